Background: an optimization exercise with open tools, aiming at small area and a short achievable clock period. Do not read the settings as production practice. RTL that was checked went through simulation tests only; none was proved equivalent to the original. Runs are listed by start time; runs that overlapped did not see each other's results, and the first one shown may already differ from the original design. Not every run is shown, and edits may drop behaviour that the tests do not exercise. No functional check of the RTL was part of run 2. Power and IR drop assume default switching activity.

--- design/flow/run.sh ---
#!/bin/bash
# synth_recipe.tcl (not shown) runs the flow's synth.tcl, then flattens the netlist and writes it again
# the make line also repeats each setting of config.mk as NAME=value (left out here)
make -C /OpenROAD-flow-scripts/flow DESIGN_CONFIG=/design/flow/config.mk WORK_HOME=/design/flow/orfs CLKGATE_MAP_FILE= SYNTH_SCRIPT=/design/flow/synth_recipe.tcl finish
--- design/flow/config.mk ---
export PLATFORM = sky130hd
export DESIGN_NAME = instruction_fetch_stage
export DESIGN_NICKNAME = instruction_fetch_stage
export VERILOG_FILES = /design/flow/design.v
export SDC_FILE = /design/flow/constraint.sdc
export NUM_CORES = 4
export LEC_CHECK = 0
export CAP_MARGIN = 20
export CORE_MARGIN = 2
export CORE_UTILIZATION = 40
export SLEW_MARGIN = 20
--- design/flow/constraint.sdc ---
create_clock -name core_clock -period 6.0 [get_ports {Clk}]
set_input_delay 1.2000 -clock core_clock [delete_from_list [all_inputs] [get_ports {Clk}]]
set_output_delay 1.2000 -clock core_clock [all_outputs]
set_load 0.01 [all_outputs]
--- design/flow/design.v ---
package fetch_pkg;
  typedef enum logic [1:0] {
    ST_BUBBLE  = 2'd0,
    ST_ACTIVE  = 2'd1,
    ST_STALLED = 2'd2,
    ST_FAULT   = 2'd3
  } fetch_state_e;
  localparam logic [31:0] NOP               = 32'h0000_0000;
  localparam int          DEFAULT_MEM_DEPTH = 128;
  function automatic logic addr_bad(input logic [31:0] pc, input logic [31:0] depth);
    logic [31:0] word_idx;
    word_idx = {2'b00, pc[31:2]};
    addr_bad = ((pc[1:0] != 2'b00) || (word_idx >= depth));
  endfunction
endpackage
module instruction_memory_sync #(
  parameter int DEPTH = 128,
  parameter int AW    = 7
) (
  input  logic          clk,
  input  logic          rst,
  input  logic          rd_en,
  input  logic [AW-1:0] rd_addr,
  output logic [31:0]   rd_data,
  input  logic          wr_en,
  input  logic [AW-1:0] wr_addr,
  input  logic [31:0]   wr_data
);
  logic [31:0] mem_q [DEPTH];
  logic [31:0] rd_data_q;
  logic [31:0] rd_data_d;
  always_comb begin
    rd_data_d = rd_data_q;
    if (rd_en) begin
      rd_data_d = mem_q[rd_addr];
    end else begin
      rd_data_d = rd_data_q;
    end
  end
  always_ff @(posedge clk or posedge rst) begin
    if (rst) begin
      rd_data_q <= 32'h0000_0000;
    end else begin
      rd_data_q <= rd_data_d;
    end
  end
  always_ff @(posedge clk) begin
    if (wr_en && !rst) begin
      mem_q[wr_addr] <= wr_data;
    end
  end
  assign rd_data = rd_data_q;
endmodule
module instruction_fetch_stage #(
  parameter int MEM_DEPTH = fetch_pkg::DEFAULT_MEM_DEPTH,
  parameter int IDX_W     = $clog2(MEM_DEPTH)
) (
  input  logic             Clk,
  input  logic             Reset,
  input  logic [31:0]      PCResult,
  input  logic             Stall,
  input  logic             Flush,
  input  logic             ProgWrEn,
  input  logic [IDX_W-1:0] ProgAddr,
  input  logic [31:0]      ProgData,
  output logic [31:0]      Instruction,
  output logic [31:0]      FetchPC,
  output logic [31:0]      PCPlus4,
  output logic             Valid,
  output logic             Fault,
  output logic [31:0]      FetchCount
);
  fetch_pkg::fetch_state_e state_q, state_d;
  logic [31:0]  fetch_pc_q, fetch_pc_d;
  logic [31:0]  pc_plus4_q, pc_plus4_d;
  logic         valid_q, valid_d;
  logic         fault_q, fault_d;
  logic [31:0]  count_q, count_d;
  logic         live_q, live_d;
  logic         rd_en_s;
  logic         bad_s;
  logic [31:0]  rd_data_s;
  assign bad_s = fetch_pkg::addr_bad(PCResult, 32'(MEM_DEPTH));
  instruction_memory_sync #(
    .DEPTH (MEM_DEPTH),
    .AW    (IDX_W)
  ) u_imem (
    .clk     (Clk),
    .rst     (Reset),
    .rd_en   (rd_en_s),
    .rd_addr (PCResult[IDX_W+1:2]),
    .rd_data (rd_data_s),
    .wr_en   (ProgWrEn),
    .wr_addr (ProgAddr),
    .wr_data (ProgData)
  );
  always_comb begin
    state_d    = state_q;
    fetch_pc_d = fetch_pc_q;
    pc_plus4_d = pc_plus4_q;
    valid_d    = valid_q;
    fault_d    = fault_q;
    count_d    = count_q;
    live_d     = live_q;
    rd_en_s    = 1'b0;
    case (state_q)
      fetch_pkg::ST_BUBBLE, fetch_pkg::ST_ACTIVE, fetch_pkg::ST_STALLED: begin
        if (Flush) begin
          fetch_pc_d = PCResult;
          pc_plus4_d = PCResult + 32'd4;
          valid_d    = 1'b0;
          live_d     = 1'b0;
          state_d    = fetch_pkg::ST_ACTIVE;
        end else if (Stall) begin
          state_d    = fetch_pkg::ST_STALLED;
        end else if (bad_s) begin
          fault_d    = 1'b1;
          valid_d    = 1'b0;
          live_d     = 1'b0;
          state_d    = fetch_pkg::ST_FAULT;
        end else begin
          rd_en_s    = 1'b1;
          fetch_pc_d = PCResult;
          pc_plus4_d = PCResult + 32'd4;
          valid_d    = 1'b1;
          live_d     = 1'b1;
          count_d    = count_q + 32'd1;
          state_d    = fetch_pkg::ST_ACTIVE;
        end
      end
      fetch_pkg::ST_FAULT: begin
        state_d = fetch_pkg::ST_FAULT;
      end
      default: begin
        state_d = fetch_pkg::ST_BUBBLE;
      end
    endcase
  end
  always_ff @(posedge Clk or posedge Reset) begin
    if (Reset) begin
      state_q    <= fetch_pkg::ST_BUBBLE;
      fetch_pc_q <= 32'h0000_0000;
      pc_plus4_q <= 32'h0000_0000;
      valid_q    <= 1'b0;
      fault_q    <= 1'b0;
      count_q    <= 32'h0000_0000;
      live_q     <= 1'b0;
    end else begin
      state_q    <= state_d;
      fetch_pc_q <= fetch_pc_d;
      pc_plus4_q <= pc_plus4_d;
      valid_q    <= valid_d;
      fault_q    <= fault_d;
      count_q    <= count_d;
      live_q     <= live_d;
    end
  end
  assign Instruction = live_q ? rd_data_s : fetch_pkg::NOP;
  assign FetchPC     = fetch_pc_q;
  assign PCPlus4     = pc_plus4_q;
  assign Valid       = valid_q;
  assign Fault       = fault_q;
  assign FetchCount  = count_q;
endmodule
==> flow_summary.ini, run 1 <==
[run_status]
status = complete, no violations

[die]
core_sq_um = 409000
initial_utilization_pct = 40.1
top_level_ports = 206
die_h_microns = 644
dieArea_sq_um = 415000
num_rows = 235
die_w_microns = 644

[power]
leakagePower_uw = 0.0605
p_sw_share_pct = 21.9
p_int_uw = 48400
p_seq_share_pct = 52.5
peakVddDrop_uv = 222
netSwitchingPower_uw = 13600
power_frac_comb_pct = 5.4
clkPwrFrac_pct = 42.1
pwr_density_cell_nw_per_um2 = 328

[place]
hpwlAfterDp_microns = 298000
post_dp_cell_area_sq_um = 175000
gp_congestion = 0.893
io_buffers = 205

[yosys]
synth_edf_count = 4096
ys_top_cells_by_area = edfxtp_1 (75%), mux4_2 (9.6%), mux2i_1 (3.8%), dfrtp_1 (2.0%), mux2_2 (0.84%)
yosysTopAreaCell = edfxtp_1
ys_ff_latch = 4226
synthFlopType = edfxtp_1
synthMuxAreaShare_pct = 14.3
synth_cell_types = 70
synth-simple-area-share_pct = 2.67
synth-xor-area-share_pct = 0.315
synth_comb_area_leader = multiplexers
syn_area_sq_um = 164000
synth-compound-area-share_pct = 4.07
synth_warnings = 2
synth_most_common_cell = edfxtp_1
synth_top_area_share_pct = 75.1
async_reset_ff_share_pct = 3.08
syn_inst = 8139
syn_area_per_cell_sq_um = 20.1
synth_common_cells = edfxtp_1 (4096), mux4_2 (700), mux2i_1 (622)
ys_seq_area_share_pct = 77.1
synthAdderAreaFrac_pct = 0.0229

[clocking]
insertion_delay_ns = 1.00
root_buffer = clkbuf_16
cts_setup_buffers = 0
post_cts_resized = 0
cts.sinks = 4226
numCtsBuffers = 431
cts_tree = done
cts_buffer_depth = 4
htree_levels = 5
clk_pin_slew_ns = 0.06
hold_buffers = 0

[layout]
fillers = 33900
postLayoutCellArea_sq_um = 189000
drive_above_1_share_pct = 23.0
area_delta_synth_final_pct = 15.3
nets = 8817

[routing]
vias = 87900
wl_per_cell_microns = 34.3
drtPass1Iterations = 9
wirelength_microns = 499000
drc = 0
drt_iter0_drc = 12300
viasPerCell = 6.04
ant_nets = 0

[setup_path]
timing.rr.end = u_imem.rd_data_q[20]
worstPathRequired_ns = 6.83
cp-end-kind = register
crit_type = in -> reg
start_kind = input pin
path_max_fanout = 14
r2r_slack_ns = 2.22
cp.arrival_ns = 5.64
r2r_start = state_q[0]
r2r_cells = 8

[min_path]
hold_depth = 1
hold_path_end = u_imem.mem_q[86][16]
min-delay-start = ProgData[16]
hold_class = in -> reg

[timing]
final-hold-violation-count = 0
setup_viol = 0
finClkSkew_ns = 0.0847
max_slew_margin_pct = 15.4
rsz0062_at_grt = false
hold_ws_ns = 0.421
fin_setup_tns_ns = 0
period_share_pct = 80.1
clock.fmax_mhz = 208
drv_slew = 0
worst_pin_slew_ns = 1.27
final.min_clock_period_ns = 4.81

[global_routing]
grt_pass1_vias = 86000
grt_overflow_total = 0
use_met3_pct = 5.38
grt_most_used_layer = met2
grt_max_degree = 128
grtUsageMet2_pct = 36.9
grt.total_usage_pct = 23.6
use_met1_pct = 32.4
antenna_found_initial = 58
grt_pass1_wl_microns = 688000

[flow_run]
maxCapViolCount = 0
==> flip-flops by register name, summed over array words and instances, names as in the netlist <==
| name | count |
|---|---|
| fetch_pc_q | 32 |
| state_q | 2 |
| valid_q | 1 |
| pc_plus4_q | 30 |
| u_imem.mem_q | 4096 |
| fault_q | 1 |
| u_imem.rd_data_q | 32 |
| count_q | 32 |
==> how the worst max path moves through the flow <==
| stage | start | to | slack [ns] | cells past startpoint |
|---|---|---|---|---|
| final | PCResult[27] | u_imem.rd_data_q[20] | 1.19 | 9 |
| after global routing | PCResult[27] | u_imem.rd_data_q[20] | 1.27 | 9 |
| after CTS | PCResult[27] | u_imem.rd_data_q[20] | 1.33 | 9 |
| after detailed placement | PCResult[28] | u_imem.rd_data_q[20] | 0.27 | 9 |
| after global placement | PCResult[2] | u_imem.rd_data_q[2] | -0.34 | 9 |
| after floorplan | Reset | count_q[0] | 1.33 | 1 |
==> power by group through the flow <==
| stage | Clock [uW] | Sequential (uW) | Combinational [uW] |
|---|---|---|---|
| 2_1_floorplan | 0 | 33200 | 1540 |
| 3_3_place_gp | 0 | 33200 | 3280 |
| 3_5_place_dp | 0 | 33200 | 3330 |
| 4_1_cts | 26300 | 32500 | 3340 |
| 5_1_grt | 27500 | 32500 | 3500 |
| 6_report | 26100 | 32500 | 3360 |
==> cells by family after synthesis <==
logic type / count (synthesis)
compound gates: 987
simple gates: 927
fa+ha+maj: 3
xor+xnor: 59
buf+inv: 493
mux: 1444
flops: 4226
==> stage by stage <==
stage	util (%)	power, uW	setup WS [ns]	instances
floorplan	-	34700	1.33	8139
global placement	42.8	36400	-0.343	13700
detailed placement	42.9	36500	0.269	13800
CTS	46.2	62200	1.33	14500
global route	46.2	63500	1.27	14500
finish	46.2	61900	1.19	14600
==> cells in the final DEF (no fill, tap or decap), drive strengths merged, types with 37 or more instances in the layout <==
| cell type | instances |
|---|---|
| and2 | 38 |
| a211oi | 41 |
| edfxtp | 4096 |
| xnor2 | 41 |
| mux4 | 700 |
| o21ai | 213 |
| and3 | 37 |
| nand2 | 294 |
| a22oi | 180 |
| nand3 | 160 |
| mux2i | 622 |
| a21oi | 197 |
| clkbuf | 542 |
| dfrtp | 130 |
| clkdlybuf4s50 | 167 |
| nor3 | 51 |
| mux2 | 122 |
| a221oi | 96 |
| clkinv | 192 |
| buf | 477 |
| nor2 | 212 |
==> area by class of cell <==
class	instances	area [sq um]	share of cell area [%]
Antenna cell	18	45.0	0.0238
Timing Repair Buffer	644	5950	3.15
Multi-Input combinational cell	3420	36200	19.2
Sequential cell	4226	126000	66.8
Inverter	15	76.3	0.0404
Clock inverter	245	2140	1.13
Clock buffer	542	11500	6.06
Tap cell	5451	6820	3.61
==> routing by layer <==
| metal | share of wire [%] | up-vias |
|---|---|---|
| li1 | - | 35000 |
| met1 | 39 | 46900 |
| met2 | 46 | 5192 |
| met3 | 11 | 831 |
| met4 | 4.1 | 24 |
| met5 | 0.031 | - |
==> critical path, stage by stage <==
cell	delay, ns
clkdlybuf4s50_1	0.49
nor4_1	0.61
nand3_1	0.38
nor3_4	0.64
and2_0	0.21
buf_4	0.32
o2111ai_1	0.58
a31oi_1	0.99
a211oi_1	0.17
==> run 2: changes to the inputs <==
==> design/flow/design.v (replaced) <==
package fetch_pkg;
  localparam logic [31:0] NOP               = 32'h0000_0000;
  localparam int          DEFAULT_MEM_DEPTH = 128;
endpackage
module imem_bit (
  input  logic clk,
  input  logic we,
  input  logic hold,
  input  logic wr_data,
  output logic q
);
  always_ff @(posedge clk) begin
    q <= (q & hold) | (wr_data & we);
  end
endmodule
module imem_col (
  input  logic [127:0] sel,
  input  logic [127:0] bits,
  input  logic         q,
  input  logic         hold,
  output logic         d
);
  assign d = (|(sel & bits)) | (q & hold);
endmodule
module instruction_fetch_stage (
  input  logic        Clk,
  input  logic        Reset,
  input  logic [31:0] PCResult,
  input  logic        Stall,
  input  logic        Flush,
  input  logic        ProgWrEn,
  input  logic [6:0]  ProgAddr,
  input  logic [31:0] ProgData,
  output logic [31:0] Instruction,
  output logic [31:0] FetchPC,
  output logic [31:0] PCPlus4,
  output logic        Valid,
  output logic        Fault,
  output logic [31:0] FetchCount
);
  logic [31:0] instr_q;
  logic [31:0] fetch_pc_q;
  logic [31:2] pc_plus4_q;    
  logic [31:0] count_q;
  logic        valid_q;
  logic        fault_q;
  logic bad, update, capture, load_pc, set_fault;
  assign bad       = (PCResult[1:0] != 2'b00) || (PCResult[31:9] != 23'd0);
  assign update    = !fault_q && (Flush || !Stall);    
  assign capture   = update && !Flush && !bad;
  assign load_pc   = update && (Flush || !bad);
  assign set_fault = update && !Flush && bad;
  logic [127:0] wr_sel;
  logic [127:0] rd_sel;
  logic [127:0] col_bits [32];
  logic [31:0]  instr_d;
  genvar r, b;
  generate
    for (r = 0; r < 128; r++) begin : g_row
      assign wr_sel[r] = ProgWrEn && !Reset && (ProgAddr == r[6:0]);
      assign rd_sel[r] = capture && (PCResult[8:2] == r[6:0]);
      for (b = 0; b < 32; b++) begin : g_bit
        imem_bit u_bit (
          .clk     (Clk),
          .we      (wr_sel[r]),
          .hold    (!wr_sel[r]),
          .wr_data (ProgData[b]),
          .q       (col_bits[b][r])
        );
      end
    end
    for (b = 0; b < 32; b++) begin : g_col
      imem_col u_col (
        .sel  (rd_sel),
        .bits (col_bits[b]),
        .q    (instr_q[b]),
        .hold (!update),
        .d    (instr_d[b])
      );
    end
  endgenerate
  always_ff @(posedge Clk or posedge Reset) begin
    if (Reset) begin
      instr_q    <= 32'h0000_0000;
      fetch_pc_q <= 32'h0000_0000;
      pc_plus4_q <= 30'd0;
      count_q    <= 32'h0000_0000;
      valid_q    <= 1'b0;
      fault_q    <= 1'b0;
    end else begin
      instr_q <= instr_d;
      if (update) valid_q <= capture;
      if (load_pc) begin
        fetch_pc_q <= PCResult;
        pc_plus4_q <= PCResult[31:2] + 30'd1;
      end
      if (capture) count_q <= count_q + 32'd1;
      if (set_fault) fault_q <= 1'b1;
    end
  end
  assign Instruction = instr_q;
  assign FetchPC     = fetch_pc_q;
  assign PCPlus4     = {pc_plus4_q, fetch_pc_q[1:0]};
  assign Valid       = valid_q;
  assign Fault       = fault_q;
  assign FetchCount  = count_q;
endmodule
--- a/design/flow/config.mk
+++ b/design/flow/config.mk
@@ -8,4 +8,7 @@
 export CAP_MARGIN = 20
 export CORE_MARGIN = 2
-export CORE_UTILIZATION = 40
+export CORE_UTILIZATION = 55
+export SETUP_SLACK_MARGIN = 3.0
 export SLEW_MARGIN = 20
+export SYNTH_HIERARCHICAL = 1
+export SYNTH_MINIMUM_KEEP_SIZE = 0
==> flow_summary.ini, run 2 <==
[setup_path]
cpPeakStageDelay_ns = 0.67
start_kind = input pin
worstPathCellList = buf_4 -> nor4_4 -> nand4_4 -> nor3b_4 -> buf_12 -> buf_16 -> buf_6 -> nand3_4 -> buf_12 -> buf_4 -> nor2_2 -> buf_12 -> a221oi_2 -> buf_4 -> nand4_1 -> nor3_4 -> nand4_1
path_max_fanout = 32
worstPathRequired_ns = 6.84
cp.arrival_ns = 4.62
cp-end-kind = register
r2r_slack_ns = 2.24
critPathTopFamily = simple AND/OR/NAND/NOR gates
critical_path.n_buffers_inverters = 8
slowest_stage = nor3_4
crit_type = in -> reg

[global_routing]
grt_overflow_total = 0
grt_pass1_vias = 125000
grt_pass1_wl_microns = 939000
grt.total_usage_pct = 47.1
grt_max_degree = 103
antenna_found_initial = 51

[yosys]
syn_area_sq_um = 146000
synth_common_cells = a22o_1 (4576), dfxtp_1 (4096), a22oi_1 (1056)
syn_inst = 11700
yosysTopAreaCell = dfxtp_1
synth_top_area_share_pct = 56.1
synth_most_common_cell = a22o_1
syn_area_per_cell_sq_um = 12.5
ys_ff_latch = 4224
synth_edf_count = 0
ys_seq_area_share_pct = 58.3
synthFlopType = dfxtp_1
async_reset_ff_share_pct = 3.03
synth_cell_types = 46
synth_warnings = 9
ys_top_cells_by_area = dfxtp_1 (56%), a22o_1 (27%), a22oi_1 (5.4%), a221oi_1 (2.7%), dfrtp_1 (2.2%)

[clocking]
htree_levels = 5
numCtsBuffers = 417
cts.sinks = 4224
clk_pin_slew_ns = 0.06
cts_tree = done
cts_buffer_depth = 4
root_buffer = clkbuf_16
insertion_delay_ns = 1.00

[die]
core_sq_um = 265000
dieArea_sq_um = 270000
top_level_ports = 206
initial_utilization_pct = 55.2
die_h_microns = 519
die_w_microns = 519
num_rows = 189

[power]
peakVddDrop_uv = 365
leakagePower_uw = 0.0730
pwr_density_cell_nw_per_um2 = 326

[routing]
drtPass1Iterations = 8
vias = 134000
viasPerCell = 7.64
drc = 0
ant_nets = 0
drt_iter0_drc = 19200
wl_per_cell_microns = 38.2
wirelength_microns = 668000

[layout]
instances_no_fill = 17500
fillers = 18700
final_util_pct = 70.1
final_common_cell = a22o_1
nets = 13700
largest_register = g_row.g_bit.u_bit.q
area_delta_synth_final_pct = 26.9
mostFrequentLayoutCells = a22o_1 (4572), dfxtp_1 (4096), a22oi_1 (1025), buf_4 (888), clkbuf_16 (440)
drive_above_1_share_pct = 21.3
largest_reg_flops = 4096

[timing]
clock.fmax_mhz = 265
final.min_clock_period_ns = 3.78
final-hold-violation-count = 0
period_share_pct = 63.0
worst_pin_slew_ns = 1.27
finClkSkew_ns = 0.0496
rsz0062_at_grt = true
max_slew_margin_pct = 15.2
fin_ws_ns = 2.22
drv_slew = 0
hold_ws_ns = 0.478
setup_viol = 0

[run_status]
status = complete, no violations

[place]
dp_slack_ns = -0.180
dp_cells = 16100
io_buffers = 205
gp_congestion = 1.03
hpwlAfterDp_microns = 392000

[min_path]
hold_class = reg -> reg

[flow_run]
maxCapViolCount = 0
run 2: metal layers:
metal	part of all wire (%)	global-route usage, %
met1	37	60.2
met2	41	65.8
met3	14	16.1
met4	9.1	35.0
met5	0.057	0.755
run 2: cell families after synthesis:
family | count (synthesis) | share of synthesized area, %
compound gates | 6148 | 36.1
flops | 4224 | 58.3
simple gates | 1090 | 4.29
buf+inv | 126 | 0.374
mux | 63 | 0.500
xor+xnor | 59 | 0.354
fa+ha+maj | 5 | 0.0428
run 2: final cells by class:
class                   count  area, sq um  share of cell area (%)
flip-flops and latches   4224        85300                    46.0
multi-input cells        7390        65400                    35.3
repair buffers           1442        15100                    8.14
clock buffers             628        12500                    6.76
well taps                3533         4420                    2.38
clock inverters           142         1880                    1.01
inverters                  73          518                   0.279
repair inverters           33          248                   0.134
diodes                     28         70.1                  0.0378
run 2: path summary, 6_finish.rpt:
| check | from | to | depth (start not counted) |
|---|---|---|---|
| worst max register to register | fault_q | instr_q[2] | 15 |
| min in group asynchronous | Reset | instr_q[10] | 2 |
| worst min register to register | count_q[31] | count_q[31] | 1 |
| max in group asynchronous | Reset | pc_plus4_q[23] | 3 |
| worst min-delay path | count_q[31] | count_q[31] | 1 |
| worst max-delay path | PCResult[12] | instr_q[2] | 17 |
run 2: Yosys stat by module (local to each module, per instance):
module,cells inside,flops+latches,times used,cell area [sq um]
instruction_fetch_stage,899,128,1,7510
imem_bit,2,1,4096,28.8
imem_col,82,0,32,647
run 2: per-stage QoR:
step | total power (uW) | TNS, ns | cell area (sq um)
finish | 60400 | 0 | 185000
floorplan | 32000 | 0 | 148000
detailed placement | 33200 | -0.356 | 160000
global placement | 33000 | -1.56 | 160000
global route | 61700 | 0 | 185000
CTS | 60200 | 0 | 184000
run 2: power breakdown:
group / internal, uW / total, uW / leakage, uW / switching [uW]
clock network: 16100 / 27600 / 0.00708 / 11400
logic: 1250 / 2580 / 0.0309 / 1320
registers: 29400 / 30200 / 0.0350 / 803
run 2: worst reg2reg max path, cell delays in order (launching register included):
cell	delay (ns)
dfrtp_1	0.36
nor3_2	0.06
nor3b_4	0.16
buf_12	0.13
buf_16	0.15
buf_6	0.14
nand3_4	0.21
buf_12	0.19
buf_4	0.12
nor2_2	0.05
buf_12	0.17
a221oi_2	0.35
buf_4	0.23
nand4_1	0.50
nor3_4	0.68
nand4_1	0.17
run 2: timing repair:
action,4_1_cts,5_1_grt
setup buffers,444,83
resized for setup,1061,102
endpoints found under the setup margin,3905,2117
pin swaps,309,108
gates cloned,86,15
hold buffers,0,0
==> run 3: changes to the inputs <==
--- a/design/flow/design.v
+++ b/design/flow/design.v
@@ -14,12 +14,89 @@
   end
 endmodule
+module imem_wdec (
+  input  logic         en,
+  input  logic [6:0]   addr,
+  output logic [127:0] we,
+  output logic [127:0] hold
+);
+  always_comb begin
+    for (int r = 0; r < 128; r++) begin
+      we[r]   = en && (addr == r[6:0]);
+      hold[r] = !we[r];
+    end
+  end
+endmodule
+module imem_rdec (
+  input  logic [6:0]   addr,
+  output logic [127:0] sel
+);
+  always_comb begin
+    for (int r = 0; r < 128; r++) begin
+      sel[r] = (addr == r[6:0]);
+    end
+  end
+endmodule
+module imem_or8 (
+  input  logic [7:0] a,
+  input  logic [7:0] b,
+  output logic       y
+);
+  assign y = |(a & b);
+endmodule
+module imem_nand2 (
+  input  logic [1:0] a,
+  output logic       y
+);
+  assign y = !(&a);
+endmodule
+module imem_nor2 (
+  input  logic [1:0] a,
+  output logic       y
+);
+  assign y = !(|a);
+endmodule
+module imem_oai21 (
+  input  logic [1:0] a,
+  input  logic       en,
+  output logic       y
+);
+  assign y = !((|a) & en);
+endmodule
+module imem_nand3 (
+  input  logic [2:0] a,
+  output logic       y
+);
+  assign y = !(&a);
+endmodule
 module imem_col (
   input  logic [127:0] sel,
   input  logic [127:0] bits,
+  input  logic         cap,
   input  logic         q,
   input  logic         hold,
   output logic         d
 );
-  assign d = (|(sel & bits)) | (q & hold);
+  logic [15:0] l2;    
+  logic [7:0]  l3;    
+  logic [3:0]  l4;    
+  logic [1:0]  l5;    
+  logic        qh_n;
+  genvar i;
+  generate
+    for (i = 0; i < 16; i++) begin : g_l2
+      imem_or8 u (.a(sel[8*i +: 8]), .b(bits[8*i +: 8]), .y(l2[i]));
+    end
+    for (i = 0; i < 8; i++) begin : g_l3
+      imem_nor2 u (.a(l2[2*i +: 2]), .y(l3[i]));
+    end
+    for (i = 0; i < 4; i++) begin : g_l4
+      imem_nand2 u (.a(l3[2*i +: 2]), .y(l4[i]));
+    end
+    for (i = 0; i < 2; i++) begin : g_l5
+      imem_oai21 u (.a(l4[2*i +: 2]), .en(cap), .y(l5[i]));
+    end
+  endgenerate
+  imem_nand2 u_qh (.a({q, hold}), .y(qh_n));
+  imem_nand3 u_l6 (.a({qh_n, l5}), .y(d));
 endmodule
 module instruction_fetch_stage (
@@ -51,18 +128,26 @@
   assign load_pc   = update && (Flush || !bad);
   assign set_fault = update && !Flush && bad;
-  logic [127:0] wr_sel;
+  logic [127:0] wr_we, wr_hold;
   logic [127:0] rd_sel;
   logic [127:0] col_bits [32];
   logic [31:0]  instr_d;
+  imem_wdec u_wdec (
+    .en   (ProgWrEn && !Reset),
+    .addr (ProgAddr),
+    .we   (wr_we),
+    .hold (wr_hold)
+  );
+  imem_rdec u_rdec (
+    .addr (PCResult[8:2]),
+    .sel  (rd_sel)
+  );
   genvar r, b;
   generate
     for (r = 0; r < 128; r++) begin : g_row
-      assign wr_sel[r] = ProgWrEn && !Reset && (ProgAddr == r[6:0]);
-      assign rd_sel[r] = capture && (PCResult[8:2] == r[6:0]);
       for (b = 0; b < 32; b++) begin : g_bit
         imem_bit u_bit (
           .clk     (Clk),
-          .we      (wr_sel[r]),
-          .hold    (!wr_sel[r]),
+          .we      (wr_we[r]),
+          .hold    (wr_hold[r]),
           .wr_data (ProgData[b]),
           .q       (col_bits[b][r])
@@ -74,4 +159,5 @@
         .sel  (rd_sel),
         .bits (col_bits[b]),
+        .cap  (capture),
         .q    (instr_q[b]),
         .hold (!update),
--- a/design/flow/config.mk
+++ b/design/flow/config.mk
@@ -9,6 +9,9 @@
 export CORE_MARGIN = 2
 export CORE_UTILIZATION = 55
-export SETUP_SLACK_MARGIN = 3.0
+export CTS_CLUSTER_DIAMETER = 100
+export CTS_CLUSTER_SIZE = 30
+export SETUP_SLACK_MARGIN = 2.9
 export SLEW_MARGIN = 20
 export SYNTH_HIERARCHICAL = 1
 export SYNTH_MINIMUM_KEEP_SIZE = 0
+export TNS_END_PERCENT = 5
==> flow_summary.ini, run 3 <==
[layout]
mostFrequentLayoutCells = a22o_1 (4096), dfxtp_1 (4096), a22oi_1 (2036), buf_4 (639), nand4_1 (542)
largest_register = g_row.g_bit.u_bit.q
largest_reg_flops = 4096
drive_above_1_share_pct = 11.7
final_util_pct = 63.0
instances_no_fill = 16900
postLayoutCellArea_sq_um = 167000
area_delta_synth_final_pct = 13.8
fillers = 21100
nets = 13300

[die]
num_rows = 189
initial_utilization_pct = 55.3
die_w_microns = 521
die_h_microns = 521
top_level_ports = 206
dieArea_sq_um = 271000
core_sq_um = 265000

[clocking]
htree_levels = 4
cts.sinks = 4224
cts_buffer_depth = 3
cts_tree = done
numCtsBuffers = 159
insertion_delay_ns = 0.92
clk_pin_slew_ns = 0.11
root_buffer = clkbuf_16

[timing]
final.min_clock_period_ns = 3.39
worst_pin_slew_ns = 1.24
drv_slew = 0
max_slew_margin_pct = 16.9
period_share_pct = 56.6
clock.fmax_mhz = 295
rsz0062_at_grt = true
hold_ws_ns = 0.487
fin_setup_tns_ns = 0
final-hold-violation-count = 0
setup_viol = 0
finClkSkew_ns = 0.0347

[global_routing]
grt_pass1_vias = 121000
antenna_found_initial = 31
grt_pass1_wl_microns = 883000
grt.total_usage_pct = 43.8
grt_max_degree = 109
grt_overflow_total = 0

[yosys]
synth_warnings = 11
synth_common_cells = a22o_1 (4096), dfxtp_1 (4096), a22oi_1 (2048)
syn_inst = 12200
ys_seq_area_share_pct = 58.0
synth_edf_count = 0
ys_ff_latch = 4224
yosysTopAreaCell = dfxtp_1
ys_top_cells_by_area = dfxtp_1 (56%), a22o_1 (24%), a22oi_1 (10%), nand4_1 (2.3%), dfrtp_1 (2.2%)
synthFlopType = dfxtp_1
syn_area_sq_um = 147000
async_reset_ff_share_pct = 3.03
syn_area_per_cell_sq_um = 12.0
synth_cell_types = 54
synth_top_area_share_pct = 55.9

[routing]
ant_nets = 0
drc = 0
wl_per_cell_microns = 36.9
drt_iter0_drc = 18500
wirelength_microns = 623000
topRoutingLayerUsed = met5
drtPass1Iterations = 9
route.met3.wl_microns = 86200
dr_wl_met2_microns = 250000
viasPerCell = 7.65
vias = 129000
wirelength_met1_microns = 242000

[min_path]
hold_class = reg -> reg

[setup_path]
crit_start = Reset
r2r_start = g_row[35].g_bit[10].u_bit.q
cp.arrival_ns = 4.25
start_kind = input pin
worstPathRequired_ns = 6.86
crit_type = in -> reg
r2r_cells = 6
cp-end-kind = register
timing.rr.end = instr_q[10]
crit_end = g_row[34].g_bit[17].u_bit.q
r2r_slack_ns = 3.58
path_max_fanout = 23

[place]
io_buffers = 205
post_dp_cell_area_sq_um = 159000
dp_cells = 16500
gp_congestion = 0.927
hpwlAfterDp_microns = 381000

[power]
pwr_density_cell_nw_per_um2 = 287
peakVddDrop_uv = 299
leakagePower_uw = 0.0626

[flow_run]
maxCapViolCount = 0

[run_status]
status = complete, no violations
==> run 3: cell count changes after synthesis, sizes merged, moves of 70 or more <==
cell	change
nor3	-72
inv	-70
a22o	-480
nand4	+167
a221oi	-480
a22oi	+992
nand2	+118
nor2	+268
==> run 3: critical path: stages <==
cell and delay (ns):
clkdlybuf4s50_1 0.74, nor2b_4 0.26, buf_12 0.16, buf_12 0.12, nand4bb_2 0.10, buf_4 0.33, nor2_4 0.83, buf_4 0.29
a22o_1 0.14
==> run 3: kinds of logic after synthesis <==
family	Yosys count	synth area share (%)
multiplexers	63	0.610
buffers and inverters	119	0.410
AND/OR/NAND/NOR	1542	5.43
AO/OA/AOI/OAI	6212	35.1
flip-flops	4224	58.0
XOR/XNOR	59	0.352
adder cells (fa/ha/maj)	2	0.0170
==> run 3: modules after synthesis (local to each module, per instance), excerpt <==
| module | cell area [sq um] | times used | flip-flops and latches |
|---|---|---|---|
| imem_or8 | 36.3 | 512 | 0 |
| imem_nor2 | 3.75 | 256 | 0 |
| imem_nand2 | 3.75 | 160 | 0 |
| imem_rdec | 907 | 1 | 0 |
| imem_wdec | 1960 | 1 | 0 |
| imem_oai21 | 5.00 | 64 | 0 |
| imem_nand3 | 5.00 | 32 | 0 |
| imem_bit | 28.8 | 4096 | 1 |
| instruction_fetch_stage | 5450 | 1 | 128 |
==> run 3: worst min path at each step <==
stage / from / to / slack (ns) / cells past startpoint
2_1_floorplan: g_row[0].g_bit[0].u_bit.q / g_row[0].g_bit[0].u_bit.q / 0.46 / 1
3_3_place_gp: valid_q / valid_q / 0.46 / 1
3_5_place_dp: valid_q / valid_q / 0.47 / 1
4_1_cts: valid_q / valid_q / 0.49 / 1
5_1_grt: valid_q / valid_q / 0.50 / 1
6_report: valid_q / valid_q / 0.49 / 1
==> run 3: power by group <==
group	internal (uW)	switching, uW
sequential	29600	869
clock	5090	8840
combinational	1800	1770
==> run 3: layout make-up <==
cell class	count	area, sq um	area share (%)
sequential	4224	85200	51.0
tap	3533	4420	2.65
timing repair buffer	957	9110	5.46
clock inverter	16	189	0.113
clock buffer	195	4220	2.53
antenna	18	45.0	0.0270
inverter	3	15.0	0.00899
multi-input combinational	7905	63800	38.2
==> run 3: layer usage <==
metal  global-route usage [%]  vias up
li1                         -    52900
met1                     59.3    65100
met2                     60.7     9341
met3                     14.1     1519
met4                     26.4       14
met5                    0.333        -
==> run 3: what timing repair did <==
action / CTS / global route
gates cloned: 30 / 9
setup buffers: 107 / 24
hold buffers: 0 / 0
gates resized for setup: 413 / 68
pin swaps: 124 / 34
setup endpoints to repair: 4051 / 2629
==> run 3: metrics by stage <==
step,setup WS (ns),power [uW]
after CTS,2.61,47800
after detailed placement,-0.0733,34400
final,2.61,48000
after floorplan,1.79,32600
after global routing,2.65,49200
after global placement,-0.115,34300
==> run 4: changes to the inputs <==
--- a/design/flow/design.v
+++ b/design/flow/design.v
@@ -14,4 +14,35 @@
   end
 endmodule
+module imem_pre3 (
+  input  logic       en,
+  input  logic [2:0] a,
+  output logic [7:0] y
+);
+  always_comb begin
+    for (int j = 0; j < 8; j++) y[j] = en && (a == j[2:0]);
+  end
+endmodule
+module imem_pre4 (
+  input  logic [3:0]  a,
+  output logic [15:0] y
+);
+  always_comb begin
+    for (int j = 0; j < 16; j++) y[j] = (a == j[3:0]);
+  end
+endmodule
+module imem_and2 (
+  input  logic hi,
+  input  logic lo,
+  output logic y
+);
+  assign y = hi && lo;
+endmodule
+module imem_nand2r (
+  input  logic hi,
+  input  logic lo,
+  output logic y
+);
+  assign y = !(hi && lo);
+endmodule
 module imem_wdec (
   input  logic         en,
@@ -20,10 +51,15 @@
   output logic [127:0] hold
 );
-  always_comb begin
-    for (int r = 0; r < 128; r++) begin
-      we[r]   = en && (addr == r[6:0]);
-      hold[r] = !we[r];
-    end
-  end
+  logic [7:0]  hi;
+  logic [15:0] lo;
+  imem_pre3 u_hi (.en(en), .a(addr[6:4]), .y(hi));
+  imem_pre4 u_lo (.a(addr[3:0]), .y(lo));
+  genvar r;
+  generate
+    for (r = 0; r < 128; r++) begin : g_r
+      imem_and2   u_we   (.hi(hi[r / 16]), .lo(lo[r % 16]), .y(we[r]));
+      imem_nand2r u_hold (.hi(hi[r / 16]), .lo(lo[r % 16]), .y(hold[r]));
+    end
+  endgenerate
 endmodule
 module imem_rdec (
@@ -31,9 +67,14 @@
   output logic [127:0] sel
 );
-  always_comb begin
-    for (int r = 0; r < 128; r++) begin
-      sel[r] = (addr == r[6:0]);
-    end
-  end
+  logic [7:0]  hi;
+  logic [15:0] lo;
+  imem_pre3 u_hi (.en(1'b1), .a(addr[6:4]), .y(hi));
+  imem_pre4 u_lo (.a(addr[3:0]), .y(lo));
+  genvar r;
+  generate
+    for (r = 0; r < 128; r++) begin : g_r
+      imem_and2 u_sel (.hi(hi[r / 16]), .lo(lo[r % 16]), .y(sel[r]));
+    end
+  endgenerate
 endmodule
 module imem_or8 (
==> design/flow/flow/run.sh (new file) <==
#!/bin/bash
# Own layout flow: the standard ORFS flow (standard.sh, synthesis
# unchanged) with one difference: the buffers that buffer_ports puts on every
# input and output port are sky130_fd_sc_hd__buf_4 instead of the cell the
# resizer picks by default (a clkdlybuf4s50_1 delay buffer). Every port still
# gets its own buffer. The full make output goes to flow_make.log here; ORFS
# keeps each tool's log under orfs/logs/.
set -euo pipefail
cd "$(dirname "$0")/.."
bash standard.sh 'BUFFER_PORTS_ARGS=-buffer_cell sky130_fd_sc_hd__buf_4' finish > flow_make.log 2>&1
==> design/flow/standard.sh (new file) <==
#!/bin/bash
# synth_recipe.tcl (not shown) runs the flow's synth.tcl, then flattens the netlist and writes it again
# the make line also repeats each setting of config.mk as NAME=value (left out here)
make -C /OpenROAD-flow-scripts/flow DESIGN_CONFIG=/design/flow/config.mk WORK_HOME=/design/flow/orfs CLKGATE_MAP_FILE= SYNTH_SCRIPT=/design/flow/synth_recipe.tcl "${@:-finish}"
--- a/design/flow/config.mk
+++ b/design/flow/config.mk
@@ -9,6 +9,6 @@
 export CORE_MARGIN = 2
 export CORE_UTILIZATION = 55
-export CTS_CLUSTER_DIAMETER = 100
-export CTS_CLUSTER_SIZE = 30
+export CTS_CLUSTER_DIAMETER = 80
+export CTS_CLUSTER_SIZE = 24
 export SETUP_SLACK_MARGIN = 2.9
 export SLEW_MARGIN = 20
removed: design/flow/run.sh
==> flow_summary.ini, run 4 <==
[run_status]
status = complete, no violations

[yosys]
syn_area_sq_um = 147000
synth_cell_types = 43
ys_seq_area_share_pct = 58.0
syn_inst = 12100
ys_top_cells_by_area = dfxtp_1 (56%), a22o_1 (24%), a22oi_1 (10%), nand4_1 (2.3%), dfrtp_1 (2.2%)
synth_common_cells = a22o_1 (4096), dfxtp_1 (4096), a22oi_1 (2048)
synth_warnings = 11
synth_top_area_share_pct = 55.9
yosysTopAreaCell = dfxtp_1
async_reset_ff_share_pct = 3.03
syn_area_per_cell_sq_um = 12.1
synth_edf_count = 0
ys_ff_latch = 4224
synthFlopType = dfxtp_1

[timing]
drv_slew = 0
clock.fmax_mhz = 297
max_slew_margin_pct = 16.6
setup_viol = 0
finClkSkew_ns = 0.0550
final-hold-violation-count = 0
worst_pin_slew_ns = 1.24
rsz0062_at_grt = true
fin_setup_tns_ns = 0
final.min_clock_period_ns = 3.36
period_share_pct = 56.0

[place]
hpwlAfterDp_microns = 367000
io_buffers = 205
gp_congestion = 0.909

[layout]
drive_above_1_share_pct = 10.8
largest_reg_flops = 4096
mostFrequentLayoutCells = a22o_1 (4096), dfxtp_1 (4096), a22oi_1 (2038), buf_4 (746), nand4_1 (536)
final_util_pct = 62.1
area_delta_synth_final_pct = 12.2
largest_register = g_row.g_bit.u_bit.q
nets = 13200

[setup_path]
cp-end-kind = register
worstPathRequired_ns = 6.82
timing.rr.end = fetch_pc_q[12]
r2r_slack_ns = 2.93
crit_end = instr_q[24]
start_kind = input pin
r2r_cells = 5
cp.arrival_ns = 4.18
crit_start = PCResult[6]
crit_type = in -> reg
path_max_fanout = 16
r2r_start = fault_q

[die]
top_level_ports = 206
num_rows = 189
die_w_microns = 521
die_h_microns = 521
initial_utilization_pct = 55.3
dieArea_sq_um = 271000
core_sq_um = 265000

[clocking]
hold_buffers = 0
htree_levels = 4
numCtsBuffers = 202
clk_pin_slew_ns = 0.10
root_buffer = clkbuf_16
cts.sinks = 4224
insertion_delay_ns = 0.97
cts_buffer_depth = 4
cts_tree = done

[global_routing]
grt_overflow_total = 0
grt_max_degree = 102
antenna_found_initial = 52
grt_pass1_wl_microns = 857000
grt.total_usage_pct = 42.2
grt_pass1_vias = 121000

[power]
power_frac_comb_pct = 6.5
leakagePower_uw = 0.0630
clkPwrFrac_pct = 32.0
p_seq_share_pct = 61.5
peakVddDrop_uv = 301
p_sw_share_pct = 23.5
pwr_density_cell_nw_per_um2 = 301
netSwitchingPower_uw = 11600
finalPower_uw = 49500
p_int_uw = 37900

[routing]
viasPerCell = 7.54
ant_nets = 0
drt_iter0_drc = 16500
wl_per_cell_microns = 35.9
drc = 0
vias = 126000
wirelength_microns = 600000
drtPass1Iterations = 7

[min_path]
hold_class = in -> async

[flow_run]
maxCapViolCount = 0
run 4: what timing repair did:
| action | CTS | global route |
|---|---|---|
| endpoints found under the hold margin | 0 | 0 |
| setup endpoints to repair | 838 | 92 |
| gates resized for setup | 365 | 48 |
| setup buffers | 16 | 11 |
| pin swaps | 79 | 32 |
| gates cloned | 0 | 3 |
run 4: modules after synthesis, one instance, submodules excluded, excerpt:
module	flip-flops and latches	times used	cell area [sq um]	cells
imem_bit	1	4096	28.8	2
imem_nand2	0	160	3.75	1
imem_nand2r	0	128	3.75	1
imem_nand3	0	32	5.00	1
imem_nor2	0	256	3.75	1
imem_or8	0	512	36.3	5
imem_pre3	0	2	96.3	8
imem_pre4	0	2	277	20
instruction_fetch_stage	128	1	5450	387
run 4: final cells by class:
cell class,count,area [sq um]
fillers,21300,101000
clock buffers,246,5430
well taps,3533,4420
repair buffers,814,6610
multi-input cells,7848,62700
inverters,3,15.0
clock inverters,22,302
flip-flops and latches,4224,85200
diodes,33,82.6
run 4: kinds of logic (layout without fill, tap and decap cells):
kind of cell	after synthesis	in the layout	share of synthesized area, %
simple gates	1501	1504	5.66
buf+inv	30	1085	0.159
flops	4224	4224	58.0
fa+ha+maj	2	2	0.0170
other cells	1	41	0.00255
xor+xnor	59	59	0.352
mux	63	63	0.610
compound gates	6212	6212	35.2
run 4: power by group through the flow:
stage / Combinational, uW / Clock, uW / Sequential, uW
5_1_grt: 3350 / 16900 / 30600
2_1_floorplan: 1660 / 0 / 30900
3_3_place_gp: 3010 / 0 / 31000
3_5_place_dp: 3110 / 0 / 31000
4_1_cts: 3140 / 15900 / 30400
6_report: 3210 / 15900 / 30400
run 4: stage by stage:
stage | setup WS (ns) | area (sq um) | hold slack, ns | cells
finish | 2.64 | 165000 | 0.304 | 16700
global route | 2.75 | 165000 | 0.298 | 16700
CTS | 2.68 | 164000 | 0.264 | 16700
detailed placement | 0.274 | 157000 | 0.471 | 16400
global placement | 0.198 | 157000 | 0.466 | 16400
floorplan | 1.85 | 147000 | 0.456 | 12100
run 4: worst min path at each step:
stage          slack, ns  cells past startpoint                         from                     endpoint
2_1_floorplan       0.46                      1    g_row[0].g_bit[0].u_bit.q    g_row[0].g_bit[0].u_bit.q
3_3_place_gp        0.47                      1  g_row[43].g_bit[21].u_bit.q  g_row[43].g_bit[21].u_bit.q
3_5_place_dp        0.47                      1  g_row[16].g_bit[22].u_bit.q  g_row[16].g_bit[22].u_bit.q
4_1_cts             0.26                      3                        Reset                   instr_q[1]
5_1_grt             0.30                      3                        Reset                   instr_q[6]
6_report            0.30                      3                        Reset                   instr_q[6]
run 4: per-layer routing:
layer | share of wire (%) | wire, microns | global-route usage [%] | vias to the layer above
met3 | 11 | 68800 | 10.9 | 1571
met2 | 42 | 251000 | 61.3 | 8379
met1 | 39 | 231000 | 54.7 | 63700
met5 | 0.035 | 209 | 0 | -
met4 | 8.0 | 48000 | 29.7 | 28
li1 | - | - | - | 52400
run 4: worst max-delay path, stage by stage:
cell,delay (ns)
buf_6,0.23
and4b_4,0.35
and2_2,0.36
buf_4,0.27
a22oi_1,0.26
nand4_1,0.34
nor2_2,0.42
nand2_1,0.36
o21ai_1,0.24
nand3_1,0.10
==> run 5: changes to the inputs <==
==> design/flow/run.sh (new file) <==
#!/bin/bash
# synth_recipe.tcl (not shown) runs the flow's synth.tcl, then flattens the netlist and writes it again
# the make line also repeats each setting of config.mk as NAME=value (left out here)
make -C /OpenROAD-flow-scripts/flow DESIGN_CONFIG=/design/flow/config.mk WORK_HOME=/design/flow/orfs CLKGATE_MAP_FILE= SYNTH_SCRIPT=/design/flow/synth_recipe.tcl finish
removed: design/flow/flow/run.sh
removed: design/flow/standard.sh
==> flow_summary.ini, run 5 <==
[run_status]
status = complete, no violations

[timing]
fin_ws_ns = 2.59
setup_viol = 0
drv_slew = 0
clock.fmax_mhz = 293
max_slew_margin_pct = 20.3
rsz0062_at_grt = true
worst_pin_slew_ns = 1.19
final-hold-violation-count = 0
finClkSkew_ns = 0.0257
final.min_clock_period_ns = 3.41
period_share_pct = 56.9

[yosys]
ys_top_cells_by_area = dfxtp_1 (56%), a22o_1 (24%), a22oi_1 (10%), nand4_1 (2.3%), dfrtp_1 (2.2%)
async_reset_ff_share_pct = 3.03
synth_common_cells = a22o_1 (4096), dfxtp_1 (4096), a22oi_1 (2048)
synth_cell_types = 43
syn_area_per_cell_sq_um = 12.1
ys_ff_latch = 4224
ys_seq_area_share_pct = 58.0
synth_top_area_share_pct = 55.9
syn_area_sq_um = 147000
syn_inst = 12100
synth_edf_count = 0
yosysTopAreaCell = dfxtp_1
synthFlopType = dfxtp_1
synth_warnings = 11

[routing]
wirelength_microns = 600000
drc = 0
dr_wl_met2_microns = 251000
vias = 126000
drtPass1Iterations = 6
route.met3.wl_microns = 71700
ant_nets = 0
drt_iter0_drc = 16100
wl_per_cell_microns = 35.9
viasPerCell = 7.54
wirelength_met1_microns = 230000
topRoutingLayerUsed = met5

[layout]
drive_above_1_share_pct = 9.12
multi_input_area_sq_um = 62300
final_util_pct = 62.6
area_delta_synth_final_pct = 13.1
nets = 13200
seq_area_sq_um = 85200
fillers = 21100
mostFrequentLayoutCells = a22o_1 (4096), dfxtp_1 (4096), a22oi_1 (2044), nand4_1 (536), buf_4 (498)
largest_register = g_row.g_bit.u_bit.q
largest_reg_flops = 4096

[power]
netSwitchingPower_uw = 11600
pwr_density_cell_nw_per_um2 = 298
clkPwrFrac_pct = 31.7
p_int_uw = 37800
peakVddDrop_uv = 393
leakagePower_uw = 0.0628
p_sw_share_pct = 23.5
power_frac_comb_pct = 6.7
p_seq_share_pct = 61.6

[setup_path]
r2r_start = fault_q
path_max_fanout = 13
cp-end-kind = register
worstPathCellList = buf_6 -> buf_12 -> and4bb_4 -> buf_12 -> buf_6 -> and2_4 -> buf_6 -> a22oi_1 -> nand4_1 -> nor2_1 -> nand2_1 -> o21ai_1 -> buf_4 -> nand3_1
cp.arrival_ns = 4.22
crit_start = PCResult[5]
slowest_stage = nor2_1
crit_top_cell = buf_6
cpPeakStageDelay_ns = 0.43
critical_path.n_buffers_inverters = 6
crit_type = in -> reg
critPathTopFamily = simple AND/OR/NAND/NOR gates
start_kind = input pin
worstPathRequired_ns = 6.81

[die]
top_level_ports = 206
dieArea_sq_um = 271000
num_rows = 189
die_w_microns = 521
die_h_microns = 521
initial_utilization_pct = 55.3
core_sq_um = 265000

[global_routing]
grt.total_usage_pct = 42.4
grt_overflow_total = 0
grt_pass1_vias = 121000
grt_max_degree = 129
grt_pass1_wl_microns = 857000
antenna_found_initial = 47

[clocking]
cts_tree = done
cts.sinks = 4224
hold_buffers = 0
htree_levels = 4
numCtsBuffers = 202
cts_buffer_depth = 4
clk_pin_slew_ns = 0.09
root_buffer = clkbuf_16
insertion_delay_ns = 0.95

[min_path]
hold_class = reg -> reg
min-delay-start = g_row[45].g_bit[10].u_bit.q

[flow_run]
maxCapViolCount = 0

[place]
hpwlAfterDp_microns = 356000
io_buffers = 205
dp_slack_ns = -0.0153
gp_congestion = 0.894
## run 5: cell count changes in the layout (fill, tap and decap cells not counted), moves of 13 or more
cell,before,now
buf_4,746,498
clkdlybuf4s50_1,0,162
buf_12,25,108
and2_1,161,217
and2_4,48,19
and2_2,51,24
nor2_4,43,19
o21ai_2,1,18
nor2_1,184,200
o21ai_4,32,19
## run 5: per-stage QoR
step / TNS (ns) / std cells / instance area, sq um / hold slack (ns) / total power [uW]
finish: 0 / 16700 / 166000 / 0.489 / 49400
global route: 0 / 16700 / 166000 / 0.500 / 50700
CTS: 0 / 16700 / 166000 / 0.491 / 49400
detailed placement: -0.0153 / 16400 / 159000 / 0.471 / 34300
global placement: 0 / 16400 / 159000 / 0.466 / 34100
floorplan: 0 / 12100 / 147000 / 0.456 / 32500
## run 5: area by class of cell
class / instances / share of cell area, %
clock inverters: 21 / 0.142
clock buffers: 240 / 3.24
diodes: 36 / 0.0543
inverters: 3 / 0.00905
well taps: 3533 / 2.66
flip-flops and latches: 4224 / 51.3
repair buffers: 829 / 5.01
multi-input cells: 7847 / 37.5
## run 5: final timing paths
kind / end / slack [ns] / cells past startpoint
min in group asynchronous: instr_q[17] / 0.67 / 2
min: g_row[45].g_bit[10].u_bit.q / 0.49 / 1
max in group asynchronous: fetch_pc_q[26] / 4.00 / 3
max reg2reg: count_q[25] / 3.59 / 5
min reg2reg: g_row[45].g_bit[10].u_bit.q / 0.49 / 1
max: instr_q[14] / 2.59 / 14
## run 5: repair_timing
action / in CTS / in global routing
pin swaps: 59 / 0
resized for setup: 351 / 14
gates cloned: 7 / 0
endpoints found under the setup margin: 2413 / 2166
setup buffers: 19 / 3
## run 5: kinds of logic after synthesis
| logic type | after synthesis | share of synthesized area (%) |
|---|---|---|
| flops | 4224 | 58.0 |
| xor+xnor | 59 | 0.352 |
| buf+inv | 30 | 0.159 |
| fa+ha+maj | 2 | 0.0170 |
| compound gates | 6212 | 35.2 |
| simple gates | 1501 | 5.66 |
| mux | 63 | 0.610 |
| other cells | 1 | 0.00255 |
## run 5: power by group through the flow
stage               sequential, uW  combinational, uW  clock, uW
floorplan                    30900               1660          0
global placement             31000               3120          0
detailed placement           31000               3220          0
CTS                          30400               3250      15700
global route                 30600               3460      16700
finish                       30400               3310      15700
## run 5: modules after synthesis (local to each module, per instance), a selection
| module | flops+latches | cells | cell area (sq um) | times used |
|---|---|---|---|---|
| instruction_fetch_stage | 128 | 387 | 5450 | 1 |
| imem_nand2r | 0 | 1 | 3.75 | 128 |
| imem_pre3 | 0 | 8 | 96.3 | 2 |
| imem_oai21 | 0 | 1 | 5.00 | 64 |
| imem_bit | 1 | 2 | 28.8 | 4096 |
| imem_pre4 | 0 | 20 | 277 | 2 |
| imem_nand3 | 0 | 1 | 5.00 | 32 |
| imem_or8 | 0 | 5 | 36.3 | 512 |
| imem_nand2 | 0 | 1 | 3.75 | 160 |
| imem_and2 | 0 | 1 | 6.26 | 256 |
| imem_rdec | 0 | 1 | 3.75 | 1 |
| imem_nor2 | 0 | 1 | 3.75 | 256 |
## run 5: metal layers
metal | global-route usage (%) | vias up
li1 | - | 52400
met1 | 54.7 | 64000
met2 | 61.5 | 8235
met3 | 11.5 | 1483
met4 | 29.4 | 24
met5 | 0 | -
==> run 6: changes to the inputs <==
==> design/flow/flow/run.sh (new file) <==
#!/bin/bash
# Own layout flow: the standard ORFS flow (standard.sh, synthesis
# unchanged) with one difference: the buffers that buffer_ports puts on every
# input and output port are sky130_fd_sc_hd__buf_4 instead of the cell the
# resizer picks by default (a clkdlybuf4s50_1 delay buffer). Every port still
# gets its own buffer. The full make output goes to flow_make.log here; ORFS
# keeps each tool's log under orfs/logs/.
set -euo pipefail
cd "$(dirname "$0")/.."
bash standard.sh 'BUFFER_PORTS_ARGS=-buffer_cell sky130_fd_sc_hd__buf_4' finish > flow_make.log 2>&1
==> design/flow/standard.sh (new file) <==
#!/bin/bash
# synth_recipe.tcl (not shown) runs the flow's synth.tcl, then flattens the netlist and writes it again
# the make line also repeats each setting of config.mk as NAME=value (left out here)
make -C /OpenROAD-flow-scripts/flow DESIGN_CONFIG=/design/flow/config.mk WORK_HOME=/design/flow/orfs CLKGATE_MAP_FILE= SYNTH_SCRIPT=/design/flow/synth_recipe.tcl "${@:-finish}"
--- a/design/flow/config.mk
+++ b/design/flow/config.mk
@@ -11,5 +11,5 @@
 export CTS_CLUSTER_DIAMETER = 80
 export CTS_CLUSTER_SIZE = 24
-export SETUP_SLACK_MARGIN = 2.9
+export SETUP_SLACK_MARGIN = 3.2
 export SLEW_MARGIN = 20
 export SYNTH_HIERARCHICAL = 1
removed: design/flow/run.sh
==> flow_summary.ini, run 6 <==
[layout]
largest_reg_flops = 4096
mostFrequentLayoutCells = a22o_1 (4096), dfxtp_1 (4096), a22oi_1 (1993), buf_4 (666), nand4_1 (536)
postLayoutCellArea_sq_um = 167000
area_delta_synth_final_pct = 13.5
final_util_pct = 62.8
largest_register = g_row.g_bit.u_bit.q
drive_above_1_share_pct = 11.9
nets = 13200

[place]
gp_congestion = 0.923
io_buffers = 205
hpwlAfterDp_microns = 357000
post_dp_cell_area_sq_um = 157000
dp_slack_ns = 0.422

[power]
leakagePower_uw = 0.0635
peakVddDrop_uv = 253
finalPower_uw = 49700
pwr_density_cell_nw_per_um2 = 298

[timing]
final.min_clock_period_ns = 3.13
final-hold-violation-count = 0
rsz0062_at_grt = true
period_share_pct = 52.2
clock.fmax_mhz = 319
drv_slew = 0
max_slew_margin_pct = 18.1
worst_pin_slew_ns = 1.23
finClkSkew_ns = 0.0436
setup_viol = 0
fin_setup_tns_ns = 0
fin_ws_ns = 2.87

[clocking]
cts.sinks = 4224
cts_buffer_depth = 4
numCtsBuffers = 203
clk_pin_slew_ns = 0.09
insertion_delay_ns = 0.96
root_buffer = clkbuf_16
hold_buffers = 0
cts_tree = done
htree_levels = 4

[routing]
wirelength_microns = 606000
drt_iter0_drc = 16500
wl_per_cell_microns = 36.2
viasPerCell = 7.54
vias = 126000
drc = 0
ant_nets = 0
drtPass1Iterations = 6

[yosys]
async_reset_ff_share_pct = 3.03
syn_area_per_cell_sq_um = 12.1
synth_warnings = 11
ys_seq_area_share_pct = 58.0
syn_inst = 12100
yosysTopAreaCell = dfxtp_1
synth_top_area_share_pct = 55.9
synthFlopType = dfxtp_1
synth_cell_types = 43
ys_top_cells_by_area = dfxtp_1 (56%), a22o_1 (24%), a22oi_1 (10%), nand4_1 (2.3%), dfrtp_1 (2.2%)
ys_ff_latch = 4224
synth_common_cells = a22o_1 (4096), dfxtp_1 (4096), a22oi_1 (2048)
synth_edf_count = 0
syn_area_sq_um = 147000

[die]
core_sq_um = 265000
num_rows = 189
die_h_microns = 521
dieArea_sq_um = 271000
die_w_microns = 521
initial_utilization_pct = 55.3
top_level_ports = 206

[setup_path]
start_kind = input pin
path_max_fanout = 32
r2r_slack_ns = 3.00
cp.arrival_ns = 3.96
crit_type = in -> reg
r2r_start = fault_q
r2r_cells = 5
worstPathRequired_ns = 6.82
timing.rr.end = fetch_pc_q[11]
cp-end-kind = register

[min_path]
hold_class = in -> async

[global_routing]
grt_pass1_vias = 121000
grt_most_used_layer = met2
grt.total_usage_pct = 42.7
grt_pass1_wl_microns = 863000
use_met1_pct = 55.2
antenna_found_initial = 44
use_met3_pct = 11.6
grt_max_degree = 117
grt_overflow_total = 0
grtUsageMet2_pct = 61.3

[run_status]
status = complete, no violations

[flow_run]
maxCapViolCount = 0
[run 6: cell types whose count changed in the layout (fill, tap and decap cells not counted), moves of 38 or more]
cell,previous run,this run
buf_6,48,86
nor2_1,200,148
buf_12,108,54
a22oi_1,2044,1993
buf_4,498,666
a22oi_2,4,55
nor2_4,19,60
and2_4,19,61
and2_1,217,164
clkdlybuf4s50_1,162,0
[run 6: power breakdown]
group / switching [uW] / total, uW / internal (uW) / leakage (uW)
registers: 863 / 30400 / 29600 / 0.0349
clock network: 9240 / 16000 / 6730 / 0.00283
logic: 1590 / 3260 / 1670 / 0.0259
total: 11700 / 49700 / 38000 / 0.0635
[run 6: critical path, stage by stage]
cell and delay, ns:
buf_4 0.18, nor4b_4 0.98, buf_4 0.51, nand2_2 0.64, a22o_1 0.40
[run 6: timing repair]
| action | CTS | global route |
|---|---|---|
| endpoints found under the setup margin | 252 | 528 |
| setup buffers | 38 | 29 |
| gates resized for setup | 598 | 116 |
| pin swaps | 140 | 78 |
| cloned | 10 | 8 |
[run 6: logic make-up (layout without fill, tap and decap cells)]
| kind of cell | after synthesis | in the layout | synth area share, % |
|---|---|---|---|
| and+or+nand+nor | 1501 | 1503 | 5.66 |
| buffers and inverters | 30 | 1118 | 0.159 |
| DFF | 4224 | 4224 | 58.0 |
| adders and majority gates | 2 | 2 | 0.0170 |
| other | 1 | 39 | 0.00255 |
| AOI/OAI and AO/OA | 6212 | 6212 | 35.2 |
| xor gates and xnor gates | 59 | 59 | 0.352 |
| muxes | 63 | 63 | 0.610 |
[run 6: layout make-up]
type	count	area [sq um]
Fill cell	21100	98700
Antenna cell	31	77.6
Sequential cell	4224	85200
Inverter	3	15.0
Clock buffer	250	5510
Multi-Input combinational cell	7847	63200
Clock inverter	26	302
Timing Repair Buffer	839	7840
Tap cell	3533	4420
[run 6: routing by layer]
metal  routed length [microns]  part of all wire [%]  vias up
met5                        90                 0.015        -
met4                     49500                   8.2       12
met3                     72800                    12     1594
met2                    253000                    42     8334
met1                    231000                    38    63900
li1                          -                     -    52500
[run 6: per-module statistics from Yosys, one instance, submodules excluded, a selection]
module       area, sq um  cells
imem_and2           6.26      1
imem_nand2r         3.75      1
imem_rdec           3.75      1
imem_oai21          5.00      1
imem_pre4            277     20
imem_bit            28.8      2
imem_nand2          3.75      1
[run 6: metrics by stage]
| step | cells | hold WS, ns |
|---|---|---|
| after global placement | 16400 | 0.462 |
| after CTS | 16700 | 0.325 |
| after floorplan | 12100 | 0.450 |
| after detailed placement | 16400 | 0.468 |
| final | 16800 | 0.388 |
| after global routing | 16700 | 0.368 |
[run 6: how the worst max path moves through the flow]
stage,startpoint,endpoint,slack (ns)
2_1_floorplan,PCResult[13],count_q[1],2.61
3_3_place_gp,PCResult[4],instr_q[21],0.44
3_5_place_dp,PCResult[4],instr_q[19],0.42
4_1_cts,instr_q[7],Instruction[7],2.98
5_1_grt,PCResult[4],instr_q[19],2.97
6_report,ProgAddr[1],g_row[100].g_bit[24].u_bit.q,2.87
==> run 7: changes to the inputs <==
--- a/design/flow/config.mk
+++ b/design/flow/config.mk
@@ -8,8 +8,9 @@
 export CAP_MARGIN = 20
 export CORE_MARGIN = 2
-export CORE_UTILIZATION = 55
+export CORE_UTILIZATION = 60
 export CTS_CLUSTER_DIAMETER = 80
 export CTS_CLUSTER_SIZE = 24
-export SETUP_SLACK_MARGIN = 3.2
+export PLACE_DENSITY = 0.66
+export SETUP_SLACK_MARGIN = 3.1
 export SLEW_MARGIN = 20
 export SYNTH_HIERARCHICAL = 1
==> flow_summary.ini, run 7 <==
[timing]
max_slew_margin_pct = 14.4
final.min_clock_period_ns = 3.29
final-hold-violation-count = 0
finClkSkew_ns = 0.0459
drv_slew = 0
worst_pin_slew_ns = 1.28
fin_setup_tns_ns = 0
rsz0062_at_grt = true
setup_viol = 0
period_share_pct = 54.9
clock.fmax_mhz = 304

[layout]
final_util_pct = 68.3
fillers = 18100
multi_input_area_sq_um = 63300
area_delta_synth_final_pct = 13.1
mostFrequentLayoutCells = a22o_1 (4096), dfxtp_1 (4096), a22oi_1 (2002), buf_4 (749), nand4_1 (536)
nets = 13200
seq_area_sq_um = 85200
largest_register = g_row.g_bit.u_bit.q
largest_reg_flops = 4096
drive_above_1_share_pct = 12.1

[yosys]
synth_cell_types = 43
synth_top_area_share_pct = 55.9
syn_inst = 12100
synth_warnings = 11
ys_seq_area_share_pct = 58.0
synthFlopType = dfxtp_1
ys_ff_latch = 4224
synth_common_cells = a22o_1 (4096), dfxtp_1 (4096), a22oi_1 (2048)
synth_edf_count = 0
syn_area_per_cell_sq_um = 12.1
syn_area_sq_um = 147000
async_reset_ff_share_pct = 3.03
ys_top_cells_by_area = dfxtp_1 (56%), a22o_1 (24%), a22oi_1 (10%), nand4_1 (2.3%), dfrtp_1 (2.2%)
yosysTopAreaCell = dfxtp_1

[routing]
viasPerCell = 7.74
wirelength_microns = 583000
wl_per_cell_microns = 35.4
drc = 0
drtPass1Iterations = 7
drt_iter0_drc = 18500
ant_nets = 0
vias = 127000

[power]
pwr_density_cell_nw_per_um2 = 295
leakagePower_uw = 0.0637
peakVddDrop_uv = 300

[clocking]
htree_levels = 4
cts_tree = done
root_buffer = clkbuf_16
hold_buffers = 0
clk_pin_slew_ns = 0.10
numCtsBuffers = 196
cts_buffer_depth = 3
insertion_delay_ns = 0.90
cts.sinks = 4224

[setup_path]
start_kind = input pin
crit_type = in -> reg
cp-end-kind = register
cp.arrival_ns = 4.05
path_max_fanout = 18
crit_top_cell = buf_4
cpPeakStageDelay_ns = 0.39
critPathTopFamily = simple AND/OR/NAND/NOR gates
worstPathCellList = buf_16 -> buf_12 -> and4b_4 -> buf_4 -> and2_4 -> buf_4 -> a22oi_1 -> nand4_1 -> nor2_2 -> nand2_2 -> o21ai_4 -> nand3_1
critical_path.n_buffers_inverters = 4
slowest_stage = nand4_1
worstPathRequired_ns = 6.76
r2r_slack_ns = 3.64

[global_routing]
antenna_found_initial = 34
grt_pass1_wl_microns = 836000
grt.total_usage_pct = 44.6
grt_max_degree = 103
grt_pass1_vias = 121000
grt_overflow_total = 0

[place]
gp_congestion = 0.963
hpwlAfterDp_microns = 349000
io_buffers = 205

[flow_run]
maxCapViolCount = 0

[die]
dieArea_sq_um = 249000
die_h_microns = 499
die_w_microns = 499
num_rows = 181
core_sq_um = 243000
top_level_ports = 206
initial_utilization_pct = 60.3

[min_path]
hold_class = in -> async

[run_status]
status = complete, no violations
==> run 7: logic make-up (layout without fill, tap and decap cells) <==
group | Yosys count | after routing | share of synthesized area (%)
AO/OA/AOI/OAI | 6212 | 6212 | 35.2
XOR/XNOR | 59 | 59 | 0.352
adder cells (fa/ha/maj) | 2 | 2 | 0.0170
buffers and inverters | 30 | 1143 | 0.159
flip-flops | 4224 | 4224 | 58.0
multiplexers | 63 | 63 | 0.610
other | 1 | 41 | 0.00255
AND/OR/NAND/NOR | 1501 | 1512 | 5.66
==> run 7: where the power goes <==
part	internal [uW]	switching [uW]	leakage [uW]	total, uW
clock	6330	8910	0.00266	15200
sequential	29600	867	0.0349	30400
combinational	1670	1560	0.0261	3230
==> run 7: worst register-to-register path: cells and delay by family (launching register included) <==
kind / cells / cell delay, ns
compound gates: 2 / 0.40
mux: 1 / 0.46
flops: 1 / 0.41
buf+inv: 2 / 0.98
==> run 7: metrics by stage <==
stage	cell area (sq um)	power [uW]	setup WS, ns	hold slack (ns)	std cells
after floorplan	147000	32500	1.85	0.456	12100
after global placement	157000	33900	0.734	0.466	16000
after detailed placement	157000	34100	0.853	0.468	16000
after CTS	165000	48800	2.85	0.290	16400
after global routing	166000	50100	2.92	0.296	16400
final	166000	48900	2.71	0.294	16500
==> run 7: Yosys stat by module, one instance, submodules excluded, excerpt <==
| module | cell area (sq um) | times used | cells | flip-flops and latches |
|---|---|---|---|---|
| imem_pre4 | 277 | 2 | 20 | 0 |
| imem_nand2r | 3.75 | 128 | 1 | 0 |
| imem_nor2 | 3.75 | 256 | 1 | 0 |
| imem_nand3 | 5.00 | 32 | 1 | 0 |
| imem_nand2 | 3.75 | 160 | 1 | 0 |
| imem_rdec | 3.75 | 1 | 1 | 0 |
| imem_pre3 | 96.3 | 2 | 8 | 0 |
| instruction_fetch_stage | 5450 | 1 | 387 | 128 |
| imem_and2 | 6.26 | 256 | 1 | 0 |
| imem_bit | 28.8 | 4096 | 2 | 1 |
| imem_oai21 | 5.00 | 64 | 1 | 0 |
| imem_or8 | 36.3 | 512 | 5 | 0 |
==> run 7: timing repair <==
action / in CTS / in global routing
cloned: 17 / 10
setup buffers: 51 / 55
pin swaps: 142 / 98
resized for setup: 531 / 109
endpoints found under the hold margin: 0 / 0
setup endpoints to repair: 3289 / 181
==> run 7: path summary, 6_finish.rpt <==
kind	start	to	depth (start not counted)
max	PCResult[3]	instr_q[30]	12
min	Reset	instr_q[25]	2
max reg2reg	fault_q	fetch_pc_q[11]	5
min reg2reg	count_q[31]	count_q[31]	1
max in group asynchronous	Reset	count_q[19]	5
min in group core_clock	count_q[31]	count_q[31]	1
==> run 7: layer usage <==
metal,up-vias,GRT usage [%],routed length (microns)
met2,9153,64.7,243000
met1,63900,57.0,216000
met5,-,0,130
met4,20,32.0,48600
met3,1721,12.8,75200
li1,52600,-,-
==> run 7: layout make-up <==
class                   count  share of cell area [%]
flip-flops and latches   4224                    51.3
multi-input cells        7856                    38.1
inverters                   3                 0.00904
repair buffers            885                    4.82
diodes                     33                  0.0497
well taps                3202                    2.41
clock buffers             240                    3.17
clock inverters            15                   0.108
==> run 8: changes to the inputs <==
--- a/design/flow/config.mk
+++ b/design/flow/config.mk
@@ -8,9 +8,8 @@
 export CAP_MARGIN = 20
 export CORE_MARGIN = 2
-export CORE_UTILIZATION = 60
+export CORE_UTILIZATION = 55
 export CTS_CLUSTER_DIAMETER = 80
 export CTS_CLUSTER_SIZE = 24
-export PLACE_DENSITY = 0.66
-export SETUP_SLACK_MARGIN = 3.1
+export SETUP_SLACK_MARGIN = 3.5
 export SLEW_MARGIN = 20
 export SYNTH_HIERARCHICAL = 1
==> flow_summary.ini, run 8 <==
[run_status]
status = complete, no violations

[setup_path]
crit_type = in -> reg
slowest_stage = and4bb_4
critical_path.n_buffers_inverters = 3
worstPathCellList = buf_16 -> and4bb_4 -> buf_6 -> and2_4 -> buf_12 -> a22oi_1 -> nand4_1 -> nor2_4 -> nand2_4 -> o21ai_4 -> nand3_1
path_max_fanout = 11
start_kind = input pin
cp-end-kind = register
worstPathRequired_ns = 6.78
critPathTopFamily = simple AND/OR/NAND/NOR gates
cp.arrival_ns = 3.82
cpPeakStageDelay_ns = 0.42

[die]
num_rows = 189
die_h_microns = 521
top_level_ports = 206
dieArea_sq_um = 271000
core_sq_um = 265000
initial_utilization_pct = 55.3
die_w_microns = 521

[yosys]
ys_top_cells_by_area = dfxtp_1 (56%), a22o_1 (24%), a22oi_1 (10%), nand4_1 (2.3%), dfrtp_1 (2.2%)
async_reset_ff_share_pct = 3.03
synth_cell_types = 43
ys_seq_area_share_pct = 58.0
synth_top_area_share_pct = 55.9
synth_warnings = 11
synthFlopType = dfxtp_1
synth_common_cells = a22o_1 (4096), dfxtp_1 (4096), a22oi_1 (2048)
ys_ff_latch = 4224
syn_area_per_cell_sq_um = 12.1
synth_edf_count = 0
yosysTopAreaCell = dfxtp_1
syn_inst = 12100
syn_area_sq_um = 147000

[clocking]
root_buffer = clkbuf_16
insertion_delay_ns = 0.95
hold_buffers = 0
clk_pin_slew_ns = 0.09
htree_levels = 4
cts.sinks = 4224
numCtsBuffers = 206
cts_tree = done
cts_buffer_depth = 4

[global_routing]
antenna_found_initial = 39
grt_overflow_total = 0
grt_pass1_wl_microns = 875000
grt_max_degree = 118
grt_pass1_vias = 121000
grt.total_usage_pct = 43.3

[timing]
fin_setup_tns_ns = 0
rsz0062_at_grt = true
drv_slew = 0
final.min_clock_period_ns = 3.04
finClkSkew_ns = 0.0543
final-hold-violation-count = 0
setup_viol = 0
worst_pin_slew_ns = 1.22
period_share_pct = 50.7
clock.fmax_mhz = 329
fin_ws_ns = 2.96
max_slew_margin_pct = 19.0

[place]
io_buffers = 205
gp_congestion = 0.932
dp_cells = 16400
dp_slack_ns = 0.506
hpwlAfterDp_microns = 362000

[layout]
final_util_pct = 64.3
largest_register = g_row.g_bit.u_bit.q
largest_reg_flops = 4096
mostFrequentLayoutCells = a22o_1 (4096), dfxtp_1 (4096), a22oi_1 (1878), buf_4 (765), nand4_1 (536)
instances_no_fill = 17000
drive_above_1_share_pct = 15.4
area_delta_synth_final_pct = 16.3
fillers = 20700
nets = 13400

[flow_run]
maxCapViolCount = 0

[routing]
wirelength_microns = 619000
wl_per_cell_microns = 36.5
viasPerCell = 7.57
drc = 0
vias = 128000
drtPass1Iterations = 8
drt_iter0_drc = 17600
ant_nets = 0

[power]
peakVddDrop_uv = 268
leakagePower_uw = 0.0653
pwr_density_cell_nw_per_um2 = 291

[min_path]
hold_class = in -> async
-- run 8: report_power, final --
part | switching [uW] | leakage (uW) | internal, uW | total, uW
clock | 9200 | 0.00284 | 6700 | 15900
combinational | 1640 | 0.0276 | 1710 | 3350
sequential | 885 | 0.0349 | 29600 | 30500
-- run 8: cell type report --
type	instances	area, sq um	share of cell area [%]
antenna	27	67.6	0.0396
clock buffer	257	5610	3.29
clock inverter	15	165	0.0967
inverter	3	15.0	0.00880
multi-input combinational	7862	64900	38.0
sequential	4224	85200	49.9
tap	3533	4420	2.59
timing repair buffer	1034	10300	6.04
-- run 8: path summary, 6_finish.rpt --
kind / slack (ns) / cells past startpoint / start / end
worst max-delay path: 2.96 / 11 / PCResult[5] / instr_q[25]
worst min-delay path: 0.48 / 2 / Reset / instr_q[24]
worst max register to register: 3.23 / 5 / fault_q / instr_q[1]
worst min register to register: 0.48 / 1 / count_q[31] / count_q[31]
max in group asynchronous: 4.09 / 3 / Reset / count_q[16]
min in group core_clock: 0.48 / 1 / count_q[31] / count_q[31]
-- run 8: per-module statistics from Yosys (local to each module, per instance), excerpt --
| module | area, sq um | flip-flops and latches |
|---|---|---|
| imem_and2 | 6.26 | 0 |
| imem_nand3 | 5.00 | 0 |
| imem_oai21 | 5.00 | 0 |
| imem_pre4 | 277 | 0 |
| imem_or8 | 36.3 | 0 |
| imem_nand2r | 3.75 | 0 |
-- run 8: routing by layer --
metal	wire length (microns)	up-vias	GRT usage, %
met2	260000	8862	62.7
li1	-	53000	-
met1	235000	64900	56.6
met5	231	-	0
met4	48800	30	29.3
met3	74500	1649	11.4
-- run 8: worst register-to-register path, cell delays in order, from the launching register on --
cell	delay [ns]
dfrtp_1	0.47
nor3_1	0.52
nor3b_4	0.32
buf_12	0.51
o21ai_4	0.73
nand3_2	0.17
-- run 8: logic make-up after synthesis --
family,synth area share [%]
buf+inv,0.159
fa+ha+maj,0.0170
compound gates,35.2
simple gates,5.66
mux,0.610
flops,58.0
xor+xnor,0.352
other cells,0.00255
-- run 8: through the flow --
step | total power (uW) | area, sq um | hold WS, ns
after floorplan | 32500 | 147000 | 0.450
after global placement | 34000 | 157000 | 0.463
after detailed placement | 34200 | 157000 | 0.471
after CTS | 49500 | 168000 | 0.433
after global routing | 50900 | 171000 | 0.447
final | 49700 | 171000 | 0.483
-- run 8: what timing repair did --
action	in CTS	in global routing
cloned	33	20
setup endpoints to repair	1848	2086
pin swaps	316	259
setup buffers	141	100
endpoints found under the hold margin	0	0
resized for setup	968	254
==> run 9: changes to the inputs <==
--- a/design/flow/config.mk
+++ b/design/flow/config.mk
@@ -11,7 +11,7 @@
 export CTS_CLUSTER_DIAMETER = 80
 export CTS_CLUSTER_SIZE = 24
-export SETUP_SLACK_MARGIN = 3.5
+export SETUP_SLACK_MARGIN = 3.4
 export SLEW_MARGIN = 20
 export SYNTH_HIERARCHICAL = 1
 export SYNTH_MINIMUM_KEEP_SIZE = 0
-export TNS_END_PERCENT = 5
+export TNS_END_PERCENT = 10
==> flow_summary.ini, run 9 <==
[clocking]
hold_buffers = 0
numCtsBuffers = 200
cts.sinks = 4224
htree_levels = 4
insertion_delay_ns = 0.97
cts_tree = done
root_buffer = clkbuf_16
cts_buffer_depth = 4
clk_pin_slew_ns = 0.09

[setup_path]
r2r_slack_ns = 3.56
r2r_cells = 6
timing.rr.end = instr_q[22]
cp.arrival_ns = 3.91
worstPathRequired_ns = 6.89
r2r_start = fault_q
path_max_fanout = 17
start_kind = input pin
crit_type = in -> reg
cp-end-kind = register

[die]
top_level_ports = 206
die_w_microns = 521
dieArea_sq_um = 271000
core_sq_um = 265000
die_h_microns = 521
initial_utilization_pct = 55.3
num_rows = 189

[routing]
drtPass1Iterations = 7
wirelength_microns = 617000
wl_per_cell_microns = 36.5
dr_wl_met2_microns = 250000
vias = 128000
drt_iter0_drc = 17600
ant_nets = 0
viasPerCell = 7.59
wirelength_met1_microns = 238000
drc = 0
topRoutingLayerUsed = met5
route.met3.wl_microns = 80700

[yosys]
synthFlopType = dfxtp_1
syn_area_sq_um = 147000
synth_edf_count = 0
synth_cell_types = 43
async_reset_ff_share_pct = 3.03
synth_warnings = 11
yosysTopAreaCell = dfxtp_1
synth_top_area_share_pct = 55.9
ys_top_cells_by_area = dfxtp_1 (56%), a22o_1 (24%), a22oi_1 (10%), nand4_1 (2.3%), dfrtp_1 (2.2%)
ys_ff_latch = 4224
synth_common_cells = a22o_1 (4096), dfxtp_1 (4096), a22oi_1 (2048)
syn_area_per_cell_sq_um = 12.1
ys_seq_area_share_pct = 58.0
syn_inst = 12100

[power]
finalPower_uw = 49300
pwr_density_cell_nw_per_um2 = 290
clkPwrFrac_pct = 31.5
p_seq_share_pct = 61.7
peakVddDrop_uv = 266
power_frac_comb_pct = 6.8
p_sw_share_pct = 23.6
netSwitchingPower_uw = 11600
p_int_uw = 37700
leakagePower_uw = 0.0650

[timing]
final.min_clock_period_ns = 3.02
finClkSkew_ns = 0.0510
worst_pin_slew_ns = 1.32
clock.fmax_mhz = 331
drv_slew = 0
fin_ws_ns = 2.98
fin_setup_tns_ns = 0
max_slew_margin_pct = 12.1
final-hold-violation-count = 0
rsz0062_at_grt = true
period_share_pct = 50.3
setup_viol = 0

[layout]
drive_above_1_share_pct = 14.5
mostFrequentLayoutCells = a22o_1 (4096), dfxtp_1 (4096), a22oi_1 (1913), buf_4 (700), nand4_1 (536)
largest_reg_flops = 4096
largest_register = g_row.g_bit.u_bit.q
fillers = 20800
area_delta_synth_final_pct = 16.1
final_util_pct = 64.2
nets = 13400

[place]
gp_congestion = 0.924
dp_slack_ns = 0.446
io_buffers = 205
hpwlAfterDp_microns = 357000

[min_path]
hold_class = in -> async

[global_routing]
grt_pass1_wl_microns = 879000
grt_pass1_vias = 121000
grt_max_degree = 129
antenna_found_initial = 37
grt.total_usage_pct = 43.6
grt_overflow_total = 0

[run_status]
status = complete, no violations

[flow_run]
maxCapViolCount = 0
==> run 9: cell count changes in the layout (fill, tap and decap cells not counted), sizes merged, moves of 5 or more <==
cell / delta
inv: -6
buf: -33
bufbuf: +17
diode: -5
clkbuf: -23
==> run 9: metrics by stage <==
| step | cell area, sq um | hold slack [ns] | instances |
|---|---|---|---|
| after floorplan | 147000 | 0.450 | 12100 |
| after global placement | 157000 | 0.464 | 16400 |
| after detailed placement | 157000 | 0.466 | 16400 |
| after CTS | 170000 | 0.298 | 16900 |
| after global routing | 170000 | 0.353 | 16900 |
| final | 170000 | 0.336 | 16900 |
==> run 9: kinds of logic after synthesis <==
logic type / Yosys count / synth area share [%]
XOR/XNOR: 59 / 0.352
multiplexers: 63 / 0.610
adder cells (fa/ha/maj): 2 / 0.0170
AND/OR/NAND/NOR: 1501 / 5.66
buffers and inverters: 30 / 0.159
flip-flops: 4224 / 58.0
AO/OA/AOI/OAI: 6212 / 35.2
other: 1 / 0.00255
==> run 9: final cells by class <==
class	instances	area (sq um)	area share, %
well taps	3533	4420	2.60
flip-flops and latches	4224	85200	50.0
diodes	22	55.1	0.0323
repair buffers	1003	10800	6.31
multi-input cells	7861	64400	37.8
inverters	3	15.0	0.00881
clock buffers	249	5380	3.16
clock inverters	9	119	0.0698
==> run 9: worst max path at each step <==
stage,from,endpoint,slack (ns),depth (start not counted)
5_1_grt,instr_q[11],Instruction[11],3.05,1
6_report,ProgAddr[3],g_row[39].g_bit[12].u_bit.q,2.98,6
3_5_place_dp,PCResult[4],instr_q[20],0.45,11
2_1_floorplan,PCResult[13],count_q[1],2.61,4
3_3_place_gp,PCResult[4],instr_q[22],0.40,11
4_1_cts,instr_q[22],Instruction[22],3.02,1
==> run 9: per-module statistics from Yosys (local to each module, per instance), excerpt <==
module / times used / area (sq um) / cells
instruction_fetch_stage: 1 / 5450 / 387
imem_or8: 512 / 36.3 / 5
imem_pre4: 2 / 277 / 20
imem_nand2r: 128 / 3.75 / 1
imem_and2: 256 / 6.26 / 1
imem_nand3: 32 / 5.00 / 1
imem_rdec: 1 / 3.75 / 1
imem_nand2: 160 / 3.75 / 1
imem_oai21: 64 / 5.00 / 1
==> run 9: worst max-delay path, stage by stage <==
cell     delay, ns
buf_4         0.19
and4b_1       0.60
buf_4         0.51
and2_1        0.75
buf_4         0.43
a22o_1        0.17
==> run 9: routing by layer <==
| metal | vias to the layer above | global-route usage [%] |
|---|---|---|
| li1 | 52900 | - |
| met4 | 14 | 28.2 |
| met2 | 8844 | 60.7 |
| met3 | 1694 | 13.0 |
| met5 | - | 0 |
| met1 | 64800 | 58.5 |
==> run 9: repair_timing <==
| action | 4_1_cts | 5_1_grt |
|---|---|---|
| setup endpoints to repair | 1246 | 913 |
| gates resized for setup | 1140 | 28 |
| cloned | 75 | 0 |
| setup buffers | 183 | 2 |
| pin swaps | 381 | 7 |
==> run 9: power groups by stage <==
stage | Clock (uW) | Combinational, uW | Sequential [uW]
6_report | 15500 | 3340 | 30400
5_1_grt | 16500 | 3470 | 30600
4_1_cts | 15500 | 3270 | 30400
3_5_place_dp | 0 | 3110 | 31000
3_3_place_gp | 0 | 3010 | 30900
2_1_floorplan | 0 | 1660 | 30900

what the ideal ports hide:
How much do the figures lean on ideal ports? The routed layouts below were timed once more, with nothing changed but the port constraints. Step 1 assumes that a clkbuf_16 drives the clock port and a buf_2 every other input. Step 2 adds t to the input delays and takes it off the output delays; t is the mean of the earliest and latest rising clock arrival at the registers after step 1. Input paths then give back, and output paths get back, about the clock's delay inside the block. Three values: ideal, step 1, step 2; two values: the first two.
| run | shift t [ns] | setup slack, ns | hold slack, ns | latest minus earliest clock arrival (ns) | pins driven straight from the clock port |
|---|---|---|---|---|---|
| run 1 | 1.067 | 1.193 / 1.269 / 0.202 | 0.421 / 0.402 / 0.475 | 0.092 / 0.091 | 1 |
| run 2 | 1.089 | 2.221 / 2.239 / 1.198 | 0.478 / 0.403 / 0.478 | 0.053 / 0.053 | 1 |
| run 3 | 0.990 | 2.607 / 2.530 / 1.615 | 0.487 / 0.487 / 0.487 | 0.041 / 0.040 | 1 |
| run 4 | 1.046 | 2.638 / 2.552 / 1.647 | 0.304 / 0.222 / 0.482 | 0.058 / 0.058 | 1 |
| run 5 | 1.042 | 2.589 / 2.599 / 1.592 | 0.489 / 0.489 / 0.489 | 0.039 / 0.039 | 1 |
| run 6 | 1.050 | 2.865 / 2.752 / 1.702 | 0.388 / 0.307 / 0.478 | 0.048 / 0.048 | 1 |
| run 7 | 0.985 | 2.706 / 2.567 / 1.582 | 0.294 / 0.215 / 0.483 | 0.048 / 0.048 | 1 |
| run 8 | 1.035 | 2.961 / 2.819 / 1.784 | 0.483 / 0.390 / 0.483 | 0.061 / 0.061 | 1 |
| run 9 | 1.053 | 2.982 / 2.834 / 1.781 | 0.336 / 0.251 / 0.476 | 0.052 / 0.052 | 1 |
After both steps every run listed still meets setup and hold. The setup slack of run 9, which loses most, moves by -0.148 ns with the drivers and by -1.201 ns with both steps.
